What follows belongs to an exercise in optimizing a design on an open flow for small area; a production flow would make more cautious choices. In this exercise RTL edits were held to simulation tests only and were not proved equivalent to the original. Runs are listed by start time; runs that overlapped did not see each other's results, and the first one shown may already differ from the original design. The series may have gaps, and a smaller design here may also do less where the tests do not look. Power figures rest on the tool's default switching activity, not on a simulated workload.

<file path="design/flow/design.v">
package movie_record_pkg;
    localparam int rec_w       = 46;
    localparam int id_w        = 6;    
    localparam int id_msb      = 45;
    localparam int id_lsb      = 40;
    localparam int name_msb    = 39;
    localparam int name_lsb    = 35;
    localparam int price_w     = 10;
    localparam int price_msb   = 34;
    localparam int price_lsb   = 25;
    localparam int session_msb = 24;
    localparam int session_lsb = 10;
    localparam int day_w       = 3;
    localparam int day_msb     = 22;   
    localparam int day_lsb     = 20;
    localparam int rest_w      = 5;
    localparam int rest_msb    = 9;    
    localparam int rest_lsb    = 5;
    localparam int seat_msb    = 4;
    localparam int seat_lsb    = 1;
    localparam int valid_bit   = 0;
    localparam int movie_depth = 8;
    localparam int idx_w       = 3;
    localparam int cnt_w       = 4;    
    localparam int off_w       = 5;    
    localparam int off_scale   = 32;
endpackage
package box_office_pkg;
    localparam int btn_w = 3;
    localparam int op_w  = 2;
    localparam int st_w  = 3;
    localparam logic [btn_w-1:0] btn_next    = 3'b000;
    localparam logic [btn_w-1:0] btn_release = 3'b001;
    localparam logic [btn_w-1:0] btn_confirm = 3'b010;
    localparam logic [btn_w-1:0] btn_back    = 3'b011;
    localparam logic [btn_w-1:0] btn_cancel  = 3'b100;
    localparam logic [btn_w-1:0] btn_none    = 3'b111;  
    localparam logic [op_w-1:0] op_idle       = 2'd0;
    localparam logic [op_w-1:0] op_read_index = 2'd1;
    localparam logic [op_w-1:0] op_write_id   = 2'd2;
    localparam logic [st_w-1:0] st_browse    = 3'd0;
    localparam logic [st_w-1:0] st_sold_out  = 3'd1;
    localparam logic [st_w-1:0] st_review    = 3'd2;
    localparam logic [st_w-1:0] st_vip_ask   = 3'd3;
    localparam logic [st_w-1:0] st_pin       = 3'd4;
    localparam logic [st_w-1:0] st_pin_error = 3'd5;
    localparam logic [st_w-1:0] st_issue     = 3'd6;
    localparam logic [st_w-1:0] st_receipt   = 3'd7;
endpackage
`timescale 1ns/1ns
import movie_record_pkg::*;
import box_office_pkg::*;
module movie_store (
    input  logic                                   clk,
    input  logic                                   rst_n,
    input  logic                                   load_i,
    input  logic [movie_record_pkg::rec_w-1:0]     load_data_i,
    input  logic [box_office_pkg::op_w-1:0]        op_i,
    input  logic [movie_record_pkg::idx_w-1:0]     index_i,
    input  logic [movie_record_pkg::id_w-1:0]      id_i,
    input  logic [movie_record_pkg::rec_w-1:0]     wdata_i,
    output logic                                   done_o,
    output logic [movie_record_pkg::rec_w-1:0]     rdata_o,
    output logic [movie_record_pkg::cnt_w-1:0]     count_o
);
    logic [rec_w-1:0]       table_q [movie_depth];
    logic [movie_depth-1:0] id_hit;
    logic                   accept;
    logic                   load_ok;
    assign accept  = (op_i != op_idle) && !done_o;  
    assign load_ok = load_i && (count_o < movie_depth);
    always_comb begin
        for (int i = 0; i < movie_depth; i++) begin
            id_hit[i] = (i < count_o) && (table_q[i][id_msb:id_lsb] == id_i);
        end
    end
    always_ff @(posedge clk or negedge rst_n) begin
        if (!rst_n) begin
            count_o <= '0;
            done_o  <= 1'b0;
        end else begin
            done_o <= accept;
            if (load_ok) count_o <= count_o + 1'b1;
        end
    end
    always_ff @(posedge clk) begin
        if (load_ok) begin
            table_q[count_o[idx_w-1:0]] <= load_data_i;  
        end else if (accept && op_i == op_write_id) begin
            for (int i = 0; i < movie_depth; i++) begin
                if (id_hit[i]) table_q[i] <= wdata_i;
            end
        end
        if (accept && op_i == op_read_index) rdata_o <= table_q[index_i];
    end
endmodule
`timescale 1ns/1ns
import box_office_pkg::*;
module movie_port_arbiter (
    input  logic                                clk,
    input  logic                                rst_n,
    input  logic [box_office_pkg::op_w-1:0]     br_op_i,
    input  logic [movie_record_pkg::idx_w-1:0]  br_index_i,
    output logic                                br_done_o,
    input  logic [box_office_pkg::op_w-1:0]     is_op_i,
    input  logic [movie_record_pkg::id_w-1:0]   is_id_i,
    input  logic [movie_record_pkg::rec_w-1:0]  is_wdata_i,
    output logic                                is_done_o,
    output logic [box_office_pkg::op_w-1:0]     st_op_o,
    output logic [movie_record_pkg::idx_w-1:0]  st_index_o,
    output logic [movie_record_pkg::id_w-1:0]   st_id_o,
    output logic [movie_record_pkg::rec_w-1:0]  st_wdata_o,
    input  logic                                st_done_i
);
    logic is_sel;
    logic gnt_is_q;  
    assign is_sel     = (is_op_i != op_idle);  
    assign st_op_o    = is_sel ? is_op_i : br_op_i;
    assign st_index_o = br_index_i;
    assign st_id_o    = is_id_i;
    assign st_wdata_o = is_wdata_i;
    always_ff @(posedge clk or negedge rst_n) begin
        if (!rst_n) begin
            gnt_is_q <= 1'b0;
        end else if (st_op_o != op_idle && !st_done_i) begin
            gnt_is_q <= is_sel;
        end
    end
    assign br_done_o = st_done_i && !gnt_is_q;
    assign is_done_o = st_done_i && gnt_is_q;
endmodule
`timescale 1ns/1ns
import movie_record_pkg::*;
import box_office_pkg::*;
module movie_browser (
    input  logic                                clk,
    input  logic                                rst_n,
    input  logic                                fetch_i,
    input  logic [box_office_pkg::btn_w-1:0]    press_i,
    input  logic [movie_record_pkg::cnt_w-1:0]  count_i,
    input  logic [movie_record_pkg::rec_w-1:0]  rdata_i,
    input  logic                                done_i,
    input  logic                                vip_member_i,
    input  logic [movie_record_pkg::day_w-1:0]  vip_day_i,
    output logic [box_office_pkg::op_w-1:0]     op_o,
    output logic [movie_record_pkg::idx_w-1:0]  index_o,
    output logic [movie_record_pkg::rec_w-1:0]  record_o,
    output logic                                record_valid_o,
    output logic                                vip_ok_o
);
    logic [cnt_w-1:0] seen_cnt_q;
    logic             pend_q;
    logic             redo_q;      
    logic             step_next;
    logic             step_back;
    logic             refetch;
    logic             take;
    assign step_next = (press_i == btn_next) && (cnt_w'(index_o) + 1'b1 < count_i);
    assign step_back = (press_i == btn_back) && (index_o != '0);
    assign refetch   = (count_i != '0) &&
                       (step_next || step_back || fetch_i || count_i != seen_cnt_q);
    assign take      = done_i && !redo_q && !refetch;
    assign op_o      = pend_q ? op_read_index : op_idle;
    always_ff @(posedge clk or negedge rst_n) begin
        if (!rst_n) begin
            index_o        <= '0;
            seen_cnt_q     <= '0;
            pend_q         <= 1'b0;
            redo_q         <= 1'b0;
            record_valid_o <= 1'b0;
            vip_ok_o       <= 1'b0;
        end else begin
            seen_cnt_q <= count_i;
            if (step_next) index_o <= index_o + 1'b1;
            else if (step_back) index_o <= index_o - 1'b1;
            if (refetch) begin
                pend_q         <= 1'b1;
                redo_q         <= pend_q && !done_i;
                record_valid_o <= 1'b0;
                vip_ok_o       <= 1'b0;
            end else if (done_i) begin
                redo_q <= 1'b0;
                if (take) begin
                    pend_q         <= 1'b0;
                    record_valid_o <= 1'b1;
                    vip_ok_o       <= vip_member_i && (rdata_i[day_msb:day_lsb] == vip_day_i);
                end
            end
        end
    end
    always_ff @(posedge clk or negedge rst_n) begin
        if (!rst_n) record_o <= '0;
        else if (take) record_o <= rdata_i;
    end
endmodule
`timescale 1ns/1ns
import movie_record_pkg::*;
import box_office_pkg::*;
module ticket_issuer (
    input  logic                                  clk,
    input  logic                                  rst_n,
    input  logic                                  issue_i,
    input  logic                                  use_vip_i,
    input  logic [movie_record_pkg::rec_w-1:0]    record_i,
    input  logic [movie_record_pkg::off_w-1:0]    vip_off_i,
    input  logic                                  done_i,
    output logic [box_office_pkg::op_w-1:0]       op_o,
    output logic [movie_record_pkg::id_w-1:0]     id_o,
    output logic [movie_record_pkg::rec_w-1:0]    wdata_o,
    output logic                                  issue_done_o,
    output logic [movie_record_pkg::price_w-1:0]  price_o,
    output logic [5:0]                            ticket_id_o
);
    logic                       req_q;
    logic [price_w-1:0]         list_price;
    logic [price_w+off_w-1:0]   vip_product;
    logic [rest_w-1:0]          rest_left;
    assign list_price  = record_i[price_msb:price_lsb];
    assign vip_product = list_price * vip_off_i;
    assign rest_left   = record_i[rest_msb:rest_lsb] - 1'b1;
    assign op_o         = req_q ? op_write_id : op_idle;
    assign id_o         = wdata_o[id_msb:id_lsb];
    assign issue_done_o = done_i && req_q;
    always_ff @(posedge clk or negedge rst_n) begin
        if (!rst_n) begin
            req_q       <= 1'b0;
            ticket_id_o <= 6'd1;
        end else begin
            if (issue_i) req_q <= 1'b1;
            else if (done_i) req_q <= 1'b0;
            if (issue_done_o) begin
                ticket_id_o <= (ticket_id_o == 6'd63) ? 6'd1 : ticket_id_o + 1'b1;  
            end
        end
    end
    always_ff @(posedge clk or negedge rst_n) begin
        if (!rst_n) price_o <= '0;
        else if (issue_i) price_o <= use_vip_i ? price_w'(vip_product / off_scale) : list_price;
    end
    always_ff @(posedge clk) begin
        if (issue_i) begin
            wdata_o <= {record_i[rec_w-1:rest_msb+1], rest_left, record_i[rest_lsb-1:0]};
        end
    end
endmodule
`timescale 1ns/1ns
import box_office_pkg::*;
module booking_fsm (
    input  logic                              clk,
    input  logic                              rst_n,
    input  logic [box_office_pkg::btn_w-1:0]  press_i,
    input  logic [7:0]                        switch_i,
    input  logic                              pin_valid_i,
    input  logic [19:0]                       pin_i,
    input  logic [19:0]                       vip_pin_i,
    input  logic                              record_valid_i,
    input  logic [4:0]                        rest_i,
    input  logic                              vip_ok_i,
    input  logic                              issue_done_i,
    output logic [box_office_pkg::st_w-1:0]   state_o,
    output logic                              fetch_o,
    output logic                              issue_o,
    output logic                              use_vip_o
);
    logic [st_w-1:0] state_d;
    logic            enter_issue;
    assign enter_issue = (state_d == st_issue) && (state_o != st_issue);
    always_comb begin
        state_d = state_o;
        case (state_o)
            st_browse: begin
                if (press_i == btn_confirm && record_valid_i) begin
                    state_d = (rest_i == '0) ? st_sold_out : st_review;
                end
            end
            st_sold_out: begin
                if (press_i == btn_confirm || press_i == btn_release) state_d = st_browse;
            end
            st_review: begin
                if (press_i == btn_confirm) state_d = vip_ok_i ? st_vip_ask : st_issue;
                else if (press_i == btn_release || press_i == btn_cancel) state_d = st_browse;
            end
            st_vip_ask: begin
                if (press_i == btn_confirm) begin
                    if (switch_i == 8'h01) state_d = st_issue;     
                    else if (switch_i == 8'h02) state_d = st_pin;  
                end
            end
            st_pin: begin
                if (pin_valid_i) state_d = (pin_i == vip_pin_i) ? st_issue : st_pin_error;
            end
            st_pin_error: begin
                if (press_i == btn_confirm) state_d = st_pin;
                else if (press_i == btn_release) state_d = st_vip_ask;
            end
            st_issue: begin
                if (issue_done_i) state_d = st_receipt;
            end
            st_receipt: begin
                if (press_i != btn_none) state_d = st_browse;
            end
            default: state_d = st_browse;
        endcase
    end
    always_ff @(posedge clk or negedge rst_n) begin
        if (!rst_n) begin
            state_o   <= st_browse;
            fetch_o   <= 1'b0;
            issue_o   <= 1'b0;
            use_vip_o <= 1'b0;
        end else begin
            state_o <= state_d;
            fetch_o <= (state_o == st_receipt) && (state_d == st_browse);  
            issue_o <= enter_issue;
            if (enter_issue) use_vip_o <= (state_o == st_pin);
        end
    end
endmodule
`timescale 1ns/1ns
import movie_record_pkg::*;
module box_office_top (
    input  logic                                  clk,
    input  logic                                  rst_n,
    input  logic                                  load_i,
    input  logic [movie_record_pkg::rec_w-1:0]    load_data_i,
    input  logic [2:0]                            press_i,
    input  logic [7:0]                            switch_i,
    input  logic                                  pin_valid_i,
    input  logic [19:0]                           pin_i,
    input  logic                                  vip_member_i,
    input  logic [movie_record_pkg::day_w-1:0]    vip_day_i,
    input  logic [19:0]                           vip_pin_i,
    input  logic [movie_record_pkg::off_w-1:0]    vip_off_i,
    output logic [2:0]                            state_o,
    output logic [movie_record_pkg::rec_w-1:0]    movie_data_o,
    output logic                                  vip_ok_o,
    output logic [movie_record_pkg::price_w-1:0]  price_o,
    output logic [5:0]                            ticket_id_o,
    output logic                                  ticket_valid_o
);
    logic [1:0]       st_op, br_op, is_op;
    logic [idx_w-1:0] st_index, br_index;
    logic [id_w-1:0]  st_id, is_id;
    logic [rec_w-1:0] st_wdata, st_rdata, is_wdata;
    logic             st_done, br_done, is_done;
    logic [cnt_w-1:0] count;
    logic             record_valid, fetch, issue, use_vip;
    movie_store u_store (
        .clk(clk), .rst_n(rst_n), .load_i(load_i), .load_data_i(load_data_i),
        .op_i(st_op), .index_i(st_index), .id_i(st_id), .wdata_i(st_wdata),
        .done_o(st_done), .rdata_o(st_rdata), .count_o(count)
    );
    movie_port_arbiter u_arb (
        .clk(clk), .rst_n(rst_n),
        .br_op_i(br_op), .br_index_i(br_index), .br_done_o(br_done),
        .is_op_i(is_op), .is_id_i(is_id), .is_wdata_i(is_wdata), .is_done_o(is_done),
        .st_op_o(st_op), .st_index_o(st_index), .st_id_o(st_id), .st_wdata_o(st_wdata),
        .st_done_i(st_done)
    );
    movie_browser u_browser (
        .clk(clk), .rst_n(rst_n), .fetch_i(fetch), .press_i(press_i), .count_i(count),
        .rdata_i(st_rdata), .done_i(br_done), .vip_member_i(vip_member_i),
        .vip_day_i(vip_day_i), .op_o(br_op), .index_o(br_index), .record_o(movie_data_o),
        .record_valid_o(record_valid), .vip_ok_o(vip_ok_o)
    );
    ticket_issuer u_issuer (
        .clk(clk), .rst_n(rst_n), .issue_i(issue), .use_vip_i(use_vip),
        .record_i(movie_data_o), .vip_off_i(vip_off_i), .done_i(is_done),
        .op_o(is_op), .id_o(is_id), .wdata_o(is_wdata), .issue_done_o(ticket_valid_o),
        .price_o(price_o), .ticket_id_o(ticket_id_o)
    );
    booking_fsm u_fsm (
        .clk(clk), .rst_n(rst_n), .press_i(press_i), .switch_i(switch_i),
        .pin_valid_i(pin_valid_i), .pin_i(pin_i), .vip_pin_i(vip_pin_i),
        .record_valid_i(record_valid), .rest_i(movie_data_o[rest_msb:rest_lsb]),
        .vip_ok_i(vip_ok_o), .issue_done_i(ticket_valid_o),
        .state_o(state_o), .fetch_o(fetch), .issue_o(issue), .use_vip_o(use_vip)
    );
endmodule
</file>
<file path="design/flow/run.sh">
#!/bin/bash
# synth_recipe.tcl (not shown) runs the flow's synth.tcl, then flattens the netlist and writes it again
# the make line also repeats each setting of config.mk as NAME=value (left out here)
make -C /OpenROAD-flow-scripts/flow DESIGN_CONFIG=/design/flow/config.mk WORK_HOME=/design/flow/orfs CLKGATE_MAP_FILE= SYNTH_SCRIPT=/design/flow/synth_recipe.tcl finish
</file>
<file path="design/flow/config.mk">
export PLATFORM = sky130hd
export DESIGN_NAME = box_office_top
export DESIGN_NICKNAME = box_office_top
export VERILOG_FILES = /design/flow/design.v
export SDC_FILE = /design/flow/constraint.sdc
export NUM_CORES = 4
export LEC_CHECK = 0
export CAP_MARGIN = 20
export CORE_MARGIN = 2
export CORE_UTILIZATION = 40
export SLEW_MARGIN = 20
</file>
<file path="design/flow/constraint.sdc">
create_clock -name core_clock -period 6.0 [get_ports {clk}]
set_input_delay 1.2000 -clock core_clock [delete_from_list [all_inputs] [get_ports {clk}]]
set_output_delay 1.2000 -clock core_clock [all_outputs]
set_load 0.01 [all_outputs]
</file>
==> impl_metrics.ini, run 1 <==
[die]
row_count = 96
fp.dieH_um = 266.3
ios = 177
die_area_um2 = 70920
coreArea_um2 = 68350
fp.dieW_um = 266.3
initial_core_util = 0.4027

[layout]
antenna_cells = 0
nFillCells = 5865
syn2layout_area_growth_pct = 17.06
final_util = 0.4714
nets = 1988
drive_gt1_frac = 0.3568

[clocking]
cts_num_sinks = 546
cts-root-buf = clkbuf_16
clock_path_buffers = 3
cts_resized = 0
cts_hold_buf = 0
clk_pin_slew_ns = 0.06
cts_buffers = 60
tritoncts = built
insertion_delay_ns = 0.63
post-cts-setup-buffers = 0
cts_htree_levels = 2

[power]
p_total_mw = 12.67
clock_power_share = 0.294
switching_power_mw = 3.775
internal_power_mw = 8.890
cellPowerDensity_nw_per_um2 = 393.1
swShare = 0.2981
ir_drop_mv = 0.3305
p_seq_frac = 0.414
combPwrFrac = 0.291
leakage_nw = 11.35

[drt]
route.detailed.drc = 0
wl_mm = 71.63
first_iter_violations = 1257
wl_per_cell_um = 25.98
via_per_inst = 5.556
drt_first_pass_iters = 5
vias = 15320
ant_nets = 0

[critical_path]
crit_required_ns = 6.49
crit_type = input pin to flip-flop
arrival_ns = 5.49
crit_path_start_kind = input pin
cp_max_fo = 10
cp-end-kind = flip-flop

[yosys]
synth.top_cell.area_share = 0.5019
synth_cells = 1656
yosys.area.top_type = edfxtp_1
syn_avg_cell_area_um2 = 16.62
synth_most_common_cell = edfxtp_1
yosysWarnings = 5
async_flop_share = 0.1575
ys.flop_type = edfxtp_1
netlist_area_um2 = 27520
yosys-top-cells-area = edfxtp_1 50%, mux2_2 15%, dfrtp_1 7.7%
synth.yosys.seq_area_share = 0.5801
yosysUniqueCellTypes = 69
synth_nets = 1820
ys_ff_latch = 546
ys_top_cells_by_count = 460 x edfxtp_1, 375 x mux2_2, 92 x mux4_2
synth-edff-count = 460

[placed_design]
dpl_worst_slack_ns = 0.3621
port_buffers = 176
place_congestion = 0.7660
hpwl_mm = 39.16

[grt]
grt_max_degree = 62
grt_overflow = 0
grt_pass1_vias = 16090
antenna_found_initial = 3
grtUsageTotal = 0.2030
grt_pass1_wl_mm = 106.5

[flow_run]
drv_cap = 0

[sta]
hold_viol = 0
period_share = 0.8333
hold_slack_ns = 0.4728
tns_ns = 0
timing.fmax_ghz = 0.2000
setup_viol = 0
tightest_slew_ns = 1.065
period_needed_ns = 5.000
worst_slack_ns = 1.000
finalMaxSlewViolations = 0
finalClockSkew_ns = 0.02317
grt_setup_unrepaired = no
timing.slew.headroom = 0.2902

[status]
status = timing/DRC/antenna clean

[min_path]
hold_class = flip-flop to flip-flop
-- power by group through the flow --
stage / clock (mW) / combinational [mW] / sequential, mW
after floorplan: 0 / 2.61 / 5.10
after global placement: 0 / 3.70 / 5.32
after detailed placement: 0 / 3.73 / 5.33
after CTS: 3.81 / 3.76 / 5.26
after global routing: 3.95 / 4.05 / 5.32
final: 3.73 / 3.69 / 5.25
-- cell type report --
type | instances | area (um^2) | share of cell area
well taps | 882 | 1104 | 0.03425
repair buffers | 204 | 2052 | 0.06369
inverters | 50 | 187.7 | 0.005825
flip-flops and latches | 546 | 15980 | 0.4960
clock buffers | 95 | 1876 | 0.05821
multi-input cells | 962 | 10870 | 0.3374
clock inverters | 18 | 151.4 | 0.004699
-- stage by stage --
| stage | area [um^2] | cells |
|---|---|---|
| after global placement | 30180 | 2643 |
| final | 32220 | 2757 |
| after detailed placement | 30180 | 2643 |
| after global routing | 32220 | 2757 |
| after floorplan | 27530 | 1656 |
| after CTS | 32200 | 2756 |
-- cell families after synthesis --
kind of cell / after synthesis / share of synthesized area
buffers and inverters: 148 / 0.03005
multiplexers: 562 / 0.2727
AND/OR/NAND/NOR: 165 / 0.03305
AO/OA/AOI/OAI: 82 / 0.02150
adder cells (fa/ha/maj): 54 / 0.03110
flip-flops: 546 / 0.5801
XOR/XNOR: 99 / 0.03150
-- cell usage in the layout (no fill, tap or decap), types with 10 or more instances in the layout --
cell type / Yosys / final
mux2_1: 47 / 47
and2_1: 33 / 33
mux2_4: 40 / 40
clkbuf_16: 0 / 62
edfxtp_1: 460 / 460
nand2_1: 42 / 39
nor3_1: 11 / 11
nor2_1: 23 / 22
clkbuf_1: 18 / 13
buf_4: 3 / 22
mux4_2: 92 / 92
inv_1: 49 / 49
clkbuf_8: 0 / 20
xnor2_1: 32 / 32
nor4_1: 12 / 12
dfrtp_1: 85 / 81
fa_1: 24 / 24
xor2_1: 67 / 67
clkdlybuf4s50_1: 0 / 175
a21oi_1: 21 / 21
clkinv_2: 0 / 10
mux2_2: 375 / 375
ha_1: 30 / 30
o21ai_0: 13 / 11
-- per-layer routing --
layer,routed length [um],part of all wire,vias to the layer above,global-route usage
met2,34170,0.48,446,0.3345
li1,-,-,6737,-
met3,3847,0.054,108,0.03013
met1,32130,0.45,8021,0.2823
met5,37,0.00052,-,0
met4,1449,0.020,6,0.05193
-- final timing paths --
kind,from,to,slack [ns],depth (start not counted)
max,vip_off_i[2],u_issuer.price_o[9],1.00,14
min,u_store.rdata_o[11],u_browser.record_o[11],0.47,1
max reg2reg,u_browser.record_o[27],u_issuer.price_o[9],1.69,13
min reg2reg,u_store.rdata_o[11],u_browser.record_o[11],0.47,1
max in group asynchronous,rst_n,u_browser.record_o[14],4.22,2
min in group asynchronous,rst_n,u_browser.record_o[39],0.70,1
-- registers in the layout, summed over array words and instances, names as in the netlist --
register and flops:
u_arb.gnt_is_q 1, u_browser.index_o 3, u_browser.pend_q 1, u_browser.record_o 46, u_browser.record_valid_o 1, u_browser.redo_q 1, u_browser.seen_cnt_q 4, u_browser.vip_ok_o 1
u_fsm.fetch_o 1, u_fsm.issue_o 1, u_fsm.state_o 3, u_fsm.use_vip_o 1, u_issuer.price_o 10, u_issuer.req_q 1, u_issuer.ticket_id_o 6, u_issuer.wdata_o 46
u_store.count_o 4, u_store.done_o 1, u_store.rdata_o 46, u_store.table_q 368
-- critical path, stage by stage --
cell,delay [ns]
clkdlybuf4s50_1,0.75
nand2_1,0.14
fa_1,0.57
fa_1,0.43
fa_1,0.49
inv_1,0.04
ha_1,0.30
a21o_1,0.19
a21oi_1,0.30
a31oi_1,0.15
or3_1,0.39
a31oi_1,0.22
xor2_1,0.18
o221ai_1,0.14
==> run 2, diff against run 1 <==
==> design/flow/design.v (replaced) <==
package movie_record_pkg;
    localparam int rec_w       = 46;
    localparam int id_w        = 6;    
    localparam int id_msb      = 45;
    localparam int id_lsb      = 40;
    localparam int name_msb    = 39;
    localparam int name_lsb    = 35;
    localparam int price_w     = 10;
    localparam int price_msb   = 34;
    localparam int price_lsb   = 25;
    localparam int session_msb = 24;
    localparam int session_lsb = 10;
    localparam int day_w       = 3;
    localparam int day_msb     = 22;   
    localparam int day_lsb     = 20;
    localparam int rest_w      = 5;
    localparam int rest_msb    = 9;    
    localparam int rest_lsb    = 5;
    localparam int seat_msb    = 4;
    localparam int seat_lsb    = 1;
    localparam int valid_bit   = 0;
    localparam int movie_depth = 8;
    localparam int idx_w       = 3;
    localparam int cnt_w       = 4;    
    localparam int off_w       = 5;    
    localparam int off_scale   = 32;
endpackage
package box_office_pkg;
    localparam int btn_w = 3;
    localparam int op_w  = 2;
    localparam int st_w  = 3;
    localparam logic [btn_w-1:0] btn_next    = 3'b000;
    localparam logic [btn_w-1:0] btn_release = 3'b001;
    localparam logic [btn_w-1:0] btn_confirm = 3'b010;
    localparam logic [btn_w-1:0] btn_back    = 3'b011;
    localparam logic [btn_w-1:0] btn_cancel  = 3'b100;
    localparam logic [btn_w-1:0] btn_none    = 3'b111;  
    localparam logic [op_w-1:0] op_idle       = 2'd0;
    localparam logic [op_w-1:0] op_read_index = 2'd1;
    localparam logic [op_w-1:0] op_write_id   = 2'd2;
    localparam logic [st_w-1:0] st_browse    = 3'd0;
    localparam logic [st_w-1:0] st_sold_out  = 3'd1;
    localparam logic [st_w-1:0] st_review    = 3'd2;
    localparam logic [st_w-1:0] st_vip_ask   = 3'd3;
    localparam logic [st_w-1:0] st_pin       = 3'd4;
    localparam logic [st_w-1:0] st_pin_error = 3'd5;
    localparam logic [st_w-1:0] st_issue     = 3'd6;
    localparam logic [st_w-1:0] st_receipt   = 3'd7;
endpackage
`timescale 1ns/1ns
module box_office_top (
    input  logic        clk,
    input  logic        rst_n,
    input  logic        load_i,
    input  logic [45:0] load_data_i,
    input  logic [2:0]  press_i,
    input  logic [7:0]  switch_i,
    input  logic        pin_valid_i,
    input  logic [19:0] pin_i,
    input  logic        vip_member_i,
    input  logic [2:0]  vip_day_i,
    input  logic [19:0] vip_pin_i,
    input  logic [4:0]  vip_off_i,
    output logic [2:0]  state_o,
    output logic [45:0] movie_data_o,
    output logic        vip_ok_o,
    output logic [9:0]  price_o,
    output logic [5:0]  ticket_id_o,
    output logic        ticket_valid_o
);
    logic [45:0] table_q [8];    
    logic [3:0]  count_q;        
    logic        rd_done_q;      
    logic        wr_done_q;      
    logic        loaded_q;       
    logic [2:0]  index_q;
    logic        pend_q;
    logic        redo_q;
    logic        rec_valid_q;
    logic        req_q;          
    logic [45:0] wdata_q;        
    logic        issue_q;        
    logic        from_pin_q;     
    logic        fetch_q;
    logic done, accept, load_ok, wr_acc;
    assign done    = rd_done_q | wr_done_q;
    assign accept  = (req_q | pend_q) & ~done;
    assign wr_acc  = accept & req_q;            
    assign load_ok = load_i & ~count_q[3];
    logic [45:0] wd;
    assign wd = load_ok ? load_data_i : wdata_q;
    logic [7:0] we;
    always_comb begin
        for (int i = 0; i < 8; i++) begin
            we[i] = load_ok ? (count_q[2:0] == 3'(i))
                            : (wr_acc && (4'(i) < count_q) && (table_q[i][45:40] == wdata_q[45:40]));
        end
    end
    always_ff @(posedge clk) begin
        for (int i = 0; i < 8; i++) begin
            if (we[i]) table_q[i] <= wd;
        end
    end
    logic step_next, step_back, refetch, take;
    assign step_next = (press_i == 3'd0) && ({1'b0, index_q} + 4'd1 < count_q);
    assign step_back = (press_i == 3'd3) && (index_q != 3'd0);
    assign refetch   = (count_q != 4'd0) && (step_next || step_back || fetch_q || loaded_q);
    assign take      = rd_done_q && !redo_q && !refetch;
    logic [45:0] rd;
    assign rd = table_q[index_q];
    always_ff @(posedge clk or negedge rst_n) begin
        if (!rst_n) begin
            count_q     <= '0;
            rd_done_q   <= 1'b0;
            wr_done_q   <= 1'b0;
            loaded_q    <= 1'b0;
            index_q     <= '0;
            pend_q      <= 1'b0;
            redo_q      <= 1'b0;
            rec_valid_q <= 1'b0;
            vip_ok_o    <= 1'b0;
        end else begin
            rd_done_q <= accept & ~req_q;
            wr_done_q <= wr_acc;
            loaded_q  <= load_ok;
            if (load_ok) count_q <= count_q + 4'd1;
            if (step_next) index_q <= index_q + 3'd1;
            else if (step_back) index_q <= index_q - 3'd1;
            if (refetch) begin
                pend_q      <= 1'b1;
                redo_q      <= pend_q && !rd_done_q;
                rec_valid_q <= 1'b0;
                vip_ok_o    <= 1'b0;
            end else if (rd_done_q) begin
                redo_q <= 1'b0;
                if (take) begin
                    pend_q      <= 1'b0;
                    rec_valid_q <= 1'b1;
                    vip_ok_o    <= vip_member_i && (rd[22:20] == vip_day_i);
                end
            end
        end
    end
    always_ff @(posedge clk or negedge rst_n) begin
        if (!rst_n) movie_data_o <= '0;
        else if (take) movie_data_o <= rd;
    end
    logic [9:0]  list_price;
    logic [14:0] vip_product;
    assign list_price  = movie_data_o[34:25];
    assign vip_product = list_price * vip_off_i;
    assign ticket_valid_o = wr_done_q;
    always_ff @(posedge clk or negedge rst_n) begin
        if (!rst_n) begin
            req_q       <= 1'b0;
            ticket_id_o <= 6'd1;
            price_o     <= '0;
        end else begin
            if (issue_q) req_q <= 1'b1;
            else if (wr_done_q) req_q <= 1'b0;
            if (wr_done_q) ticket_id_o <= (ticket_id_o == 6'd63) ? 6'd1 : ticket_id_o + 6'd1;
            if (issue_q) price_o <= from_pin_q ? vip_product[14:5] : list_price;
        end
    end
    always_ff @(posedge clk) begin
        if (issue_q) wdata_q <= {movie_data_o[45:10], movie_data_o[9:5] - 5'd1, movie_data_o[4:0]};
    end
    logic [2:0] state_d;
    always_comb begin
        state_d = state_o;
        case (state_o)
            3'd0: if (press_i == 3'd2 && rec_valid_q) state_d = (movie_data_o[9:5] == 5'd0) ? 3'd1 : 3'd2;
            3'd1: if (press_i == 3'd2 || press_i == 3'd1) state_d = 3'd0;
            3'd2: begin
                if (press_i == 3'd2) state_d = vip_ok_o ? 3'd3 : 3'd6;
                else if (press_i == 3'd1 || press_i == 3'd4) state_d = 3'd0;
            end
            3'd3: if (press_i == 3'd2) begin
                if (switch_i == 8'h01) state_d = 3'd6;
                else if (switch_i == 8'h02) state_d = 3'd4;
            end
            3'd4: if (pin_valid_i) state_d = (pin_i == vip_pin_i) ? 3'd6 : 3'd5;
            3'd5: begin
                if (press_i == 3'd2) state_d = 3'd4;
                else if (press_i == 3'd1) state_d = 3'd3;
            end
            3'd6: if (wr_done_q) state_d = 3'd7;
            default: if (press_i != 3'd7) state_d = 3'd0;
        endcase
    end
    always_ff @(posedge clk or negedge rst_n) begin
        if (!rst_n) begin
            state_o    <= 3'd0;
            fetch_q    <= 1'b0;
            issue_q    <= 1'b0;
            from_pin_q <= 1'b0;
        end else begin
            state_o    <= state_d;
            fetch_q    <= (state_o == 3'd7) && (state_d == 3'd0);
            issue_q    <= (state_d == 3'd6) && (state_o != 3'd6);
            from_pin_q <= (state_o == 3'd4);
        end
    end
endmodule
==> run 2 against run 1 <==
Effect of this change: clock skew increased by 0.0094 ns; sequential share of layout area is 7.2 points higher; non-clock buffer count is 5 lower; die area down 22%; maximum frequency increased by 3.0%; utilization is 1.5 points higher; cell area shrank 21%; first-iteration DRC count fell by 11%; combinational power up 39%; sequential cell count fell by 49; clock-buffer cell count fell by 27.
==> impl_metrics.ini, run 2 <==
[critical_path]
worstRegToRegCells = 12
cp_max_fo = 10
crit_type = input pin to flip-flop
worst_r2r_endpoint = price_o[7]
cp-end-kind = flip-flop
rrSetupSlack_ns = 1.77
r2r_start = movie_data_o[25]
arrival_ns = 5.34
crit_required_ns = 6.48
crit_path_start_kind = input pin

[sta]
period_needed_ns = 4.855
finalMaxSlewViolations = 0
period_share = 0.8091
tns_ns = 0
setup_viol = 0
grt_setup_unrepaired = no
timing.fmax_ghz = 0.2060
tightest_slew_ns = 1.045
hold_slack_ns = 0.4642
finalClockSkew_ns = 0.03256
worst_slack_ns = 1.145
timing.slew.headroom = 0.3008
hold_viol = 0

[yosys]
synth_nets = 1599
synth-edff-count = 414
synthMuxAreaShare = 0.05136
synthXorXnorAreaFrac = 0.03587
synth_comb_area_leader = compound AO/OA/AOI/OAI gates
synth_cells = 1427
netlist_area_um2 = 21240
async_flop_share = 0.1670
synth.yosys.seq_area_share = 0.6831
synth_fa_ha_area_frac = 0.04465
yosys.area.top_type = edfxtp_1
ys_ff_latch = 497
yosysUniqueCellTypes = 68
yosysWarnings = 2
synth_most_common_cell = edfxtp_1
yosys-top-cells-area = edfxtp_1 59%, dfrtp_1 9.7%, mux2_2 4.7%
syn_avg_cell_area_um2 = 14.89
synth.top_cell.area_share = 0.5853
yosys.area_share.simple = 0.06521
synth_compound_area_frac = 0.09672
ys.flop_type = edfxtp_1
ys_top_cells_by_count = 414 x edfxtp_1, 88 x mux2_2, 82 x dfrtp_1

[clocking]
cts_htree_levels = 2
clock_path_buffers = 3
cts_resized = 0
tritoncts = built
cts-root-buf = clkbuf_16
cts_num_sinks = 497
insertion_delay_ns = 0.60
post-cts-setup-buffers = 0
cts_hold_buf = 0
clk_pin_slew_ns = 0.06
cts_buffers = 52

[placed_design]
dpl_worst_slack_ns = 0.5524
port_buffers = 176
dpl.cell_count = 2239
hpwl_mm = 30.94
place_congestion = 0.8678

[min_path]
min_to = rd_done_q
hold_class = flip-flop to flip-flop
holdCritStartpoint = req_q
hold_depth = 1

[die]
initial_core_util = 0.4042
fp.dieW_um = 234.4
ios = 177
die_area_um2 = 54960
coreArea_um2 = 52550
row_count = 84
fp.dieH_um = 234.4

[layout]
regMostFlops = table_q
reg.largest.list = table_q (368), movie_data_o (46), wdata_q (46)
final_cell_mix = 414 x edfxtp_1, 175 x clkdlybuf4s50_1, 87 x mux2_2
syn2layout_area_growth_pct = 20.32
layout_commonest_cell = edfxtp_1
final_cells = 2337
nFillCells = 4520
drive_gt1_frac = 0.1299
largest_reg_flops = 368
final_util = 0.4863
nets = 1778

[power]
leakage_nw = 8.819
cellPowerDensity_nw_per_um2 = 521.7
ir_drop_mv = 0.3383

[drt]
route.detailed.drc = 0
wl_mm = 52.52
ant_nets = 0
via_per_inst = 5.504
wl_per_cell_um = 22.47
first_iter_violations = 1125
drt_first_pass_iters = 7
vias = 12860

[grt]
grt_pass1_vias = 13150
grtUsageTotal = 0.1933
grt_overflow = 0
antenna_found_initial = 1
grt_pass1_wl_mm = 79.96
grt_max_degree = 63

[flow_run]
drv_cap = 0

[status]
status = timing/DRC/antenna clean
## run 2: cell types whose count changed in the layout (fill, tap and decap cells not counted), sizes merged, moves of 24 or more
cell	previous run	this run
mux4	92	0
a221oi	1	40
clkbuf	95	68
a222oi	0	45
xnor2	32	56
edfxtp	460	414
xor2	67	31
nor2	25	72
mux2	462	88
a21oi	22	70
nand2	44	81
a22oi	2	53
## run 2: worst max-delay path, cell delays in order
cell	delay, ns
clkdlybuf4s50_1	0.70
nand2_1	0.13
fa_1	0.51
fa_1	0.52
fa_1	0.54
inv_1	0.04
ha_1	0.31
a21oi_1	0.23
o21ai_0	0.20
a2111o_1	0.48
a31oi_1	0.22
xor2_1	0.16
o21ai_0	0.08
## run 2: cell families (layout without fill, tap and decap cells)
| group | Yosys count | count (layout) |
|---|---|---|
| AOI/OAI and AO/OA | 275 | 275 |
| DFF | 497 | 497 |
| xor gates and xnor gates | 87 | 87 |
| adders and majority gates | 62 | 62 |
| muxes | 98 | 98 |
| and+or+nand+nor | 282 | 282 |
| buffers and inverters | 126 | 347 |
| other | 0 | 1 |
## run 2: how the worst max path moves through the flow
stage                       startpoint  depth (start not counted)  slack, ns            end
after floorplan                 load_i                          4       0.49  table_q[2][0]
after detailed placement  vip_off_i[4]                         13       0.55     price_o[7]
after CTS                 vip_off_i[3]                         13       1.18     price_o[7]
final                     vip_off_i[3]                         13       1.15     price_o[7]
after global placement    vip_off_i[4]                         13       0.59     price_o[7]
after global routing      vip_off_i[4]                         13       0.88     price_o[7]
## run 2: area by class of cell
type / instances / area (um^2) / area share
Clock buffer: 68 / 1361 / 0.05327
Antenna cell: 1 / 2.502 / 0.00009791
Tap cell: 688 / 860.8 / 0.03368
Inverter: 52 / 195.2 / 0.007637
Timing Repair Buffer: 199 / 1994 / 0.07804
Sequential cell: 497 / 14520 / 0.5680
Clock inverter: 28 / 277.8 / 0.01087
Multi-Input combinational cell: 804 / 6350 / 0.2485
## run 2: metrics by stage
stage | power, mW | instance area (um^2)
detailed placement | 10.34 | 23900
CTS | 13.48 | 25530
global route | 14.20 | 25560
global placement | 10.23 | 23880
floorplan | 8.451 | 21240
finish | 13.33 | 25560
## run 2: power breakdown
part | internal [mW] | total, mW | switching (mW) | leakage (nW)
clock network | 1.78 | 3.10 | 1.32 | 0.790
logic | 2.19 | 5.14 | 2.96 | 3.39
registers | 4.59 | 5.09 | 0.502 | 4.64
## run 2: metal layers
metal  GRT usage  vias to the layer above  share of wire
met4     0.05719                        0          0.021
met5           0                        -              0
met3     0.02859                       66          0.059
met2      0.3108                      391           0.48
met1      0.2731                     6556           0.44
li1            -                     5850              -
==> run 3, diff against run 2 <==
--- a/design/flow/design.v
+++ b/design/flow/design.v
@@ -150,3 +150,109 @@
     assign list_price  = movie_data_o[34:25];
-    assign vip_product = list_price * vip_off_i;
+    wire pp_0_0 = list_price[0] & vip_off_i[0];
+    wire pp_0_1 = list_price[0] & vip_off_i[1];
+    wire pp_0_2 = list_price[0] & vip_off_i[2];
+    wire pp_0_3 = list_price[0] & vip_off_i[3];
+    wire pp_0_4 = list_price[0] & vip_off_i[4];
+    wire pp_1_0 = list_price[1] & vip_off_i[0];
+    wire pp_1_1 = list_price[1] & vip_off_i[1];
+    wire pp_1_2 = list_price[1] & vip_off_i[2];
+    wire pp_1_3 = list_price[1] & vip_off_i[3];
+    wire pp_1_4 = list_price[1] & vip_off_i[4];
+    wire pp_2_0 = list_price[2] & vip_off_i[0];
+    wire pp_2_1 = list_price[2] & vip_off_i[1];
+    wire pp_2_2 = list_price[2] & vip_off_i[2];
+    wire pp_2_3 = list_price[2] & vip_off_i[3];
+    wire pp_2_4 = list_price[2] & vip_off_i[4];
+    wire pp_3_0 = list_price[3] & vip_off_i[0];
+    wire pp_3_1 = list_price[3] & vip_off_i[1];
+    wire pp_3_2 = list_price[3] & vip_off_i[2];
+    wire pp_3_3 = list_price[3] & vip_off_i[3];
+    wire pp_3_4 = list_price[3] & vip_off_i[4];
+    wire pp_4_0 = list_price[4] & vip_off_i[0];
+    wire pp_4_1 = list_price[4] & vip_off_i[1];
+    wire pp_4_2 = list_price[4] & vip_off_i[2];
+    wire pp_4_3 = list_price[4] & vip_off_i[3];
+    wire pp_4_4 = list_price[4] & vip_off_i[4];
+    wire pp_5_0 = list_price[5] & vip_off_i[0];
+    wire pp_5_1 = list_price[5] & vip_off_i[1];
+    wire pp_5_2 = list_price[5] & vip_off_i[2];
+    wire pp_5_3 = list_price[5] & vip_off_i[3];
+    wire pp_5_4 = list_price[5] & vip_off_i[4];
+    wire pp_6_0 = list_price[6] & vip_off_i[0];
+    wire pp_6_1 = list_price[6] & vip_off_i[1];
+    wire pp_6_2 = list_price[6] & vip_off_i[2];
+    wire pp_6_3 = list_price[6] & vip_off_i[3];
+    wire pp_6_4 = list_price[6] & vip_off_i[4];
+    wire pp_7_0 = list_price[7] & vip_off_i[0];
+    wire pp_7_1 = list_price[7] & vip_off_i[1];
+    wire pp_7_2 = list_price[7] & vip_off_i[2];
+    wire pp_7_3 = list_price[7] & vip_off_i[3];
+    wire pp_7_4 = list_price[7] & vip_off_i[4];
+    wire pp_8_0 = list_price[8] & vip_off_i[0];
+    wire pp_8_1 = list_price[8] & vip_off_i[1];
+    wire pp_8_2 = list_price[8] & vip_off_i[2];
+    wire pp_8_3 = list_price[8] & vip_off_i[3];
+    wire pp_8_4 = list_price[8] & vip_off_i[4];
+    wire pp_9_0 = list_price[9] & vip_off_i[0];
+    wire pp_9_1 = list_price[9] & vip_off_i[1];
+    wire pp_9_2 = list_price[9] & vip_off_i[2];
+    wire pp_9_3 = list_price[9] & vip_off_i[3];
+    wire pp_9_4 = list_price[9] & vip_off_i[4];
+    wire hs0 = pp_0_4 ^ pp_1_3;
+    wire hc0 = pp_0_4 & pp_1_3;
+    wire fs1 = pp_1_4 ^ pp_2_3 ^ pp_3_2;
+    wire fc1 = (pp_1_4 & pp_2_3) | (pp_3_2 & (pp_1_4 ^ pp_2_3));
+    wire fs2 = pp_2_4 ^ pp_3_3 ^ pp_4_2;
+    wire fc2 = (pp_2_4 & pp_3_3) | (pp_4_2 & (pp_2_4 ^ pp_3_3));
+    wire fs3 = pp_3_4 ^ pp_4_3 ^ pp_5_2;
+    wire fc3 = (pp_3_4 & pp_4_3) | (pp_5_2 & (pp_3_4 ^ pp_4_3));
+    wire fs4 = pp_4_4 ^ pp_5_3 ^ pp_6_2;
+    wire fc4 = (pp_4_4 & pp_5_3) | (pp_6_2 & (pp_4_4 ^ pp_5_3));
+    wire fs5 = pp_5_4 ^ pp_6_3 ^ pp_7_2;
+    wire fc5 = (pp_5_4 & pp_6_3) | (pp_7_2 & (pp_5_4 ^ pp_6_3));
+    wire hs6 = pp_6_4 ^ pp_7_3;
+    wire hc6 = pp_6_4 & pp_7_3;
+    wire hs7 = pp_0_3 ^ pp_1_2;
+    wire hc7 = pp_0_3 & pp_1_2;
+    wire fs8 = hs0 ^ pp_2_2 ^ pp_3_1;
+    wire fc8 = (hs0 & pp_2_2) | (pp_3_1 & (hs0 ^ pp_2_2));
+    wire fs9 = hc0 ^ fs1 ^ pp_4_1;
+    wire fc9 = (hc0 & fs1) | (pp_4_1 & (hc0 ^ fs1));
+    wire fs10 = fc1 ^ fs2 ^ pp_5_1;
+    wire fc10 = (fc1 & fs2) | (pp_5_1 & (fc1 ^ fs2));
+    wire fs11 = fc2 ^ fs3 ^ pp_6_1;
+    wire fc11 = (fc2 & fs3) | (pp_6_1 & (fc2 ^ fs3));
+    wire fs12 = fc3 ^ fs4 ^ pp_7_1;
+    wire fc12 = (fc3 & fs4) | (pp_7_1 & (fc3 ^ fs4));
+    wire fs13 = fc4 ^ fs5 ^ pp_8_1;
+    wire fc13 = (fc4 & fs5) | (pp_8_1 & (fc4 ^ fs5));
+    wire fs14 = fc5 ^ hs6 ^ pp_8_2;
+    wire fc14 = (fc5 & hs6) | (pp_8_2 & (fc5 ^ hs6));
+    wire fs15 = hc6 ^ pp_7_4 ^ pp_8_3;
+    wire fc15 = (hc6 & pp_7_4) | (pp_8_3 & (hc6 ^ pp_7_4));
+    wire hs16 = pp_0_2 ^ pp_1_1;
+    wire hc16 = pp_0_2 & pp_1_1;
+    wire fs17 = hs7 ^ pp_2_1 ^ pp_3_0;
+    wire fc17 = (hs7 & pp_2_1) | (pp_3_0 & (hs7 ^ pp_2_1));
+    wire fs18 = hc7 ^ fs8 ^ pp_4_0;
+    wire fc18 = (hc7 & fs8) | (pp_4_0 & (hc7 ^ fs8));
+    wire fs19 = fc8 ^ fs9 ^ pp_5_0;
+    wire fc19 = (fc8 & fs9) | (pp_5_0 & (fc8 ^ fs9));
+    wire fs20 = fc9 ^ fs10 ^ pp_6_0;
+    wire fc20 = (fc9 & fs10) | (pp_6_0 & (fc9 ^ fs10));
+    wire fs21 = fc10 ^ fs11 ^ pp_7_0;
+    wire fc21 = (fc10 & fs11) | (pp_7_0 & (fc10 ^ fs11));
+    wire fs22 = fc11 ^ fs12 ^ pp_8_0;
+    wire fc22 = (fc11 & fs12) | (pp_8_0 & (fc11 ^ fs12));
+    wire fs23 = fc12 ^ fs13 ^ pp_9_0;
+    wire fc23 = (fc12 & fs13) | (pp_9_0 & (fc12 ^ fs13));
+    wire fs24 = fc13 ^ fs14 ^ pp_9_1;
+    wire fc24 = (fc13 & fs14) | (pp_9_1 & (fc13 ^ fs14));
+    wire fs25 = fc14 ^ fs15 ^ pp_9_2;
+    wire fc25 = (fc14 & fs15) | (pp_9_2 & (fc14 ^ fs15));
+    wire fs26 = fc15 ^ pp_8_4 ^ pp_9_3;
+    wire fc26 = (fc15 & pp_8_4) | (pp_9_3 & (fc15 ^ pp_8_4));
+    wire [14:0] prow0 = {1'b0, fc26, fc25, fc24, fc23, fc22, fc21, fc20, fc19, fc18, fc17, hc16, hs16, pp_0_1, pp_0_0};
+    wire [14:0] prow1 = {1'b0, pp_9_4, fs26, fs25, fs24, fs23, fs22, fs21, fs20, fs19, fs18, fs17, pp_2_0, pp_1_0, 1'b0};
+    assign vip_product = prow0 + prow1;
     assign ticket_valid_o = wr_done_q;
@@ -165,3 +271,3 @@
     always_ff @(posedge clk) begin
-        if (issue_q) wdata_q <= {movie_data_o[45:10], movie_data_o[9:5] - 5'd1, movie_data_o[4:0]};
+        wdata_q <= {movie_data_o[45:10], movie_data_o[9:5] - 5'd1, movie_data_o[4:0]};
     end
==> design/flow/flow/run.sh (new file) <==
#!/bin/bash
# Own layout flow: the standard ORFS flow with three changes
#  - synthesis maps the logic with an area-oriented ABC script (flow/area.abc);
#    everything else in synthesis, registers included, is the standard script
#  - ports are buffered with sky130_fd_sc_hd__buf_1
#  - CTS clusters sinks more coarsely and inserts no dummy loads
set -euo pipefail
W=$(pwd)

export BUFFER_PORTS_ARGS="-buffer_cell sky130_fd_sc_hd__buf_1"
export CTS_ARGS="-sink_clustering_enable -repair_clock_nets -dont_use_dummy_load -sink_clustering_size 16 -sink_clustering_max_diameter 80 -buf_list sky130_fd_sc_hd__clkbuf_8"

# ORFS synthesis with only the ABC script swapped
grep -q 'log_cmd abc {\*}$abc_args' "$FLOW_HOME/scripts/synth.tcl"
sed 's|log_cmd abc {\*}$abc_args|log_cmd abc {*}[lreplace $abc_args 0 1 -script '"$W"'/flow/area.abc]|' \
    "$FLOW_HOME/scripts/synth.tcl" > "$W/own_synth_body.tcl"
grep -q 'source $::env(SCRIPTS_DIR)/synth.tcl' synth_recipe.tcl
sed 's|source $::env(SCRIPTS_DIR)/synth.tcl|source '"$W"'/own_synth_body.tcl|' synth_recipe.tcl > "$W/own_synth.tcl"
grep -q 'SYNTH_SCRIPT=' standard.sh
sed 's|SYNTH_SCRIPT=[^ ]*|SYNTH_SCRIPT='"$W"'/own_synth.tcl|' standard.sh > "$W/own_standard.sh"

bash "$W/own_standard.sh" > "$W/flow_make.log" 2>&1
==> design/flow/flow/area.abc (new file) <==
strash
dc2
dch -f
amap
topo
==> design/flow/standard.sh (new file) <==
#!/bin/bash
# synth_recipe.tcl (not shown) runs the flow's synth.tcl, then flattens the netlist and writes it again
# the make line also repeats each setting of config.mk as NAME=value (left out here)
make -C /OpenROAD-flow-scripts/flow DESIGN_CONFIG=/design/flow/config.mk WORK_HOME=/design/flow/orfs CLKGATE_MAP_FILE= SYNTH_SCRIPT=/design/flow/synth_recipe.tcl "${@:-finish}"
removed: design/flow/run.sh
==> run 3 against run 2 <==
Effect of this change: total power decreased by 23%; still clean on timing, DRC and antenna; non-clock buffer count up 5; first-iteration DRC count is 33% higher; largest power group is now sequential cells; sequential share of layout area is 6.5 points higher.
==> impl_metrics.ini, run 3 <==
[clocking]
insertion_delay_ns = 0.60
cts_buffers = 37
clk_pin_slew_ns = 0.10
cts_hold_buf = 0
clock_path_buffers = 3
tritoncts = built
cts_resized = 0
cts_htree_levels = 2
cts-root-buf = clkbuf_8
cts_num_sinks = 497
post-cts-setup-buffers = 0

[power]
leakage_nw = 7.425
cellPowerDensity_nw_per_um2 = 461.6
p_total_mw = 10.25
ir_drop_mv = 0.2707

[die]
ios = 177
fp.dieH_um = 226.9
row_count = 81
fp.dieW_um = 226.9
coreArea_um2 = 48950
die_area_um2 = 51480
initial_core_util = 0.4060

[layout]
regMostFlops = table_q
stdcell_area_um2 = 22210
final_cell_mix = 368 x edfxtp_1, 175 x buf_1, 146 x clkinv_1
reg.largest.list = table_q (368), movie_data_o (46), wdata_q (46)
antenna_cells = 0
final_util = 0.4538
drive_gt1_frac = 0.04819
nFillCells = 4403
seq_area_um2 = 14050
layout_commonest_cell = edfxtp_1
largest_reg_flops = 368
nets = 1829
multi_input_area_um2 = 5396
syn2layout_area_growth_pct = 11.77

[drt]
drt_first_pass_iters = 6
first_iter_violations = 1498
wl_per_cell_um = 22.92
via_per_inst = 5.685
route.detailed.drc = 0
ant_nets = 0
vias = 13210
wl_mm = 53.27

[flow_run]
drv_cap = 0

[yosys]
synthXorXnorAreaFrac = 0.001322
synth_cells = 1419
yosysUniqueCellTypes = 49
synth_nets = 1586
yosys.area_share.simple = 0.06334
synth.yosys.seq_area_share = 0.7070
synth_compound_area_frac = 0.1560
synth_comb_area_leader = compound AO/OA/AOI/OAI gates
ys_top_cells_by_count = 368 x edfxtp_1, 147 x clkinv_1, 118 x nor2_1
synthMuxAreaShare = 0
async_flop_share = 0.1670
netlist_area_um2 = 19870
synth-edff-count = 368
synth_fa_ha_area_frac = 0.04458
synth_most_common_cell = edfxtp_1
ys_ff_latch = 497
syn_avg_cell_area_um2 = 14.00
yosysWarnings = 2
yosys-top-cells-area = edfxtp_1 56%, dfrtp_1 10%, dfxtp_1 4.6%
ys.flop_type = edfxtp_1
synth.top_cell.area_share = 0.5561
yosys.area.top_type = edfxtp_1

[placed_design]
port_buffers = 176
dpl_worst_slack_ns = 0.08758
hpwl_mm = 31.42
place_congestion = 0.9401
placed_area_um2 = 21700

[grt]
grtUsageTotal = 0.2055
grt_pass1_vias = 12820
grt_overflow = 0
antenna_found_initial = 0
grt_max_degree = 57
grt_pass1_wl_mm = 78.88

[critical_path]
r2r_start = movie_data_o[27]
crit_path_start_kind = input pin
worst_r2r_endpoint = price_o[9]
cp-end-kind = flip-flop
rrSetupSlack_ns = 0.86
arrival_ns = 5.80
crit_required_ns = 6.41
cp_max_fo = 3
worstRegToRegCells = 19
crit_type = input pin to flip-flop

[sta]
tns_ns = 0
finalClockSkew_ns = 0.05634
tightest_slew_ns = 1.130
setup_viol = 0
period_needed_ns = 5.389
hold_viol = 0
grt_setup_unrepaired = no
finalMaxSlewViolations = 0
timing.slew.headroom = 0.2436
worst_slack_ns = 0.6111
period_share = 0.8982
timing.fmax_ghz = 0.1856

[min_path]
hold_class = flip-flop to flip-flop
holdCritStartpoint = movie_data_o[44]
min_to = wdata_q[44]
hold_depth = 0

[status]
status = timing/DRC/antenna clean
run 3: how the worst max path moves through the flow:
stage / start / end / slack, ns / cells after the start
4_1_cts: vip_off_i[4] / price_o[9] / 0.66 / 20
3_3_place_gp: vip_off_i[3] / price_o[9] / 0.10 / 20
6_report: vip_off_i[4] / price_o[9] / 0.61 / 20
2_1_floorplan: load_i / table_q[4][0] / 0.41 / 7
5_1_grt: vip_off_i[3] / price_o[9] / 0.25 / 20
3_5_place_dp: vip_off_i[4] / price_o[9] / 0.09 / 20
run 3: layout make-up:
cell class | instances | area share
Inverter | 147 | 0.02484
Multi-Input combinational cell | 775 | 0.2429
Tap cell | 664 | 0.03740
Sequential cell | 497 | 0.6325
Timing Repair Buffer | 204 | 0.03937
Clock buffer | 37 | 0.02293
run 3: report_power, final:
part           internal (mW)  switching (mW)
Combinational           1.32            2.59
Sequential              4.45           0.328
Clock                  0.557            1.01
Total                   6.32            3.93
run 3: kinds of logic after synthesis:
kind of cell | after synthesis
AOI/OAI and AO/OA | 418
xor gates and xnor gates | 3
adders and majority gates | 57
buffers and inverters | 147
DFF | 497
and+or+nand+nor | 297
run 3: layer usage:
layer | wire length (um) | track usage | share of wire | vias up
li1 | - | - | - | 5990
met1 | 22970 | 0.2916 | 0.43 | 6634
met2 | 25090 | 0.3273 | 0.47 | 511
met3 | 3981 | 0.03304 | 0.075 | 77
met4 | 1232 | 0.05857 | 0.023 | 0
met5 | 0 | 0 | 0 | -
run 3: stage by stage:
| step | hold slack (ns) | instances |
|---|---|---|
| 4_1_cts | 0.4007 | 2324 |
| 3_5_place_dp | 0.3778 | 2287 |
| 2_1_floorplan | 0.4132 | 1419 |
| 3_3_place_gp | 0.3763 | 2287 |
| 5_1_grt | 0.4159 | 2324 |
| 6_report | 0.4017 | 2324 |
run 3: worst max-delay path, stage by stage:
cell and delay (ns):
buf_1 0.15, clkinv_1 0.16, nor2_1 0.18, fa_1 0.44
fa_1 0.53, clkinv_1 0.08, fa_1 0.52, clkinv_1 0.07
ha_1 0.32, a21o_1 0.19, a21o_1 0.20, a21o_1 0.21
a21o_1 0.21, a21o_1 0.21, a21o_1 0.21, a21o_1 0.21
a21oi_1 0.25, clkinv_1 0.11, a211oi_1 0.25, o32ai_1 0.10
==> run 4, diff against run 3 <==
--- a/design/flow/design.v
+++ b/design/flow/design.v
@@ -143,5 +143,12 @@
     end
+    logic [7:0]  rsel;
+    logic [45:0] rec_d;
+    always_comb begin
+        for (int i = 0; i < 8; i++) rsel[i] = take && (index_q == 3'(i));
+        rec_d = movie_data_o & {46{!take}};
+        for (int i = 0; i < 8; i++) rec_d = rec_d | (table_q[i] & {46{rsel[i]}});
+    end
     always_ff @(posedge clk or negedge rst_n) begin
         if (!rst_n) movie_data_o <= '0;
-        else if (take) movie_data_o <= rd;
+        else movie_data_o <= rec_d;
     end
==> run 4 against run 3 <==
Effect of this change: still clean; combinational power decreased by 29%; clock skew increased by 0.0055 ns; cell area decreased by 1.8%; critical path depth increased by 2; utilization increased by 0.12 points; die area decreased by 2.0%; via count decreased by 2.2%; global-route usage increased by 0.16 points; largest power group unchanged.
==> impl_metrics.ini, run 4 <==
[drt]
wl_mm = 52.81
via_per_inst = 6.003
route.detailed.drc = 0
drt_first_pass_iters = 6
vias = 12920
wl_per_cell_um = 24.54
first_iter_violations = 1859
ant_nets = 0

[die]
initial_core_util = 0.4062
ios = 177
fp.dieH_um = 224.7
row_count = 80
die_area_um2 = 50470
fp.dieW_um = 224.7
coreArea_um2 = 47950

[min_path]
hold_class = flip-flop to flip-flop

[placed_design]
hpwl_mm = 30.80
dpl.cell_count = 2114
port_buffers = 176
place_congestion = 0.8714

[yosys]
syn_avg_cell_area_um2 = 15.02
ys_top_cells_by_count = 368 x edfxtp_1, 140 x clkinv_1, 125 x a222oi_1
netlist_area_um2 = 19480
yosys.area.top_type = edfxtp_1
synth_cells = 1297
yosysWarnings = 2
synth_most_common_cell = edfxtp_1
yosys-top-cells-area = edfxtp_1 57%, dfrtp_1 11%, a222oi_1 6.4%
synth.yosys.seq_area_share = 0.7213
synth-edff-count = 368
ys_ff_latch = 497
yosysUniqueCellTypes = 48
ys.flop_type = edfxtp_1
async_flop_share = 0.1670
synth_nets = 1464
synth.top_cell.area_share = 0.5674

[power]
cellPowerDensity_nw_per_um2 = 419.4
ir_drop_mv = 0.2894
swShare = 0.3422
p_seq_frac = 0.524
clock_power_share = 0.174
combPwrFrac = 0.302
internal_power_mw = 6.018
leakage_nw = 7.361
switching_power_mw = 3.130

[critical_path]
crit_buf_inv = 6
cp_cell_sequence = buf_1, clkinv_1, nor2_1, fa_1, fa_1, clkinv_1, fa_1, clkinv_1, ha_1, a21o_1, a21o_1, a21o_1, a21o_1, nand2_1, nand2b_1, a21o_1, a21oi_1, clkinv_1, a21oi_1, clkinv_1, a211oi_1, o32ai_1
arrival_ns = 5.79
cpLargestDelayFamily = adder cells
crit_type = input pin to flip-flop
crit_path_start_kind = input pin
cp-end-kind = flip-flop
cp_max_fo = 5
cpPeakStageDelay_ns = 0.54
crit_required_ns = 6.39
critPathSlowestCell = fa_1
rrSetupSlack_ns = 0.81

[sta]
timing.slew.headroom = 0.3126
tns_ns = 0
finalClockSkew_ns = 0.06181
timing.fmax_ghz = 0.1853
setup_viol = 0
period_share = 0.8995
hold_viol = 0
tightest_slew_ns = 1.029
grt_setup_unrepaired = no
period_needed_ns = 5.397
finalMaxSlewViolations = 0

[clocking]
cts_htree_levels = 2
cts_num_sinks = 497
clk_pin_slew_ns = 0.10
cts_resized = 0
cts_buffers = 38
post-cts-setup-buffers = 0
cts_hold_buf = 0
cts-root-buf = clkbuf_8
clock_path_buffers = 3
tritoncts = built
insertion_delay_ns = 0.60

[layout]
final_cell_mix = 368 x edfxtp_1, 175 x buf_1, 138 x clkinv_1
nFillCells = 4250
antenna_cells = 0
largest_reg_flops = 368
regMostFlops = table_q
layout_commonest_cell = edfxtp_1
drive_gt1_frac = 0.05205
nets = 1706
reg.largest.list = table_q (368), movie_data_o (46), wdata_q (46)
final_cells = 2152
syn2layout_area_growth_pct = 11.99

[status]
status = timing/DRC/antenna clean

[grt]
grt_pass1_vias = 12760
grt_overflow = 0
grt_max_degree = 61
antenna_found_initial = 0
grtUsageTotal = 0.2071
grt_pass1_wl_mm = 78.87

[flow_run]
drv_cap = 0
-- run 4: final timing paths --
check                                    to  depth (start not counted)        startpoint
min reg2reg                     wdata_q[21]                          0  movie_data_o[21]
max in group asynchronous        price_o[0]                          2             rst_n
max                              price_o[9]                         22      vip_off_i[4]
min in group asynchronous  movie_data_o[44]                          1             rst_n
min                             wdata_q[21]                          0  movie_data_o[21]
max reg2reg                      price_o[9]                         21  movie_data_o[28]
-- run 4: power groups by stage --
stage / clock network (mW) / logic, mW / registers, mW
global placement: 0 / 2.70 / 4.86
floorplan: 0 / 1.80 / 4.82
CTS: 1.64 / 2.78 / 4.80
detailed placement: 0 / 2.77 / 4.86
finish: 1.59 / 2.76 / 4.80
global route: 1.75 / 3.12 / 4.85
-- run 4: kinds of logic after synthesis --
family,share of synthesized area
adders and majority gates,0.04548
and+or+nand+nor,0.05762
AOI/OAI and AO/OA,0.1481
xor gates and xnor gates,0.0004498
buffers and inverters,0.02698
DFF,0.7213
-- run 4: routing by layer --
metal,vias to the layer above,global-route usage,routed length [um]
met5,-,0,0
met4,0,0.05661,1066
met3,63,0.02900,4323
met2,627,0.3395,24730
met1,6534,0.2906,22700
li1,5695,-,-
-- run 4: final cells by class --
type / count / area (um^2) / share of cell area
timing repair buffer: 202 / 922.1 / 0.04228
tap: 615 / 769.5 / 0.03528
multi-input combinational: 660 / 5022 / 0.2303
sequential: 497 / 14050 / 0.6441
clock buffer: 38 / 523.0 / 0.02398
inverter: 140 / 525.5 / 0.02409
-- run 4: through the flow --
step           total power, mW  utilization  cell area [um^2]  setup slack, ns  hold slack, ns
5_1_grt                  9.719       0.4549             21810           0.2577          0.3713
6_report                 9.147       0.4549             21810           0.6030          0.3629
2_1_floorplan            6.623            -             19510          0.05931          0.4273
3_5_place_dp             7.632       0.4440             21290          0.05779          0.3833
3_3_place_gp             7.552       0.4440             21290           0.1251          0.3823
4_1_cts                  9.212       0.4549             21810           0.6437          0.3691
==> run 5, diff against run 4 <==
--- a/design/flow/design.v
+++ b/design/flow/design.v
@@ -157,109 +157,3 @@
     assign list_price  = movie_data_o[34:25];
-    wire pp_0_0 = list_price[0] & vip_off_i[0];
-    wire pp_0_1 = list_price[0] & vip_off_i[1];
-    wire pp_0_2 = list_price[0] & vip_off_i[2];
-    wire pp_0_3 = list_price[0] & vip_off_i[3];
-    wire pp_0_4 = list_price[0] & vip_off_i[4];
-    wire pp_1_0 = list_price[1] & vip_off_i[0];
-    wire pp_1_1 = list_price[1] & vip_off_i[1];
-    wire pp_1_2 = list_price[1] & vip_off_i[2];
-    wire pp_1_3 = list_price[1] & vip_off_i[3];
-    wire pp_1_4 = list_price[1] & vip_off_i[4];
-    wire pp_2_0 = list_price[2] & vip_off_i[0];
-    wire pp_2_1 = list_price[2] & vip_off_i[1];
-    wire pp_2_2 = list_price[2] & vip_off_i[2];
-    wire pp_2_3 = list_price[2] & vip_off_i[3];
-    wire pp_2_4 = list_price[2] & vip_off_i[4];
-    wire pp_3_0 = list_price[3] & vip_off_i[0];
-    wire pp_3_1 = list_price[3] & vip_off_i[1];
-    wire pp_3_2 = list_price[3] & vip_off_i[2];
-    wire pp_3_3 = list_price[3] & vip_off_i[3];
-    wire pp_3_4 = list_price[3] & vip_off_i[4];
-    wire pp_4_0 = list_price[4] & vip_off_i[0];
-    wire pp_4_1 = list_price[4] & vip_off_i[1];
-    wire pp_4_2 = list_price[4] & vip_off_i[2];
-    wire pp_4_3 = list_price[4] & vip_off_i[3];
-    wire pp_4_4 = list_price[4] & vip_off_i[4];
-    wire pp_5_0 = list_price[5] & vip_off_i[0];
-    wire pp_5_1 = list_price[5] & vip_off_i[1];
-    wire pp_5_2 = list_price[5] & vip_off_i[2];
-    wire pp_5_3 = list_price[5] & vip_off_i[3];
-    wire pp_5_4 = list_price[5] & vip_off_i[4];
-    wire pp_6_0 = list_price[6] & vip_off_i[0];
-    wire pp_6_1 = list_price[6] & vip_off_i[1];
-    wire pp_6_2 = list_price[6] & vip_off_i[2];
-    wire pp_6_3 = list_price[6] & vip_off_i[3];
-    wire pp_6_4 = list_price[6] & vip_off_i[4];
-    wire pp_7_0 = list_price[7] & vip_off_i[0];
-    wire pp_7_1 = list_price[7] & vip_off_i[1];
-    wire pp_7_2 = list_price[7] & vip_off_i[2];
-    wire pp_7_3 = list_price[7] & vip_off_i[3];
-    wire pp_7_4 = list_price[7] & vip_off_i[4];
-    wire pp_8_0 = list_price[8] & vip_off_i[0];
-    wire pp_8_1 = list_price[8] & vip_off_i[1];
-    wire pp_8_2 = list_price[8] & vip_off_i[2];
-    wire pp_8_3 = list_price[8] & vip_off_i[3];
-    wire pp_8_4 = list_price[8] & vip_off_i[4];
-    wire pp_9_0 = list_price[9] & vip_off_i[0];
-    wire pp_9_1 = list_price[9] & vip_off_i[1];
-    wire pp_9_2 = list_price[9] & vip_off_i[2];
-    wire pp_9_3 = list_price[9] & vip_off_i[3];
-    wire pp_9_4 = list_price[9] & vip_off_i[4];
-    wire hs0 = pp_0_4 ^ pp_1_3;
-    wire hc0 = pp_0_4 & pp_1_3;
-    wire fs1 = pp_1_4 ^ pp_2_3 ^ pp_3_2;
-    wire fc1 = (pp_1_4 & pp_2_3) | (pp_3_2 & (pp_1_4 ^ pp_2_3));
-    wire fs2 = pp_2_4 ^ pp_3_3 ^ pp_4_2;
-    wire fc2 = (pp_2_4 & pp_3_3) | (pp_4_2 & (pp_2_4 ^ pp_3_3));
-    wire fs3 = pp_3_4 ^ pp_4_3 ^ pp_5_2;
-    wire fc3 = (pp_3_4 & pp_4_3) | (pp_5_2 & (pp_3_4 ^ pp_4_3));
-    wire fs4 = pp_4_4 ^ pp_5_3 ^ pp_6_2;
-    wire fc4 = (pp_4_4 & pp_5_3) | (pp_6_2 & (pp_4_4 ^ pp_5_3));
-    wire fs5 = pp_5_4 ^ pp_6_3 ^ pp_7_2;
-    wire fc5 = (pp_5_4 & pp_6_3) | (pp_7_2 & (pp_5_4 ^ pp_6_3));
-    wire hs6 = pp_6_4 ^ pp_7_3;
-    wire hc6 = pp_6_4 & pp_7_3;
-    wire hs7 = pp_0_3 ^ pp_1_2;
-    wire hc7 = pp_0_3 & pp_1_2;
-    wire fs8 = hs0 ^ pp_2_2 ^ pp_3_1;
-    wire fc8 = (hs0 & pp_2_2) | (pp_3_1 & (hs0 ^ pp_2_2));
-    wire fs9 = hc0 ^ fs1 ^ pp_4_1;
-    wire fc9 = (hc0 & fs1) | (pp_4_1 & (hc0 ^ fs1));
-    wire fs10 = fc1 ^ fs2 ^ pp_5_1;
-    wire fc10 = (fc1 & fs2) | (pp_5_1 & (fc1 ^ fs2));
-    wire fs11 = fc2 ^ fs3 ^ pp_6_1;
-    wire fc11 = (fc2 & fs3) | (pp_6_1 & (fc2 ^ fs3));
-    wire fs12 = fc3 ^ fs4 ^ pp_7_1;
-    wire fc12 = (fc3 & fs4) | (pp_7_1 & (fc3 ^ fs4));
-    wire fs13 = fc4 ^ fs5 ^ pp_8_1;
-    wire fc13 = (fc4 & fs5) | (pp_8_1 & (fc4 ^ fs5));
-    wire fs14 = fc5 ^ hs6 ^ pp_8_2;
-    wire fc14 = (fc5 & hs6) | (pp_8_2 & (fc5 ^ hs6));
-    wire fs15 = hc6 ^ pp_7_4 ^ pp_8_3;
-    wire fc15 = (hc6 & pp_7_4) | (pp_8_3 & (hc6 ^ pp_7_4));
-    wire hs16 = pp_0_2 ^ pp_1_1;
-    wire hc16 = pp_0_2 & pp_1_1;
-    wire fs17 = hs7 ^ pp_2_1 ^ pp_3_0;
-    wire fc17 = (hs7 & pp_2_1) | (pp_3_0 & (hs7 ^ pp_2_1));
-    wire fs18 = hc7 ^ fs8 ^ pp_4_0;
-    wire fc18 = (hc7 & fs8) | (pp_4_0 & (hc7 ^ fs8));
-    wire fs19 = fc8 ^ fs9 ^ pp_5_0;
-    wire fc19 = (fc8 & fs9) | (pp_5_0 & (fc8 ^ fs9));
-    wire fs20 = fc9 ^ fs10 ^ pp_6_0;
-    wire fc20 = (fc9 & fs10) | (pp_6_0 & (fc9 ^ fs10));
-    wire fs21 = fc10 ^ fs11 ^ pp_7_0;
-    wire fc21 = (fc10 & fs11) | (pp_7_0 & (fc10 ^ fs11));
-    wire fs22 = fc11 ^ fs12 ^ pp_8_0;
-    wire fc22 = (fc11 & fs12) | (pp_8_0 & (fc11 ^ fs12));
-    wire fs23 = fc12 ^ fs13 ^ pp_9_0;
-    wire fc23 = (fc12 & fs13) | (pp_9_0 & (fc12 ^ fs13));
-    wire fs24 = fc13 ^ fs14 ^ pp_9_1;
-    wire fc24 = (fc13 & fs14) | (pp_9_1 & (fc13 ^ fs14));
-    wire fs25 = fc14 ^ fs15 ^ pp_9_2;
-    wire fc25 = (fc14 & fs15) | (pp_9_2 & (fc14 ^ fs15));
-    wire fs26 = fc15 ^ pp_8_4 ^ pp_9_3;
-    wire fc26 = (fc15 & pp_8_4) | (pp_9_3 & (fc15 ^ pp_8_4));
-    wire [14:0] prow0 = {1'b0, fc26, fc25, fc24, fc23, fc22, fc21, fc20, fc19, fc18, fc17, hc16, hs16, pp_0_1, pp_0_0};
-    wire [14:0] prow1 = {1'b0, pp_9_4, fs26, fs25, fs24, fs23, fs22, fs21, fs20, fs19, fs18, fs17, pp_2_0, pp_1_0, 1'b0};
-    assign vip_product = prow0 + prow1;
+    assign vip_product = list_price * vip_off_i;
     assign ticket_valid_o = wr_done_q;
--- a/design/flow/flow/run.sh
+++ b/design/flow/flow/run.sh
@@ -1,7 +1,9 @@
 #!/bin/bash
-# Own layout flow: the standard ORFS flow with three changes
-#  - synthesis maps the logic with an area-oriented ABC script (flow/area.abc);
-#    everything else in synthesis, registers included, is the standard script
+# Own layout flow: the standard ORFS flow (standard.sh) with these changes:
+#  - synthesis maps the logic with an area-oriented ABC script (flow/area.abc)
+#    and leaves adders to ABC (ADDER_MAP_FILE empty); the registers and
+#    everything before technology mapping are the standard synthesis's
 #  - ports are buffered with sky130_fd_sc_hd__buf_1
 #  - CTS clusters sinks more coarsely and inserts no dummy loads
+# Tool output goes to flow_make.log here and to ORFS's logs under orfs/logs.
 set -euo pipefail
@@ -19,3 +21,3 @@
 grep -q 'SYNTH_SCRIPT=' standard.sh
-sed 's|SYNTH_SCRIPT=[^ ]*|SYNTH_SCRIPT='"$W"'/own_synth.tcl|' standard.sh > "$W/own_standard.sh"
+sed -e 's|SYNTH_SCRIPT=[^ ]*|SYNTH_SCRIPT='"$W"'/own_synth.tcl ADDER_MAP_FILE=|' standard.sh > "$W/own_standard.sh"
 
==> design/flow/flow/area.abc (replaced) <==
strash
dc2
dch -f
amap
strash
dch -f
amap
strash
dch -f
amap
topo
==> run 5 against run 4 <==
Effect of this change: critical path depth grew 9; register-to-register slack improved by 0.21 ns; sequential power is 1% lower; largest power group unchanged; routed wire length rose by 0.77%; still clean; total power fell by 3.9%; die area down 1.7%; largest cell class unchanged; sequential share of layout area up 0.74 points.
==> impl_metrics.ini, run 5 <==
[grt]
antenna_found_initial = 0
grt_overflow = 0
grt_max_degree = 59
grt_pass1_wl_mm = 79.50
grt_pass1_vias = 12930
grtUsageTotal = 0.2117

[drt]
wl_mm = 53.22
via_per_inst = 6.034
drt_first_pass_iters = 7
route.detailed.drc = 0
ant_nets = 0
first_iter_violations = 1760
vias = 13310
wl_per_cell_um = 24.12

[layout]
drive_gt1_frac = 0.05343
nFillCells = 4245
layout_commonest_cell = edfxtp_1
reg.largest.list = table_q (368), movie_data_o (46), wdata_q (46)
nets = 1703
regMostFlops = table_q
final_util = 0.4545
final_cell_mix = 368 x edfxtp_1, 175 x buf_1, 132 x nor2_1
stdcell_area_um2 = 21560
syn2layout_area_growth_pct = 12.62
antenna_cells = 0
largest_reg_flops = 368

[min_path]
min_to = wdata_q[38]
hold_class = flip-flop to flip-flop
holdCritStartpoint = movie_data_o[38]
hold_depth = 0

[yosys]
synth-edff-count = 368
yosys-top-cells-area = edfxtp_1 58%, dfrtp_1 11%, a222oi_1 6.6%
yosys.area.top_type = edfxtp_1
syn_avg_cell_area_um2 = 14.21
yosysUniqueCellTypes = 44
synth.yosys.seq_area_share = 0.7337
async_flop_share = 0.1670
synth_most_common_cell = edfxtp_1
synth.top_cell.area_share = 0.5771
ys.flop_type = edfxtp_1
yosysWarnings = 2
ys_top_cells_by_count = 368 x edfxtp_1, 135 x nor2_1, 127 x a222oi_1
netlist_area_um2 = 19150
synth_cells = 1348
ys_ff_latch = 497
synth_nets = 1458

[clocking]
clock_path_buffers = 3
cts_hold_buf = 0
cts-root-buf = clkbuf_8
cts_resized = 0
cts_htree_levels = 2
clk_pin_slew_ns = 0.09
cts_num_sinks = 497
insertion_delay_ns = 0.64
cts_buffers = 39
post-cts-setup-buffers = 0
tritoncts = built

[sta]
finalClockSkew_ns = 0.09179
period_share = 0.8664
hold_viol = 0
finalMaxSlewViolations = 0
timing.slew.headroom = 0.2848
setup_viol = 0
hold_slack_ns = 0.4080
grt_setup_unrepaired = no
period_needed_ns = 5.198
timing.fmax_ghz = 0.1924
worst_slack_ns = 0.8015
tns_ns = 0
tightest_slew_ns = 1.070

[critical_path]
crit_type = input pin to flip-flop
r2r_start = movie_data_o[26]
cp-end-kind = flip-flop
cpPeakStageDelay_ns = 0.31
worstRegToRegCells = 30
crit_required_ns = 6.46
worst_r2r_endpoint = price_o[8]
crit_path_frequent_cell = nor2_1
rrSetupSlack_ns = 1.02
arrival_ns = 5.66
crit_path_start_kind = input pin
crit_buf_inv = 3
cpLargestDelayFamily = compound AO/OA/AOI/OAI gates
cp_max_fo = 7
critPathSlowestCell = o21ai_0

[power]
ir_drop_mv = 0.2770
leakage_nw = 7.085
cellPowerDensity_nw_per_um2 = 407.5

[placed_design]
hpwl_mm = 31.58
place_congestion = 0.8836
dpl_worst_slack_ns = 0.2999
port_buffers = 176
placed_area_um2 = 21010

[flow_run]
drv_cap = 0

[status]
status = timing/DRC/antenna clean

[die]
die_area_um2 = 49640
coreArea_um2 = 47450
row_count = 80
fp.dieW_um = 222.8
ios = 177
initial_core_util = 0.4036
fp.dieH_um = 222.8
-- run 5: cell type report --
cell class	count	area (um^2)	area share
flip-flops and latches	497	14050	0.6515
inverters	96	360.3	0.01671
clock buffers	39	536.8	0.02489
multi-input cells	755	4901	0.2273
repair buffers	204	947.2	0.04392
well taps	615	769.5	0.03568
-- run 5: per-stage QoR --
step                      std cells  total power, mW
after global placement         2164            7.197
after floorplan                1348            6.339
after CTS                      2205            8.824
after global routing           2206            9.280
after detailed placement       2166            7.242
final                          2206            8.788
-- run 5: worst max path at each step --
stage / slack, ns / startpoint / endpoint / cells after the start
4_1_cts: 0.94 / vip_off_i[3] / price_o[8] / 31
5_1_grt: 0.18 / vip_off_i[4] / price_o[8] / 31
3_3_place_gp: 0.42 / vip_off_i[3] / price_o[8] / 31
6_report: 0.80 / vip_off_i[4] / price_o[8] / 31
2_1_floorplan: 0.02 / press_i[1] / movie_data_o[19] / 10
3_5_place_dp: 0.30 / vip_off_i[3] / price_o[8] / 31
-- run 5: per-layer routing --
metal  routed length, um  up-vias  part of all wire  track usage
met4                1108        0             0.021      0.05672
met3                4301       77             0.081      0.03941
met1               23010     6650              0.43       0.2956
li1                    -     5971                 -            -
met5                   0        -                 0            0
met2               24800      613              0.47       0.3414
-- run 5: kinds of logic after synthesis --
logic type | synth area share
AO/OA/AOI/OAI | 0.1709
flip-flops | 0.7337
buffers and inverters | 0.01882
AND/OR/NAND/NOR | 0.07652
-- run 5: where the power goes --
part	switching (mW)	total, mW	internal (mW)
logic	1.58	2.43	0.851
registers	0.345	4.75	4.41
clock network	1.02	1.60	0.585
total	2.94	8.79	5.85
-- run 5: worst reg2reg max path: cells and delay by family, from the launching register on --
family | cells | cell delay, ns
compound gates | 15 | 2.34
simple gates | 13 | 1.67
flops | 1 | 0.53
buf+inv | 2 | 0.34
==> run 6, diff against run 5 <==
--- a/design/flow/design.v
+++ b/design/flow/design.v
@@ -80,3 +80,6 @@
     logic        req_q;          
-    logic [45:0] wdata_q;        
+    logic [2:0]  rec_ptr_q;      
+    logic        rec_vld_q;      
+    logic        rec_old_q;      
+    logic [45:0] snap_q;         
     logic        issue_q;        
@@ -90,8 +93,10 @@
     logic [45:0] wd;
-    assign wd = load_ok ? load_data_i : wdata_q;
-    logic [7:0] we;
+    logic [45:0] wdata;
+    assign wdata = {snap_q[45:10], snap_q[9:5] - 5'd1, snap_q[4:0]};
+    assign wd = load_ok ? load_data_i : wdata;
+    logic [7:0] we, hit;
     always_comb begin
         for (int i = 0; i < 8; i++) begin
-            we[i] = load_ok ? (count_q[2:0] == 3'(i))
-                            : (wr_acc && (4'(i) < count_q) && (table_q[i][45:40] == wdata_q[45:40]));
+            hit[i] = (4'(i) < count_q) && (table_q[i][45:40] == snap_q[45:40]);
+            we[i]  = load_ok ? (count_q[2:0] == 3'(i)) : (wr_acc && hit[i]);
         end
@@ -108,4 +113,4 @@
     assign take      = rd_done_q && !redo_q && !refetch;
-    logic [45:0] rd;
-    assign rd = table_q[index_q];
+    logic [2:0] rd_day;
+    assign rd_day = table_q[index_q][22:20];
     always_ff @(posedge clk or negedge rst_n) begin
@@ -138,3 +143,3 @@
                     rec_valid_q <= 1'b1;
-                    vip_ok_o    <= vip_member_i && (rd[22:20] == vip_day_i);
+                    vip_ok_o    <= vip_member_i && (rd_day == vip_day_i);
                 end
@@ -143,12 +148,23 @@
     end
-    logic [7:0]  rsel;
-    logic [45:0] rec_d;
+    logic [7:0] osel;
+    logic       keep_old;
     always_comb begin
-        for (int i = 0; i < 8; i++) rsel[i] = take && (index_q == 3'(i));
-        rec_d = movie_data_o & {46{!take}};
-        for (int i = 0; i < 8; i++) rec_d = rec_d | (table_q[i] & {46{rsel[i]}});
-    end
-    always_ff @(posedge clk or negedge rst_n) begin
-        if (!rst_n) movie_data_o <= '0;
-        else movie_data_o <= rec_d;
+        for (int i = 0; i < 8; i++) osel[i] = rec_vld_q && !rec_old_q && (rec_ptr_q == 3'(i));
+        movie_data_o = snap_q & {46{rec_old_q}};
+        for (int i = 0; i < 8; i++) movie_data_o = movie_data_o | (table_q[i] & {46{osel[i]}});
+    end
+    assign keep_old = wr_acc && !load_ok && |(osel & hit);
+    always_ff @(posedge clk or negedge rst_n) begin
+        if (!rst_n) begin
+            rec_vld_q <= 1'b0;
+            rec_old_q <= 1'b0;
+        end else if (take) begin
+            rec_vld_q <= 1'b1;
+            rec_old_q <= 1'b0;
+        end else if (keep_old) begin
+            rec_old_q <= 1'b1;
+        end
+    end
+    always_ff @(posedge clk) begin
+        if (take) rec_ptr_q <= index_q;
     end
@@ -172,3 +188,3 @@
     always_ff @(posedge clk) begin
-        wdata_q <= {movie_data_o[45:10], movie_data_o[9:5] - 5'd1, movie_data_o[4:0]};
+        if (issue_q || keep_old) snap_q <= movie_data_o;
     end
==> run 6 against run 5 <==
Effect of this change: die area shrank 1.8%; critical path depth up 5; clock skew decreased by 0.029 ns; largest cell class unchanged; largest power group unchanged; highest routed layer unchanged.
==> impl_metrics.ini, run 6 <==
[status]
status = timing/DRC/antenna clean

[grt]
grt_max_degree = 48
grt_pass1_vias = 12930
antenna_found_initial = 1
grtUsageTotal = 0.2173
grt_overflow = 0
grt_pass1_wl_mm = 79.27

[min_path]
min_to = rd_done_q
hold_depth = 1
holdCritStartpoint = req_q
hold_class = flip-flop to flip-flop

[yosys]
synth.top_cell.area_share = 0.6664
ys.flop_type = edfxtp_1
ys_ff_latch = 456
yosys.area.top_type = edfxtp_1
yosysUniqueCellTypes = 42
synth-edff-count = 417
synth_nets = 1454
netlist_area_um2 = 18790
yosys-top-cells-area = edfxtp_1 67%, a222oi_1 7.2%, dfrtp_1 5.1%
ys_top_cells_by_count = 417 x edfxtp_1, 148 x nor2_1, 135 x a222oi_1
async_flop_share = 0.08553
syn_avg_cell_area_um2 = 13.98
yosysWarnings = 2
synth.yosys.seq_area_share = 0.7185
synth_cells = 1344
synth_most_common_cell = edfxtp_1

[sta]
worst_slack_ns = 0.4920
finalClockSkew_ns = 0.06246
finalMaxSlewViolations = 0
period_needed_ns = 5.508
timing.fmax_ghz = 0.1816
hold_viol = 0
setup_viol = 0
period_share = 0.9180
tightest_slew_ns = 0.9513
grt_setup_unrepaired = yes
timing.slew.headroom = 0.3591
hold_slack_ns = 0.4521

[placed_design]
port_buffers = 176
dpl.cell_count = 2168
hpwl_mm = 32.27
dpl_worst_slack_ns = 0.4090
place_congestion = 0.8624

[critical_path]
cp_max_fo = 11
arrival_ns = 5.99
cpPeakStageDelay_ns = 0.50
r2r_start = rec_old_q
rrSetupSlack_ns = 0.49
crit_buf_inv = 5
crit_type = flip-flop to flip-flop
cpLargestDelayFamily = compound AO/OA/AOI/OAI gates
cp-end-kind = flip-flop
crit_path_start_kind = flip-flop
worst_r2r_endpoint = price_o[8]
worstRegToRegCells = 36
crit_path_frequent_cell = nor2_1
critPathSlowestCell = dfrtp_4
crit_required_ns = 6.48

[clocking]
cts_buffers = 35
cts_num_sinks = 456
cts-root-buf = clkbuf_8
tritoncts = built
insertion_delay_ns = 0.63
clk_pin_slew_ns = 0.11
clock_path_buffers = 3
cts_htree_levels = 2

[power]
switching_power_mw = 2.587
swShare = 0.3456
leakage_nw = 6.752
p_seq_frac = 0.478
p_total_mw = 7.484
combPwrFrac = 0.323
ir_drop_mv = 0.2211
internal_power_mw = 4.897
cellPowerDensity_nw_per_um2 = 349.9
clock_power_share = 0.199

[layout]
nets = 1725
regMostFlops = table_q
largest_reg_flops = 368
final_cells = 2220
final_util = 0.4604
drive_gt1_frac = 0.07750
multi_input_area_um2 = 5161
syn2layout_area_growth_pct = 13.84
final_cell_mix = 417 x edfxtp_1, 175 x buf_1, 144 x nor2_1
seq_area_um2 = 13500
reg.largest.list = table_q (368), snap_q (46), price_o (10)
nFillCells = 4175
antenna_cells = 0
layout_commonest_cell = edfxtp_1

[drt]
wl_mm = 53.72
ant_nets = 0
vias = 13670
route.detailed.drc = 0
drt_first_pass_iters = 8
first_iter_violations = 2022
wl_per_cell_um = 24.20
via_per_inst = 6.156

[die]
die_area_um2 = 48720
fp.dieH_um = 220.7
initial_core_util = 0.4044
ios = 177
row_count = 79
coreArea_um2 = 46460
fp.dieW_um = 220.7

[flow_run]
drv_cap = 0
run 6: worst max-delay path by stage:
stage          cells past startpoint          to       from
3_5_place_dp                      35  price_o[8]  rec_old_q
3_3_place_gp                      33  price_o[8]  rec_old_q
5_1_grt                           38  price_o[6]  rec_old_q
6_report                          36  price_o[8]  rec_old_q
2_1_floorplan                     36  price_o[8]  rec_old_q
4_1_cts                           35  price_o[8]  rec_old_q
run 6: cells by family after synthesis:
family                 after synthesis  synth area share
XOR/XNOR                             1         0.0004662
flip-flops                         456            0.7185
AO/OA/AOI/OAI                      428            0.1775
AND/OR/NAND/NOR                    361           0.08404
buffers and inverters               98           0.01958
run 6: power groups by stage:
stage               registers, mW  logic, mW  clock network, mW
global placement             3.65       2.34                  0
finish                       3.58       2.41               1.49
global route                 3.59       2.67               1.63
detailed placement           3.65       2.35                  0
floorplan                    3.65       1.54                  0
CTS                          3.58       2.36               1.53
run 6: layout make-up:
cell class	count	share of cell area
sequential	456	0.6313
multi-input combinational	790	0.2413
timing repair buffer	234	0.05206
tap	607	0.03551
clock buffer	35	0.02252
inverter	98	0.01737
run 6: stage by stage:
step                      cell area (um^2)  TNS [ns]
final                                21390         0
after global routing                 21390   -0.2194
after CTS                            21260         0
after detailed placement             20770         0
after global placement               20770         0
after floorplan                      18950         0
run 6: metal layers:
layer,GRT usage,wire (um)
met2,0.3532,25020
met1,0.3054,22280
met5,0,0
met3,0.03368,5174
met4,0.05822,1243
run 6: timing repair:
| item | CTS | global route |
|---|---|---|
| hold buffers | 0 | 0 |
| endpoints found under the setup margin | 0 | 4 |
| resized for setup | 0 | 3 |
| setup buffers | 0 | 17 |
==> run 7, diff against run 6 <==
--- a/design/flow/design.v
+++ b/design/flow/design.v
@@ -99,3 +99,3 @@
         for (int i = 0; i < 8; i++) begin
-            hit[i] = (4'(i) < count_q) && (table_q[i][45:40] == snap_q[45:40]);
+            hit[i] = (table_q[i][45:40] == snap_q[45:40]);
             we[i]  = load_ok ? (count_q[2:0] == 3'(i)) : (wr_acc && hit[i]);
@@ -105,3 +105,4 @@
         for (int i = 0; i < 8; i++) begin
-            if (we[i]) table_q[i] <= wd;
+            if (we[i]) table_q[i][39:0] <= wd[39:0];
+            if (load_ok && count_q[2:0] == 3'(i)) table_q[i][45:40] <= load_data_i[45:40];
         end
--- a/design/flow/flow/run.sh
+++ b/design/flow/flow/run.sh
@@ -12,3 +12,3 @@
 export BUFFER_PORTS_ARGS="-buffer_cell sky130_fd_sc_hd__buf_1"
-export CTS_ARGS="-sink_clustering_enable -repair_clock_nets -dont_use_dummy_load -sink_clustering_size 16 -sink_clustering_max_diameter 80 -buf_list sky130_fd_sc_hd__clkbuf_8"
+export CTS_ARGS="-sink_clustering_enable -repair_clock_nets -dont_use_dummy_load -sink_clustering_size 16 -sink_clustering_max_diameter 150 -buf_list sky130_fd_sc_hd__clkbuf_8"
 
==> run 7 against run 6 <==
Effect of this change: clock power about the same; utilization fell by 0.40 points; critical path depth shrank 7; synthesized cell count shrank 3.3%; via count down 3.1%; cell area down 1.3%; clock skew rose by 0.016 ns; still clean on timing, DRC and antenna; critical endpoint unchanged; sequential share of layout area is 0.82 points higher; die area down 0.87%; combinational power is about 10% higher.
==> impl_metrics.ini, run 7 <==
[drt]
wl_mm = 52.57
ant_nets = 0
drt_first_pass_iters = 9
wl_per_cell_um = 24.30
via_per_inst = 6.123
vias = 13250
first_iter_violations = 1947
route.detailed.drc = 0

[min_path]
hold_class = flip-flop to flip-flop

[placed_design]
port_buffers = 176
place_congestion = 0.9002
placed_area_um2 = 20590
dpl.cell_count = 2122
dpl_worst_slack_ns = 0.2771
hpwl_mm = 31.62

[layout]
final_cells = 2163
stdcell_area_um2 = 21120
nets = 1668
drive_gt1_frac = 0.07455
reg.largest.list = table_q (368), snap_q (46), price_o (10)
syn2layout_area_growth_pct = 13.40
regMostFlops = table_q
final_cell_mix = 417 x edfxtp_1, 175 x buf_1, 141 x a222oi_1
nFillCells = 4165
final_util = 0.4565
layout_commonest_cell = edfxtp_1
antenna_cells = 0
largest_reg_flops = 368

[power]
cellPowerDensity_nw_per_um2 = 370.8
internal_power_mw = 5.050
combPwrFrac = 0.338
clock_power_share = 0.186
p_seq_frac = 0.476
leakage_nw = 6.668
swShare = 0.3550
ir_drop_mv = 0.2430
switching_power_mw = 2.779

[die]
fp.dieW_um = 219.8
ios = 177
coreArea_um2 = 46260
die_area_um2 = 48300
initial_core_util = 0.4025
row_count = 79
fp.dieH_um = 219.8

[yosys]
ys_ff_latch = 456
yosys.area.top_type = edfxtp_1
async_flop_share = 0.08553
synth_cells = 1299
yosys.area_share.simple = 0.07969
yosys-top-cells-area = edfxtp_1 67%, a222oi_1 7.6%, dfrtp_1 5.1%
synthMuxAreaShare = 0
ys.flop_type = edfxtp_1
ys_top_cells_by_count = 417 x edfxtp_1, 141 x a222oi_1, 141 x nor2_1
synthXorXnorAreaFrac = 0
yosysUniqueCellTypes = 45
synth_compound_area_frac = 0.1791
synth_fa_ha_area_frac = 0
yosysWarnings = 2
synth.yosys.seq_area_share = 0.7249
synth.top_cell.area_share = 0.6724
synth-edff-count = 417
synth_most_common_cell = edfxtp_1
syn_avg_cell_area_um2 = 14.34
synth_nets = 1409
netlist_area_um2 = 18620
synth_comb_area_leader = compound AO/OA/AOI/OAI gates

[grt]
grtUsageTotal = 0.2141
grt_pass1_vias = 12530
grt_max_degree = 48
antenna_found_initial = 2
grt_overflow = 0
grt_pass1_wl_mm = 77.81

[clocking]
clk_pin_slew_ns = 0.10
insertion_delay_ns = 0.62
cts_num_sinks = 456
tritoncts = built
cts_htree_levels = 2
cts_hold_buf = 0
clock_path_buffers = 3
cts-root-buf = clkbuf_8
cts_buffers = 34

[critical_path]
cp-end-kind = flip-flop
crit_required_ns = 6.48
crit_path_start_kind = flip-flop
cp_max_fo = 25
crit_type = flip-flop to flip-flop
arrival_ns = 5.90
critPathSlowestCell = dfrtp_4
crit_path_frequent_cell = nor2_1
cpPeakStageDelay_ns = 0.50

[sta]
worst_slack_ns = 0.5780
timing.slew.headroom = 0.3240
timing.fmax_ghz = 0.1844
tightest_slew_ns = 1.005
finalClockSkew_ns = 0.07857
grt_setup_unrepaired = no
period_share = 0.9037
setup_viol = 0
hold_viol = 0
period_needed_ns = 5.422
finalMaxSlewViolations = 0

[status]
status = timing/DRC/antenna clean

[flow_run]
drv_cap = 0
run 7: changes by cell type after synthesis, sizes merged, moves of 4 or more:
cell / previous run / this run
a211oi: 9 / 4
a222oi: 135 / 141
clkinv: 98 / 81
nand2: 93 / 83
nand4: 8 / 3
nor2: 148 / 141
nor3: 23 / 28
o21ai: 71 / 58
o22ai: 21 / 25
run 7: power by group through the flow:
stage                     logic (mW)  registers, mW  clock network [mW]
after global placement          2.58           3.80                   0
final                           2.65           3.73                1.46
after floorplan                 1.67           3.81                   0
after CTS                       2.62           3.72                1.50
after detailed placement        2.60           3.79                   0
after global routing            2.93           3.74                1.61
run 7: layout make-up:
type                            count  area, um^2  area share
Clock buffer                       34       467.9     0.02216
Multi-Input combinational cell    762        5042      0.2388
Timing Repair Buffer              223        1031     0.04882
Inverter                           81       312.8     0.01481
Sequential cell                   456       13500      0.6395
Tap cell                          607       759.5     0.03597
run 7: path summary, 6_finish.rpt:
path | start | to | slack [ns] | cells past startpoint
max in group asynchronous | rst_n | rec_old_q | 4.55 | 1
min in group asynchronous | rst_n | ticket_id_o[4] | 0.74 | 1
worst max-delay path | rec_old_q | price_o[8] | 0.58 | 29
worst min register to register | req_q | rd_done_q | 0.44 | 1
worst min-delay path | req_q | rd_done_q | 0.44 | 1
worst max register to register | rec_old_q | price_o[8] | 0.58 | 29
run 7: cells by family after synthesis:
family                 count (synthesis)
AO/OA/AOI/OAI                        422
flip-flops                           456
AND/OR/NAND/NOR                      340
buffers and inverters                 81
run 7: routing by layer:
metal	wire, um	track usage	part of all wire	vias to the layer above
met5	26	0	0.00049	-
met4	1279	0.06309	0.024	4
met3	4570	0.03423	0.087	84
met2	23990	0.3406	0.46	674
met1	22700	0.3042	0.43	6523
li1	-	-	-	5960
run 7: timing repair:
item                                    CTS  global route
setup buffers                             0             7
resized for setup                         0             6
endpoints found under the setup margin    0             4
run 7: through the flow:
stage	TNS, ns	power, mW	hold WS [ns]
finish	0	7.829	0.4412
global route	0	8.279	0.4656
CTS	0	7.842	0.4404
detailed placement	0	6.396	0.4360
global placement	0	6.378	0.4336
floorplan	-0.002122	5.477	0.4098
run 7: worst max-delay path: cells and delay by family, from the launching register on:
family / cells / cell delay [ns]
AOI/OAI and AO/OA: 13 / 2.31
and+or+nand+nor: 11 / 1.44
buffers and inverters: 5 / 1.08
DFF: 1 / 0.50
==> run 8, diff against run 7 <==
--- a/design/flow/config.mk
+++ b/design/flow/config.mk
@@ -7,5 +7,5 @@
 export LEC_CHECK = 0
-export CAP_MARGIN = 20
+export CAP_MARGIN = 0
 export CORE_MARGIN = 2
 export CORE_UTILIZATION = 40
-export SLEW_MARGIN = 20
+export SLEW_MARGIN = 0
==> run 8 against run 7 <==
Effect of this change: sequential share of layout area did not move; global-route usage unchanged; still clean; clock power is essentially flat; clock-buffer cell count did not move; routed wire length about the same.
==> impl_metrics.ini, run 8 <==
[critical_path]
critPathSlowestCell = dfrtp_4
cp_max_fo = 25
crit_buf_inv = 5
cpPeakStageDelay_ns = 0.50
crit_required_ns = 6.48
arrival_ns = 5.90
cp-end-kind = flip-flop
crit_path_start_kind = flip-flop
crit_path_frequent_cell = nor2_1
cpLargestDelayFamily = compound AO/OA/AOI/OAI gates
crit_type = flip-flop to flip-flop

[power]
cellPowerDensity_nw_per_um2 = 370.8
leakage_nw = 6.668
ir_drop_mv = 0.2430

[grt]
grt_pass1_vias = 12530
met3_usage = 0.03423
grt_overflow = 0
use_met1 = 0.3042
grt_max_degree = 48
grt_pass1_wl_mm = 77.81
grtUsageTotal = 0.2141
use_met2 = 0.3406
grt_most_used_layer = met2
antenna_found_initial = 2

[yosys]
synth.yosys.seq_area_share = 0.7249
yosys-top-cells-area = edfxtp_1 67%, a222oi_1 7.6%, dfrtp_1 5.1%
netlist_area_um2 = 18620
synth.top_cell.area_share = 0.6724
yosysWarnings = 2
yosys.area.top_type = edfxtp_1
ys_ff_latch = 456
syn_avg_cell_area_um2 = 14.34
ys.flop_type = edfxtp_1
synth_cells = 1299
async_flop_share = 0.08553
synth-edff-count = 417
yosysUniqueCellTypes = 45
ys_top_cells_by_count = 417 x edfxtp_1, 141 x a222oi_1, 141 x nor2_1
synth_nets = 1409
synth_most_common_cell = edfxtp_1

[sta]
grt_setup_unrepaired = no
timing.slew.headroom = 0.3083
timing.fmax_ghz = 0.1845
tightest_slew_ns = 1.037
finalMaxSlewViolations = 0
setup_viol = 0
finalClockSkew_ns = 0.08004
period_needed_ns = 5.419
period_share = 0.9032
hold_viol = 0

[die]
initial_core_util = 0.4025
ios = 177
fp.dieW_um = 219.8
fp.dieH_um = 219.8
row_count = 79
coreArea_um2 = 46260
die_area_um2 = 48300

[drt]
wl_per_cell_um = 24.30
vias = 13240
via_per_inst = 6.119
first_iter_violations = 1947
ant_nets = 0
wl_mm = 52.55
route.detailed.drc = 0
drt_first_pass_iters = 10

[layout]
drive_gt1_frac = 0.07455
nets = 1668
regMostFlops = table_q
stdcell_area_um2 = 21120
syn2layout_area_growth_pct = 13.40
final_cells = 2163
largest_reg_flops = 368
antenna_cells = 0
reg.largest.list = table_q (368), snap_q (46), price_o (10)
final_cell_mix = 417 x edfxtp_1, 175 x buf_1, 141 x a222oi_1
layout_commonest_cell = edfxtp_1

[placed_design]
port_buffers = 176
place_congestion = 0.9002
dpl.cell_count = 2122
hpwl_mm = 31.62
placed_area_um2 = 20590

[status]
status = timing/DRC/antenna clean

[clocking]
cts_buffers = 34
tritoncts = built
clk_pin_slew_ns = 0.10
clock_path_buffers = 3
cts_num_sinks = 456
cts_htree_levels = 2
cts-root-buf = clkbuf_8
insertion_delay_ns = 0.62
cts_hold_buf = 0

[min_path]
hold_class = flip-flop to flip-flop

[flow_run]
drv_cap = 0
## run 8: layout make-up
| class | instances | area [um^2] |
|---|---|---|
| clock buffers | 34 | 467.9 |
| flip-flops and latches | 456 | 13500 |
| fillers | 4165 | 25140 |
| inverters | 81 | 312.8 |
| multi-input cells | 762 | 5042 |
| well taps | 607 | 759.5 |
| repair buffers | 223 | 1031 |
## run 8: routing by layer
| metal | up-vias | part of all wire |
|---|---|---|
| met5 | - | 0.00049 |
| met4 | 4 | 0.025 |
| met3 | 88 | 0.087 |
| met2 | 665 | 0.46 |
| met1 | 6522 | 0.43 |
| li1 | 5956 | - |
## run 8: worst reg2reg max path: cells and delay by family, from the launching register on
kind | cells | cell delay (ns)
buffers and inverters | 5 | 1.09
AND/OR/NAND/NOR | 11 | 1.45
AO/OA/AOI/OAI | 13 | 2.31
flip-flops | 1 | 0.50
## run 8: cell families (layout without fill, tap and decap cells)
family                 after synthesis  count (layout)  synth area share
and+or+nand+nor                    340             340           0.07969
DFF                                456             456            0.7249
buffers and inverters               81             338           0.01633
AOI/OAI and AO/OA                  422             422            0.1791
## run 8: timing repair
action | in CTS | in global routing
gates resized for setup | 0 | 6
setup buffers | 0 | 7
setup endpoints to repair | 0 | 4
## run 8: final timing paths
| kind | start | end | slack [ns] | depth (start not counted) |
|---|---|---|---|---|
| min in group asynchronous | rst_n | ticket_id_o[4] | 0.78 | 1 |
| min reg2reg | req_q | rd_done_q | 0.44 | 1 |
| max reg2reg | rec_old_q | price_o[8] | 0.58 | 29 |
| max | rec_old_q | price_o[8] | 0.58 | 29 |
| max in group asynchronous | rst_n | rec_old_q | 4.44 | 1 |
| min | req_q | rd_done_q | 0.44 | 1 |
## run 8: power by group
part           switching, mW  internal [mW]
Combinational           1.74          0.909
Sequential            0.0971           3.63
Clock                  0.947          0.513
Total                   2.78           5.05
## run 8: metrics by stage
step	TNS (ns)	hold slack (ns)	power, mW	setup slack (ns)	util
2_1_floorplan	-0.002122	0.4098	5.477	-0.002122	-
3_3_place_gp	0	0.4336	6.378	0.4771	0.4451
3_5_place_dp	0	0.4360	6.396	0.2771	0.4451
4_1_cts	0	0.4404	7.842	0.2617	0.4552
5_1_grt	0	0.4656	8.279	0.005476	0.4565
6_report	0	0.4407	7.830	0.5807	0.4565
==> run 9, diff against run 8 <==
--- a/design/flow/config.mk
+++ b/design/flow/config.mk
@@ -7,5 +7,6 @@
 export LEC_CHECK = 0
-export CAP_MARGIN = 0
+export CAP_MARGIN = 20
 export CORE_MARGIN = 2
-export CORE_UTILIZATION = 40
-export SLEW_MARGIN = 0
+export CORE_UTILIZATION = 55
+export PLACE_DENSITY = 0.75
+export SLEW_MARGIN = 20
==> run 9 against run 8 <==
Effect of this change: still clean on timing, DRC and antenna; clock skew down 0.013 ns; sequential power about the same; maximum frequency down 1.3%; sequential cell count unchanged; worst setup slack worse by 0.072 ns; critical path depth up 11; clock-buffer cell count unchanged; first-iteration DRC count up 18%; global-route usage up 5.6 points; cell area down 0.46%; synthesized area unchanged; synthesized cell count unchanged; largest power group unchanged.
==> impl_metrics.ini, run 9 <==
[status]
status = timing/DRC/antenna clean

[placed_design]
place_congestion = 0.9098
hpwl_mm = 30.12
port_buffers = 176
dpl_worst_slack_ns = 0.3582
dpl.cell_count = 1966

[yosys]
ys.flop_type = edfxtp_1
synth_most_common_cell = edfxtp_1
ys_top_cells_by_count = 417 x edfxtp_1, 141 x a222oi_1, 141 x nor2_1
yosysWarnings = 2
async_flop_share = 0.08553
netlist_area_um2 = 18620
synth_nets = 1409
yosysUniqueCellTypes = 45
synthXorXnorAreaFrac = 0
synth_fa_ha_area_frac = 0
syn_avg_cell_area_um2 = 14.34
ys_ff_latch = 456
synthMuxAreaShare = 0
synth_comb_area_leader = compound AO/OA/AOI/OAI gates
synth_compound_area_frac = 0.1791
synth.yosys.seq_area_share = 0.7249
yosys.area.top_type = edfxtp_1
yosys.area_share.simple = 0.07969
yosys-top-cells-area = edfxtp_1 67%, a222oi_1 7.6%, dfrtp_1 5.1%
synth_cells = 1299
synth-edff-count = 417
synth.top_cell.area_share = 0.6724

[layout]
reg.largest.list = table_q (368), snap_q (46), price_o (10)
final_util = 0.6284
layout_commonest_cell = edfxtp_1
final_cells = 2015
drive_gt1_frac = 0.08110
final_cell_mix = 417 x edfxtp_1, 175 x buf_1, 141 x a222oi_1
syn2layout_area_growth_pct = 12.87
regMostFlops = table_q
largest_reg_flops = 368
nets = 1678

[critical_path]
cpPeakStageDelay_ns = 0.54
crit_cells = 40
crit_buf_inv = 5
critPathSlowestCell = dfrtp_4
cp_max_fo = 7
arrival_ns = 5.95
cpLargestDelayFamily = simple AND/OR/NAND/NOR gates
crit_path_start = rec_old_q
crit_type = flip-flop to flip-flop
worstRegToRegCells = 40
crit_path_start_kind = flip-flop
cp-endpoint = price_o[8]
rrSetupSlack_ns = 0.51
worst_r2r_endpoint = price_o[8]
crit_required_ns = 6.46
crit_path_frequent_cell = nor2_1
r2r_start = rec_old_q
cp-end-kind = flip-flop

[drt]
ant_nets = 0
wl_per_cell_um = 24.31
route.detailed.drc = 0
wl_mm = 48.98
first_iter_violations = 2300
via_per_inst = 6.713
vias = 13530
drt_first_pass_iters = 7

[clocking]
tritoncts = built
cts_hold_buf = 0
clk_pin_slew_ns = 0.11
cts_num_sinks = 456
clock_path_buffers = 3
insertion_delay_ns = 0.59
cts-root-buf = clkbuf_8
cts_htree_levels = 2
cts_buffers = 34

[sta]
grt_setup_unrepaired = yes
period_share = 0.9153
timing.slew.headroom = 0.3639
tightest_slew_ns = 0.9542
finalMaxSlewViolations = 0
setup_viol = 0
worst_slack_ns = 0.5084
hold_slack_ns = 0.4728
finalClockSkew_ns = 0.06711
hold_viol = 0
timing.fmax_ghz = 0.1821
period_needed_ns = 5.492

[power]
leakage_nw = 6.728
ir_drop_mv = 0.2801
cellPowerDensity_nw_per_um2 = 370.2

[die]
initial_core_util = 0.5567
fp.dieH_um = 188.0
die_area_um2 = 35350
coreArea_um2 = 33450
row_count = 67
ios = 177
fp.dieW_um = 188.0

[grt]
antenna_found_initial = 1
grt_pass1_wl_mm = 73.24
grt_overflow = 0
grt_max_degree = 46
grtUsageTotal = 0.2698
grt_pass1_vias = 12660

[min_path]
hold_depth = 1
hold_class = flip-flop to flip-flop

[flow_run]
drv_cap = 0
==> run 9: cell counts after synthesis <==
Identical to the previous run, type by type.
==> run 9: cells by family after synthesis <==
group,after synthesis
compound gates,422
buf+inv,81
flops,456
simple gates,340
==> run 9: worst min-delay path by stage <==
stage / from / slack [ns] / endpoint
CTS: req_q / 0.49 / rd_done_q
finish: req_q / 0.47 / rd_done_q
global route: req_q / 0.52 / rd_done_q
global placement: req_q / 0.44 / rd_done_q
floorplan: req_q / 0.41 / rd_done_q
detailed placement: req_q / 0.43 / rd_done_q
==> run 9: repair_timing <==
item	CTS	global route
setup buffers	0	13
gates resized for setup	0	4
setup endpoints to repair	0	3
==> run 9: cell type report <==
type                    instances  area, um^2
flip-flops and latches        456       13500
fillers                      2530       12430
multi-input cells             762        5052
repair buffers                233        1120
well taps                     448       560.5
clock buffers                  34       467.9
inverters                      81       312.8
diodes                          1       2.502
==> run 9: per-layer routing <==
layer / vias up / routed length, um / track usage
li1: 5977 / - / -
met1: 6476 / 19110 / 0.3881
met2: 965 / 22240 / 0.4133
met3: 109 / 5896 / 0.04548
met4: 0 / 1737 / 0.1108
met5: - / 0 / 0
==> run 9: metrics by stage <==
step	power (mW)	cell area [um^2]	TNS [ns]
after floorplan	5.477	18760	-0.002122
after global placement	6.300	20410	0
after detailed placement	6.341	20410	0
after CTS	7.729	20880	0
after global routing	8.176	21020	-0.05273
final	7.782	21020	0
==> run 9: where the power goes <==
part	leakage [nW]	total, mW	switching, mW	internal [mW]
sequential	4.22	3.73	0.101	3.63
combinational	2.26	2.64	1.71	0.928
clock	0.244	1.41	0.903	0.512
==> run 10, diff against run 9 <==
--- a/design/flow/config.mk
+++ b/design/flow/config.mk
@@ -9,4 +9,4 @@
 export CORE_MARGIN = 2
-export CORE_UTILIZATION = 55
-export PLACE_DENSITY = 0.75
+export CORE_UTILIZATION = 40
+export GPL_TIMING_DRIVEN = 0
 export SLEW_MARGIN = 20
==> run 10 against run 9 <==
Effect of this change: sequential power barely moved; worst hold slack got worse by 0.017 ns; utilization fell by 15 points; sequential cell count did not move; total power rose by 4.8%.
==> impl_metrics.ini, run 10 <==
[placed_design]
hpwl_mm = 35.61
place_congestion = 0.8245
port_buffers = 176
placed_area_um2 = 21280
dpl_worst_slack_ns = -0.8522

[clocking]
insertion_delay_ns = 0.61
clk_pin_slew_ns = 0.10
cts_num_sinks = 456
cts_htree_levels = 2
cts-root-buf = clkbuf_8
cts_buffers = 34
clock_path_buffers = 3
tritoncts = built

[yosys]
synth_nets = 1409
ys_top_cells_by_count = 417 x edfxtp_1, 141 x a222oi_1, 141 x nor2_1
synth_most_common_cell = edfxtp_1
async_flop_share = 0.08553
yosysUniqueCellTypes = 45
syn_avg_cell_area_um2 = 14.34
synth_cells = 1299
ys_ff_latch = 456
yosys-top-cells-area = edfxtp_1 67%, a222oi_1 7.6%, dfrtp_1 5.1%
ys.flop_type = edfxtp_1
yosys.area.top_type = edfxtp_1
synth.yosys.seq_area_share = 0.7249
yosysWarnings = 2
synth.top_cell.area_share = 0.6724
netlist_area_um2 = 18620
synth-edff-count = 417

[grt]
grt_overflow = 0
grt_max_degree = 44
grtUsageTotal = 0.2209
grt_pass1_wl_mm = 79.80
antenna_found_initial = 2
grt_pass1_vias = 12970

[power]
p_total_mw = 8.158
leakage_nw = 7.191
cellPowerDensity_nw_per_um2 = 366.1
ir_drop_mv = 0.2307

[layout]
reg.largest.list = table_q (368), snap_q (46), price_o (10)
syn2layout_area_growth_pct = 19.67
largest_reg_flops = 368
drive_gt1_frac = 0.1223
regMostFlops = table_q
nFillCells = 4054
nets = 1723
final_cell_mix = 417 x edfxtp_1, 175 x buf_1, 141 x a222oi_1
final_util = 0.4817
layout_commonest_cell = edfxtp_1
stdcell_area_um2 = 22280

[die]
fp.dieH_um = 219.8
coreArea_um2 = 46260
fp.dieW_um = 219.8
ios = 177
row_count = 79
die_area_um2 = 48300
initial_core_util = 0.4025

[sta]
finalMaxSlewViolations = 0
timing.slew.headroom = 0.3221
setup_viol = 0
worst_slack_ns = 0.4761
hold_slack_ns = 0.4555
period_share = 0.9207
hold_viol = 0
finalClockSkew_ns = 0.04263
timing.fmax_ghz = 0.1810
tightest_slew_ns = 1.009
period_needed_ns = 5.524

[drt]
wl_per_cell_um = 24.57
wl_mm = 54.54
drt_first_pass_iters = 11
vias = 13580
ant_nets = 0
first_iter_violations = 2148
route.detailed.drc = 0
via_per_inst = 6.116

[critical_path]
cp-end-kind = flip-flop
cp_max_fo = 14
critPathSlowestCell = edfxtp_1
crit_type = flip-flop to flip-flop
crit_path_start_kind = flip-flop
cpPeakStageDelay_ns = 0.58
crit_path_frequent_cell = nor2_1
cpLargestDelayFamily = compound AO/OA/AOI/OAI gates
crit_required_ns = 6.47
crit_buf_inv = 4
arrival_ns = 6.00

[flow_run]
drv_cap = 0

[min_path]
hold_class = flip-flop to flip-flop

[status]
status = timing/DRC/antenna clean
run 10: path summary, 6_finish.rpt:
path / depth (start not counted) / slack [ns] / start / to
max reg2reg: 36 / 0.48 / rec_ptr_q[1] / price_o[9]
min in group asynchronous: 1 / 0.50 / rst_n / price_o[3]
min reg2reg: 1 / 0.46 / req_q / rd_done_q
min: 1 / 0.46 / req_q / rd_done_q
max in group asynchronous: 2 / 4.96 / rst_n / ticket_id_o[0]
max: 36 / 0.48 / rec_ptr_q[1] / price_o[9]
run 10: cells by family after synthesis:
family | Yosys count | share of synthesized area
AO/OA/AOI/OAI | 422 | 0.1791
buffers and inverters | 81 | 0.01633
flip-flops | 456 | 0.7249
AND/OR/NAND/NOR | 340 | 0.07969
run 10: layout make-up:
type	count	area, um^2	area share
tap	607	759.5	0.03408
multi-input combinational	762	5159	0.2315
timing repair buffer	278	2069	0.09287
inverter	81	320.3	0.01437
clock buffer	34	467.9	0.02100
sequential	456	13500	0.6060
antenna	2	5.005	0.0002246
run 10: routing by layer:
layer / GRT usage / part of all wire
met1: 0.3140 / 0.42
met3: 0.03188 / 0.090
met4: 0.07025 / 0.026
met2: 0.3513 / 0.46
met5: 0 / 0.00015
run 10: what timing repair did:
action                     4_1_cts  5_1_grt
hold buffers                     0        0
resized for setup                5       36
pin swaps                        8       21
gates cloned                     0        0
setup buffers                   18       32
setup endpoints to repair        6        5
run 10: power by group:
part,internal (mW),switching (mW)
combinational,1.12,1.85
clock,0.513,0.943
sequential,3.63,0.105
total,5.26,2.89
run 10: stage by stage:
stage,std cells,TNS (ns)
global route,2218,-0.1675
global placement,2082,-1197.57
detailed placement,2134,-3.380
CTS,2186,0
finish,2220,0
floorplan,1299,-0.002122
==> run 11, diff against run 10 <==
--- a/design/flow/flow/run.sh
+++ b/design/flow/flow/run.sh
@@ -12,3 +12,3 @@
 export BUFFER_PORTS_ARGS="-buffer_cell sky130_fd_sc_hd__buf_1"
-export CTS_ARGS="-sink_clustering_enable -repair_clock_nets -dont_use_dummy_load -sink_clustering_size 16 -sink_clustering_max_diameter 150 -buf_list sky130_fd_sc_hd__clkbuf_8"
+export CTS_ARGS="-sink_clustering_enable -repair_clock_nets -dont_use_dummy_load -sink_clustering_size 16 -sink_clustering_max_diameter 150 -buf_list {sky130_fd_sc_hd__clkbuf_4 sky130_fd_sc_hd__clkbuf_8}"
 
--- a/design/flow/config.mk
+++ b/design/flow/config.mk
@@ -10,3 +10,2 @@
 export CORE_UTILIZATION = 40
-export GPL_TIMING_DRIVEN = 0
 export SLEW_MARGIN = 20
==> run 11 against run 10 <==
Effect of this change: synthesized cell count unchanged; global-route usage decreased by 0.68 points; maximum frequency rose by 1.9%; largest power group unchanged; worst hold slack got worse by 0.014 ns; worst setup slack better by 0.10 ns; still clean on timing, DRC and antenna.
==> impl_metrics.ini, run 11 <==
[power]
internal_power_mw = 5.050
switching_power_mw = 2.779
ir_drop_mv = 0.2430
leakage_nw = 6.668
clock_power_share = 0.186
p_total_mw = 7.829
p_seq_frac = 0.476
swShare = 0.3550
combPwrFrac = 0.338
cellPowerDensity_nw_per_um2 = 370.8

[clocking]
clock_path_buffers = 3
insertion_delay_ns = 0.62
cts_htree_levels = 2
clk_pin_slew_ns = 0.10
cts_buffers = 34
tritoncts = built
cts_num_sinks = 456
cts_hold_buf = 0
cts-root-buf = clkbuf_8

[yosys]
synth_cells = 1299
synth_nets = 1409
yosys.area.top_type = edfxtp_1
synth.yosys.seq_area_share = 0.7249
syn_avg_cell_area_um2 = 14.34
netlist_area_um2 = 18620
ys_ff_latch = 456
synth-edff-count = 417
synth_most_common_cell = edfxtp_1
yosysUniqueCellTypes = 45
yosys-top-cells-area = edfxtp_1 67%, a222oi_1 7.6%, dfrtp_1 5.1%
ys_top_cells_by_count = 417 x edfxtp_1, 141 x a222oi_1, 141 x nor2_1
yosysWarnings = 2
synth.top_cell.area_share = 0.6724
async_flop_share = 0.08553
ys.flop_type = edfxtp_1

[drt]
ant_nets = 0
first_iter_violations = 1947
vias = 13250
via_per_inst = 6.123
wl_mm = 52.57
route.detailed.drc = 0
drt_first_pass_iters = 9
wl_per_cell_um = 24.30

[grt]
use_met1 = 0.3042
grt_overflow = 0
grt_max_degree = 48
grt_most_used_layer = met2
use_met2 = 0.3406
grt_pass1_vias = 12530
grt_pass1_wl_mm = 77.81
grtUsageTotal = 0.2141
antenna_found_initial = 2
met3_usage = 0.03423

[placed_design]
port_buffers = 176
hpwl_mm = 31.62
place_congestion = 0.9002
placed_area_um2 = 20590
dpl_worst_slack_ns = 0.2771

[sta]
tightest_slew_ns = 1.005
period_share = 0.9037
finalClockSkew_ns = 0.07857
finalMaxSlewViolations = 0
setup_viol = 0
grt_setup_unrepaired = no
worst_slack_ns = 0.5780
period_needed_ns = 5.422
tns_ns = 0
timing.slew.headroom = 0.3240
hold_viol = 0
timing.fmax_ghz = 0.1844

[die]
initial_core_util = 0.4025
die_area_um2 = 48300
fp.dieH_um = 219.8
fp.dieW_um = 219.8
ios = 177
coreArea_um2 = 46260
row_count = 79

[layout]
antenna_cells = 0
layout_commonest_cell = edfxtp_1
final_util = 0.4565
stdcell_area_um2 = 21120
reg.largest.list = table_q (368), snap_q (46), price_o (10)
regMostFlops = table_q
drive_gt1_frac = 0.07455
final_cell_mix = 417 x edfxtp_1, 175 x buf_1, 141 x a222oi_1
largest_reg_flops = 368
syn2layout_area_growth_pct = 13.40
nets = 1668

[critical_path]
cpPeakStageDelay_ns = 0.50
crit_type = flip-flop to flip-flop
crit_required_ns = 6.48
arrival_ns = 5.90
crit_path_start_kind = flip-flop
crit_path_frequent_cell = nor2_1
cp-end-kind = flip-flop
critPathSlowestCell = dfrtp_4
cp_max_fo = 25

[status]
status = timing/DRC/antenna clean

[flow_run]
drv_cap = 0

[min_path]
hold_class = flip-flop to flip-flop
-- run 11: area by class of cell --
class / instances / area, um^2
Timing Repair Buffer: 223 / 1031
Fill cell: 4165 / 25140
Sequential cell: 456 / 13500
Clock buffer: 34 / 467.9
Inverter: 81 / 312.8
Tap cell: 607 / 759.5
Multi-Input combinational cell: 762 / 5042
-- run 11: metal layers --
metal  part of all wire  vias to the layer above
met1               0.43                     6523
met3              0.087                       84
met2               0.46                      674
met5            0.00049                        -
li1                   -                     5960
met4              0.024                        4
-- run 11: cell families (layout without fill, tap and decap cells) --
group | after synthesis | after routing | synth area share
simple gates | 340 | 340 | 0.07969
buf+inv | 81 | 338 | 0.01633
flops | 456 | 456 | 0.7249
compound gates | 422 | 422 | 0.1791
-- run 11: worst max-delay path, delay by kind of cell, from the launching register on --
kind | cells | cell delay, ns
AOI/OAI and AO/OA | 13 | 2.31
buffers and inverters | 5 | 1.08
DFF | 1 | 0.50
and+or+nand+nor | 11 | 1.44
-- run 11: through the flow --
stage | instances | hold WS, ns
6_report | 2163 | 0.4412
3_3_place_gp | 2122 | 0.4336
3_5_place_dp | 2122 | 0.4360
5_1_grt | 2163 | 0.4656
4_1_cts | 2156 | 0.4404
2_1_floorplan | 1299 | 0.4098
-- run 11: repair_timing --
item	CTS	global route
setup buffers	0	7
hold endpoints to repair	0	0
endpoints found under the setup margin	0	4
resized for setup	0	6
-- run 11: power groups by stage --
stage                     registers, mW  clock network, mW  logic [mW]
final                              3.73               1.46        2.65
after global routing               3.74               1.61        2.93
after CTS                          3.72               1.50        2.62
after detailed placement           3.79                  0        2.60
after global placement             3.80                  0        2.58
after floorplan                    3.81                  0        1.67
-- run 11: path summary, 6_finish.rpt --
check / startpoint / depth (start not counted) / endpoint / slack (ns)
setup / recovery: rec_old_q / 29 / price_o[8] / 0.58
hold / removal: req_q / 1 / rd_done_q / 0.44
setup reg to reg: rec_old_q / 29 / price_o[8] / 0.58
hold reg to reg: req_q / 1 / rd_done_q / 0.44
max in group asynchronous: rst_n / 1 / rec_old_q / 4.55
min in group asynchronous: rst_n / 1 / ticket_id_o[4] / 0.74
==> run 12, diff against run 11 <==
--- a/design/flow/flow/run.sh
+++ b/design/flow/flow/run.sh
@@ -12,3 +12,3 @@
 export BUFFER_PORTS_ARGS="-buffer_cell sky130_fd_sc_hd__buf_1"
-export CTS_ARGS="-sink_clustering_enable -repair_clock_nets -dont_use_dummy_load -sink_clustering_size 16 -sink_clustering_max_diameter 150 -buf_list {sky130_fd_sc_hd__clkbuf_4 sky130_fd_sc_hd__clkbuf_8}"
+export CTS_ARGS="-sink_clustering_enable -repair_clock_nets -dont_use_dummy_load -sink_clustering_size 16 -sink_clustering_max_diameter 150 -buf_list sky130_fd_sc_hd__clkbuf_8"
 
--- a/design/flow/config.mk
+++ b/design/flow/config.mk
@@ -10,2 +10,3 @@
 export CORE_UTILIZATION = 40
+export SETUP_SLACK_MARGIN = -0.3
 export SLEW_MARGIN = 20
==> run 12 against run 11 <==
Effect of this change: critical endpoint unchanged; sequential share of layout area about the same; synthesized cell count unchanged; critical path type unchanged; highest routed layer unchanged; combinational power decreased by 2%; still clean on timing, DRC and antenna; maximum frequency decreased by 3.4%; register-to-register slack got worse by 0.19 ns; critical path depth increased by 7; first-iteration DRC count rose by 3.3%.
==> impl_metrics.ini, run 12 <==
[layout]
reg.largest.list = table_q (368), snap_q (46), price_o (10)
final_cells = 2166
nFillCells = 4169
antenna_cells = 0
syn2layout_area_growth_pct = 13.29
largest_reg_flops = 368
seq_area_um2 = 13500
final_cell_mix = 417 x edfxtp_1, 175 x buf_1, 141 x a222oi_1
layout_commonest_cell = edfxtp_1
nets = 1671
multi_input_area_um2 = 5024
drive_gt1_frac = 0.06992
regMostFlops = table_q

[power]
p_total_mw = 7.774
ir_drop_mv = 0.2484
cellPowerDensity_nw_per_um2 = 368.5
leakage_nw = 6.672

[yosys]
yosysWarnings = 2
yosysUniqueCellTypes = 45
async_flop_share = 0.08553
ys_top_cells_by_count = 417 x edfxtp_1, 141 x a222oi_1, 141 x nor2_1
ys_ff_latch = 456
synth_nets = 1409
ys.flop_type = edfxtp_1
synth_most_common_cell = edfxtp_1
synth-edff-count = 417
synth.yosys.seq_area_share = 0.7249
netlist_area_um2 = 18620
synth_cells = 1299
syn_avg_cell_area_um2 = 14.34
yosys-top-cells-area = edfxtp_1 67%, a222oi_1 7.6%, dfrtp_1 5.1%
synth.top_cell.area_share = 0.6724
yosys.area.top_type = edfxtp_1

[sta]
period_needed_ns = 5.615
timing.fmax_ghz = 0.1781
finalClockSkew_ns = 0.06064
worst_slack_ns = 0.3852
tns_ns = 0
tightest_slew_ns = 1.148
finalMaxSlewViolations = 0
hold_slack_ns = 0.4324
hold_viol = 0
timing.slew.headroom = 0.2344
setup_viol = 0
period_share = 0.9358

[grt]
antenna_found_initial = 1
grtUsageTotal = 0.2136
grt_pass1_wl_mm = 77.26
grt_overflow = 0
grt_max_degree = 46
grt_pass1_vias = 12540

[placed_design]
dpl_worst_slack_ns = 0.1496
place_congestion = 0.8709
hpwl_mm = 31.99
dpl.cell_count = 2121
port_buffers = 176

[critical_path]
arrival_ns = 6.12
crit_type = flip-flop to flip-flop
crit_path_frequent_cell = nor2_1
cpLargestDelayFamily = simple AND/OR/NAND/NOR gates
cpPeakStageDelay_ns = 0.41
cp_max_fo = 12
crit_buf_inv = 5
crit_required_ns = 6.50
crit_path_start_kind = flip-flop
critPathSlowestCell = edfxtp_1
cp-end-kind = flip-flop

[clocking]
clk_pin_slew_ns = 0.11
cts_buffers = 34
insertion_delay_ns = 0.61
cts_hold_buf = 0
cts_htree_levels = 2
cts_num_sinks = 456
cts-root-buf = clkbuf_8
tritoncts = built
clock_path_buffers = 3

[drt]
drt_first_pass_iters = 6
ant_nets = 0
via_per_inst = 6.171
first_iter_violations = 2012
route.detailed.drc = 0
wl_mm = 52.53
vias = 13370
wl_per_cell_um = 24.25

[die]
fp.dieW_um = 219.8
fp.dieH_um = 219.8
initial_core_util = 0.4025
die_area_um2 = 48300
ios = 177
row_count = 79
coreArea_um2 = 46260

[min_path]
hold_class = flip-flop to flip-flop

[status]
status = timing/DRC/antenna clean

[flow_run]
drv_cap = 0
[run 12: cell count changes in the layout (fill, tap and decap cells not counted), sizes merged]
cell	delta
clkbuf	+1
buf	+2
[run 12: final timing paths]
kind | start | endpoint | slack, ns | cells past startpoint
min in group asynchronous | rst_n | ticket_id_o[3] | 0.64 | 2
max reg2reg | rec_ptr_q[2] | price_o[8] | 0.39 | 36
min reg2reg | req_q | rd_done_q | 0.43 | 1
max | rec_ptr_q[2] | price_o[8] | 0.39 | 36
max in group asynchronous | rst_n | rec_old_q | 4.95 | 2
min | req_q | rd_done_q | 0.43 | 1
[run 12: final cells by class]
| cell class | instances | area share |
|---|---|---|
| flip-flops and latches | 456 | 0.6399 |
| multi-input cells | 762 | 0.2381 |
| repair buffers | 226 | 0.04934 |
| well taps | 607 | 0.03600 |
| clock buffers | 34 | 0.02218 |
| inverters | 81 | 0.01441 |
[run 12: logic make-up (layout without fill, tap and decap cells)]
family | count (synthesis) | in the layout | synth area share
flops | 456 | 456 | 0.7249
simple gates | 340 | 340 | 0.07969
compound gates | 422 | 422 | 0.1791
buf+inv | 81 | 341 | 0.01633
[run 12: worst reg2reg max path, delay by kind of cell, from the launching register on]
kind            cells  cell delay, ns
flops               1            0.41
simple gates       18            2.16
compound gates     13            2.10
buf+inv             5            0.87
[run 12: timing repair]
action,CTS,global route
setup buffers,0,12
gates resized for setup,0,3
setup endpoints to repair,0,3
[run 12: metrics by stage]
stage	cell area [um^2]	utilization
CTS	21000	0.4540
floorplan	18720	-
global placement	20530	0.4439
finish	21100	0.4560
detailed placement	20530	0.4439
global route	21100	0.4560
[run 12: per-layer routing]
metal / track usage / wire length, um
met5: 0 / 13
met4: 0.05324 / 1002
met3: 0.03409 / 4878
met2: 0.3450 / 24480
met1: 0.3028 / 22160
[run 12: where the power goes]
part / switching (mW) / total (mW) / internal (mW)
sequential: 0.0962 / 3.72 / 3.63
combinational: 1.70 / 2.60 / 0.899
clock: 0.938 / 1.45 / 0.513
total: 2.73 / 7.77 / 5.04

[separate check: timing with driven ports]
In the flow no input, the clock included, has a driving cell. The finished layouts below were timed again as built, in two steps. Step 1 (the two cells are an assumption about what drives the block):
set clk [get_ports {clk}]
set_driving_cell -lib_cell sky130_fd_sc_hd__clkbuf_16 $clk
set_driving_cell -lib_cell sky130_fd_sc_hd__buf_2 [delete_from_list [all_inputs] $clk]
Step 2 also shifts input and output timing later by t, the mid clock arrival at the registers, as if the neighbouring blocks saw the same clock. Three values: no drivers, after step 1, after step 2; two values: the first two.
run | t, ns | setup WS [ns] | hold slack, ns | worst data-port slew with drivers (ns)
run 1 | 0.681 | 1.000 / 1.028 / 0.347 | 0.473 / 0.473 / 0.473 | 0.12
run 2 | 0.646 | 1.145 / 1.161 / 0.515 | 0.464 / 0.464 / 0.464 | 0.08
run 3 | 0.625 | 0.611 / 0.620 / -0.006 | 0.402 / 0.402 / 0.402 | 0.07
run 4 | 0.622 | 0.603 / 0.621 / -0.001 | 0.363 / 0.363 / 0.363 | 0.06
run 5 | 0.644 | 0.802 / 0.822 / 0.178 | 0.408 / 0.408 / 0.408 | 0.06
run 6 | 0.639 | 0.492 / 0.492 / 0.449 | 0.452 / 0.452 / 0.452 | 0.07
run 7 | 0.629 | 0.578 / 0.578 / 0.444 | 0.441 / 0.441 / 0.441 | 0.11
run 8 | 0.630 | 0.581 / 0.581 / 0.443 | 0.441 / 0.441 / 0.441 | 0.11
run 9 | 0.600 | 0.508 / 0.508 / 0.345 | 0.473 / 0.473 / 0.473 | 0.08
run 10 | 0.644 | 0.476 / 0.476 / 0.321 | 0.456 / 0.456 / 0.456 | 0.11
run 11 | 0.629 | 0.578 / 0.578 / 0.444 | 0.441 / 0.441 / 0.441 | 0.11
run 12 | 0.631 | 0.385 / 0.385 / 0.218 | 0.432 / 0.432 / 0.432 | 0.12
Met with ideal ports but missed after step 2: setup timing in run 3 and run 4. The setup slack of run 1, which loses most, moves by +0.028 ns with the drivers and by -0.653 ns with both steps.
